Background: an optimization exercise with open tools, aiming at small area and a short achievable clock period. Do not read the settings as production practice.
RTL that was checked went through simulation tests only; none was proved equivalent to the original.
Order is by start time. A run may have started before the one above it ended, and the first run may already hold edits.
Some runs may be left out. An edit can pass the tests and still lose a function that they never use.
Function not checked in runs 3, 4, 7, 8, 10 and 11: the RTL went through the layout flow alone.
No activity file was given, so power comes from the tool's default toggle rates.

File: flow/config.mk
export PLATFORM = sky130hd
export DESIGN_NAME = mem_responder
export DESIGN_NICKNAME = mem_responder
export VERILOG_FILES = /design/flow/design.v
export SDC_FILE = /design/flow/constraint.sdc
export NUM_CORES = 4
export LEC_CHECK = 0
export CAP_MARGIN = 20
export CORE_MARGIN = 2
export CORE_UTILIZATION = 45
export PLACE_DENSITY = 0.6
export SETUP_SLACK_MARGIN = 1.5
export SLEW_MARGIN = 20
File: flow/constraint.sdc
create_clock -name core_clock -period 5.0 [get_ports {clk}]
set_input_delay 1.0000 -clock core_clock [delete_from_list [all_inputs] [get_ports {clk}]]
set_output_delay 1.0000 -clock core_clock [all_outputs]
set_load 0.01 [all_outputs]
File: flow/design.v
module mem_responder #(
  parameter int WORD_SIZE = 16,
  parameter int ADDR_BITS = 8,
  parameter int LATENCY   = 2
) (
  input  logic                 clk,
  input  logic                 reset_n,
  input  logic                 readM,
  input  logic                 writeM,
  input  logic [WORD_SIZE-1:0] address,
  input  logic [WORD_SIZE-1:0] data_in,
  output logic [WORD_SIZE-1:0] data_out,
  output logic                 ready,
  output logic                 error
);
  localparam int DEPTH = 1 << ADDR_BITS;
  localparam logic [3:0] CNT_INIT = 4'(LATENCY - 1);
  typedef enum logic [1:0] {
    IDLE = 2'd0,
    BUSY = 2'd1,
    DONE = 2'd2
  } state_t;
  state_t                 state;
  logic [3:0]             cnt;
  logic                   op_write;
  logic [ADDR_BITS-1:0]   lat_addr;
  logic [WORD_SIZE-1:0]   lat_data;
  logic [WORD_SIZE-1:0]   mem [0:DEPTH-1];
  logic                   complete;
  logic unused_addr_hi;
  assign unused_addr_hi = ^address[WORD_SIZE-1:ADDR_BITS];
  assign complete = (state == BUSY) && (cnt == 4'd0);
  always_ff @(posedge clk) begin
    if (reset_n && complete && op_write) begin
      mem[lat_addr] <= lat_data;
    end
  end
  always_ff @(posedge clk) begin
    if (!reset_n) begin
      state    <= IDLE;
      data_out <= '0;
      ready    <= 1'b0;
      error    <= 1'b0;
      cnt      <= 4'd0;
    end else begin
      case (state)
        IDLE: begin
          ready <= 1'b0;
          error <= 1'b0;
          if (readM ^ writeM) begin
            op_write <= writeM;
            lat_addr <= address[ADDR_BITS-1:0];
            lat_data <= data_in;
            cnt      <= CNT_INIT;
            state    <= BUSY;
          end else if (readM && writeM) begin
            error <= 1'b1;
            state <= DONE;
          end
        end
        BUSY: begin
          if (cnt != 4'd0) begin
            cnt <= cnt - 4'd1;
          end else begin
            if (!op_write) begin
              data_out <= mem[lat_addr];
            end
            ready <= 1'b1;
            state <= DONE;
          end
        end
        DONE: begin
          ready <= 1'b0;
          error <= 1'b0;
          if (!readM && !writeM) begin
            state <= IDLE;
          end
        end
        default: begin
          state <= IDLE;
        end
      endcase
    end
  end
endmodule
File: flow/run.sh
#!/bin/bash
# synth_recipe.tcl (not shown) runs the flow's synth.tcl, then flattens the netlist and writes it again
# the make line also repeats each setting of config.mk as NAME=value (left out here)
make -C /OpenROAD-flow-scripts/flow DESIGN_CONFIG=/design/flow/config.mk WORK_HOME=/design/flow/orfs CLKGATE_MAP_FILE= SYNTH_SCRIPT=/design/flow/synth_recipe.tcl finish
==> impl_results.md, run 1 <==
- First-pass GRT wire length: 632 mm
- DP Cell Count: 12,200
- # DRC: 0
- Via/cell ratio: 6.17
- RSZ-0062 raised after global routing: true
- Total Wirelength: 457 mm
- Syn_area_per_cell: 21.9 um^2
- Average wire per standard cell: 35.0 um
- Clock buffer depth: 4
- GR Util All Layers: 25.3%
- Worst Hold Class: reg -> reg
- Row count: 218
- Critical path class: reg -> reg
- Flop2flop setup slack: 1.43 ns
- Vias in the first global route: 79,800
- RR Startpoint: lat_addr[1]$_DFFE_PP_
- Largest net degree at the start of global routing: 193
- Port buffer count: 45
- Setup TNS: 0 ns
- Starting Density: 45.2%
- Initial drt markers: 11,200
- Worst Path Required: 5.82 ns
- Hold depth: 1
- Hold path endpoint: ready$_SDFFE_PN0P_
- Total placed instance area: 0.169 mm^2
- Area Overhead vs Synth: 16.0%
- Syn nets: 7,307
- Synth warn: 1
- Worst skew pair latency: 0.99 ns
- Commonest non-fill, non-tap cell in the layout: edfxtp_1
- Most used DFF post-synth: edfxtp_1
- Height of the die: 599 um
- Max Clock Freq: 280 MHz
- Slew Limit Fails: 0
- Slew @ Worst Pin: 1.34 ns
- CTS sink cnt: 4,145
- Area of the die: 0.359 mm^2
- Worst slew margin: 10.4%
- Crit path capture type: flop
- Final instance count without filler cells: 13,000
- Post-synth EDFFs: 4,121
- Grt ovf: 0
- H-tree levels: 5
- Synth unique cells: 72
- Core area: 0.352 mm^2
- Vias: 80,400
- Peak supply drop: 0.282 mV
- Root Driver: clkbuf_16
- Fillers: 27,300
- Number of nets with antenna violations after routing: 0
- Critical Path AT: 4.39 ns
- Cells on worst reg2reg path: 11
- Fin nets: 7,996
- Final core utilization: 52.4%
- GP Congestion: 0.913
- Capturing point of the worst reg2reg path: data_out[4]$_SDFFE_PN0P_
- Max-cap violations: 0
- Fin. Hold Viols: 0
- Initial antenna violation count: 16
- Pre-antenna DRT Iters: 6
- Leakage: 58.3 nW
- Min Tclk post-route: 3.57 ns
- Post-synthesis sequential area ratio: 78.0%
- TritonCTS clock tree: done
- PwrDens: 399 mW/mm^2
- Share of layout cells above drive strength 1: 29.8%
- Most frequent cells in the layout: edfxtp_1, mux4_2, buf_4
- #FFs+latches synth: 4,145
- Setup ws final: 1.43 ns
- Hold Slack: 0.505 ns
- Worst-path clk slew: 0.06 ns
- DPL Wire Length: 276 mm
- FFs w/ async S/R, synth: 0%
- Critical path startpoint category: flop
- Post-Syn Instances: 7,267
- I/O pin total: 54
- Crit Path Max Fanout: 24
- Clock Skews: 0.0562 ns
- Final period util: 71.5%
- Final Instance Area: 0.185 mm^2
- Final setup viols: 0
- Syn Std Cell Area: 0.159 mm^2
- Tot Pwr: 73.6 mW
- Status: timing/DRC/antenna clean
- Die Wd: 599 um
- Hold wc startpoint: state[0]$_SDFFE_PN0P_
- CTS Buf Count: 420
- Pre-CTS setup slack: 0.362 ns
-- synth_stat cells (5+ instances only) --
library cell	number	share of area (%)
mux2i_1	260	1.6
buf_6	6	0.042
a2111oi_0	17	0.094
and3_1	11	0.043
nand3b_1	6	0.028
a22o_1	16	0.088
nand2b_1	11	0.043
a31oi_1	23	0.090
o221ai_1	8	0.044
buf_1	27	0.064
nand2_1	416	0.98
o22a_1	5	0.028
edfxtp_1	4121	78
clkbuf_1	143	0.34
inv_1	8	0.019
o22ai_1	50	0.20
nor2_1	326	0.77
nand3_1	58	0.18
nor4_1	8	0.031
a221oi_1	18	0.099
nor3_1	17	0.053
and2_1	6	0.024
mux2_2	16	0.11
o21ai_0	47	0.15
a211oi_1	19	0.090
nand4_1	11	0.043
o2111ai_1	6	0.033
buf_4	70	0.33
buf_2	179	0.56
dfxtp_1	24	0.30
a32oi_1	104	0.57
a311oi_1	6	0.033
a21oi_1	72	0.23
mux4_2	1000	14
nor2b_1	21	0.083
a22oi_1	42	0.20
o211ai_1	10	0.047
-- registers in the layout, summed over array words and instances, names as in the netlist --
name      cells
data_out     16
lat_addr      8
mem        4096
lat_data     16
state         2
op_write      1
ready         1
cnt           4
error         1
-- logic make-up after synthesis --
family,share of synthesized area [%]
mux,15.9
xor+xnor,0.0110
compound gates,2.20
buf+inv,1.37
simple gates,2.46
flops,78.0
fa+ha+maj,0.0314
-- critical path: stages, from the launching register on --
cell and delay, ns:
edfxtp_1 0.48, buf_12 0.19, buf_16 0.25, buf_16 0.24, mux4_2 0.35, mux4_2 0.54, a2111oi_1 0.41, buf_4 0.24
o21ai_1 0.07, a31oi_1 0.16, buf_4 0.25, o22ai_1 0.10
-- final cells by class --
| type | count | area, um^2 | share of cell area (%) |
|---|---|---|---|
| Antenna cell | 12 | 30.0 | 0.0163 |
| Inverter | 10 | 68.8 | 0.0373 |
| Timing Repair inverter | 1 | 8.76 | 0.00474 |
| Clock inverter | 246 | 2460 | 1.33 |
| Multi-Input combinational cell | 2687 | 33800 | 18.3 |
| Clock buffer | 520 | 11000 | 5.95 |
| Timing Repair Buffer | 691 | 7080 | 3.83 |
| Tap cell | 4730 | 5920 | 3.21 |
| Sequential cell | 4145 | 124000 | 67.3 |
-- what timing repair did --
action / 4_1_cts / 5_1_grt
pin swaps: 8 / 6
gates cloned: 9 / 4
setup buffers: 21 / 14
setup endpoints to repair: 3326 / 1394
gates resized for setup: 99 / 119
hold buffers: 0 / 0
-- worst max path at each step --
stage | start | end | cells after the start
3_5_place_dp | reset_n | mem[113][0]$_DFFE_PP_ | 5
2_1_floorplan | lat_data[0]$_DFFE_PP_ | mem[0][0]$_DFFE_PP_ | 0
4_1_cts | lat_addr[0]$_DFFE_PP_ | data_out[0]$_SDFFE_PN0P_ | 12
5_1_grt | lat_addr[0]$_DFFE_PP_ | data_out[15]$_SDFFE_PN0P_ | 11
6_report | lat_addr[1]$_DFFE_PP_ | data_out[4]$_SDFFE_PN0P_ | 11
3_3_place_gp | reset_n | mem[113][0]$_DFFE_PP_ | 5
-- power by group --
part	internal (mW)	switching, mW	total [mW]
clock	17.8	13.2	31.0
sequential	38.3	0.0699	38.4
combinational	1.47	2.80	4.28
-- per-layer routing --
| layer | vias up | wire length [um] | track usage (%) |
|---|---|---|---|
| met5 | - | 189 | 0 |
| met2 | 4321 | 209000 | 38.5 |
| li1 | 32000 | - | - |
| met1 | 43200 | 176000 | 34.9 |
| met3 | 866 | 46300 | 5.69 |
| met4 | 12 | 25400 | 11.8 |
==> run 2: changes to the inputs <==
==> flow/design.v (replaced) <==
module mem_responder #(
  parameter int WORD_SIZE = 16,
  parameter int ADDR_BITS = 8,
  parameter int LATENCY   = 2
) (
  input  logic                 clk,
  input  logic                 reset_n,
  input  logic                 readM,
  input  logic                 writeM,
  input  logic [WORD_SIZE-1:0] address,
  input  logic [WORD_SIZE-1:0] data_in,
  output logic [WORD_SIZE-1:0] data_out,
  output logic                 ready,
  output logic                 error
);
  localparam int RING  = 4;
  localparam int RBITS = 2;
  localparam int NRING = (1 << ADDR_BITS) / RING;
  localparam int KBITS = ADDR_BITS - RBITS;
  typedef enum logic [1:0] {
    S_IDLE = 2'd0,
    S_B1   = 2'd1,
    S_B2   = 2'd2,
    S_DONE = 2'd3
  } state_t;
  state_t               state;
  logic                 st_idle, st_b1, st_b2;
  logic                 op_write;
  logic [KBITS-1:0]     lat_ring;
  logic [RBITS-1:0]     lat_pos;     
  logic [WORD_SIZE-1:0] lat_data;
  logic                 pend_valid;
  logic [KBITS-1:0]     pend_ring;
  logic [RBITS-1:0]     pend_pos;
  logic [WORD_SIZE-1:0] pend_data;
  logic [RBITS-1:0]     phase;
  logic [WORD_SIZE-1:0] ring [NRING][RING];
  logic [WORD_SIZE-1:0] tap_q;
  logic [WORD_SIZE-1:0] tap_hold;
  logic unused_addr_hi;
  assign unused_addr_hi = ^address[WORD_SIZE-1:ADDR_BITS];
  assign st_idle = (state == S_IDLE);
  assign st_b1   = (state == S_B1);
  assign st_b2   = (state == S_B2);
  logic accept, conflict;
  assign accept   = st_idle && (readM ^ writeM);
  assign conflict = st_idle && readM && writeM;
  logic insert;
  assign insert = (pend_pos == RBITS'(RING - 1)) &&
                  (pend_valid || (st_b2 && op_write && reset_n));
  always_ff @(posedge clk) begin
    phase <= phase + 1'b1;
  end
  for (genvar k = 0; k < NRING; k++) begin : g_ring
    always_ff @(posedge clk) begin
      ring[k][0] <= (insert && pend_ring == KBITS'(k)) ? pend_data : ring[k][RING-1];
      for (int j = 1; j < RING; j++) ring[k][j] <= ring[k][j-1];
    end
  end
  always_comb begin
    tap_q = ring[lat_ring][{lat_pos[RBITS-1:1], 1'b0}];
  end
  always_ff @(posedge clk) begin
    tap_hold <= tap_q;
  end
  always_ff @(posedge clk) begin
    lat_pos  <= lat_pos + 1'b1;
    pend_pos <= pend_pos + 1'b1;
    if (accept) begin
      op_write <= writeM;
      lat_ring <= address[ADDR_BITS-1:RBITS];
      lat_pos  <= address[RBITS-1:0] + phase + 1'b1;
      lat_data <= data_in;
    end
    if (st_b1 && op_write) begin
      pend_ring <= lat_ring;
      pend_pos  <= lat_pos + 1'b1;
      pend_data <= lat_data;
    end
    if (insert) begin
      pend_valid <= 1'b0;
    end else if (st_b2 && op_write && reset_n) begin
      pend_valid <= 1'b1;
    end
  end
  always_ff @(posedge clk) begin
    if (!reset_n) begin
      state    <= S_IDLE;
      data_out <= '0;
      ready    <= 1'b0;
      error    <= 1'b0;
    end else begin
      ready <= (state == S_B2);
      error <= conflict;
      case (state)
        S_IDLE: if (accept) state <= S_B1;
                else if (conflict) state <= S_DONE;
        S_B1:   state <= S_B2;
        S_B2: begin
          if (!op_write) data_out <= lat_pos[0] ? tap_hold : tap_q;
          state <= S_DONE;
        end
        default: if (!readM && !writeM) state <= S_IDLE;
      endcase
    end
  end
endmodule
==> run 2 against run 1 <==
Compared with the run above:
- largest power group unchanged
- cell count decreased by 6.7%
- via count down 6.2%
- still clean on timing, DRC and antenna
- clock-buffer cell count grew 55
- first-iteration DRC count rose by 12%
- critical path depth unchanged
- non-clock buffer count is 13 higher
- sequential share of layout area shrank 5.5 points
- combinational power increased by 51%
- critical endpoint is now tap_hold[6]$_DFF_P_
==> impl_results.md, run 2 <==
- Status: timing/DRC/antenna clean
- Reg power frac: 47.6%
- Synth warn: 2
- Setup TNS: 0 ns
- # DRC: 0
- RSZ-0062 raised after global routing: true
- I/O pin total: 54
- Post-synthesis sequential area ratio: 75.3%
- Comb pwr share: 8.8%
- Net Sw Power: 18.7 mW
- Most frequent cells in the layout: dfxtp_1, mux2_2, a22oi_1
- Pint: 54.9 mW
- Fin nets: 8,495
- Crit Path Max Fanout: 15
- Critical path's largest stage delay: 0.61 ns
- Largest cells by area after synthesis: dfxtp_1, mux2_2, a22oi_1, edfxtp_1, clkbuf_1
- Area Overhead vs Synth: 21.8%
- Hold Slack: 0.227 ns
- Cell repeated most along the worst path: buf_4
- Area of the die: 0.253 mm^2
- GR peak layer: met2
- Peak supply drop: 0.450 mV
- Core area: 0.248 mm^2
- Top cells by count, synth: dfxtp_1, mux2_2, a22oi_1
- Post-synth top area share: 74.0%
- H-tree levels: 5
- Critical Path AT: 4.57 ns
- Commonest non-fill, non-tap cell in the layout: dfxtp_1
- Slew Limit Fails: 0
- Final instance count without filler cells: 12,200
- Critical path class: reg -> reg
- Fin. Hold Viols: 0
- Syn Std Cell Area: 0.112 mm^2
- Count leader, synth: dfxtp_1
- CTS Buf Count: 409
- Syn_area_per_cell: 14.4 um^2
- Height of the die: 503 um
- Max Clock Freq: 274 MHz
- Total Wirelength: 519 mm
- DP Cell Count: 11,200
- Synth unique cells: 77
- GR Util All Layers: 39.9%
- Via/cell ratio: 6.20
- Critical path startpoint category: flop
- Vias in the first global route: 71,000
- Max-cap violations: 0
- Die Wd: 503 um
- FFs w/ async S/R, synth: 0%
- GRT met3 Usage: 14.3%
- Worst-path clk slew: 0.07 ns
- Met2 Track Usage GR: 55.6%
- Initial drt markers: 12,600
- Grt ovf: 0
- Vias: 75,400
- Worst slew margin: 8.25%
- PwrDens: 539 mW/mm^2
- CTS sink cnt: 4,184
- Min Tclk post-route: 3.64 ns
- Initial antenna violation count: 86
- Share of layout cells above drive strength 1: 29.7%
- Average wire per standard cell: 42.6 um
- DPL Wire Length: 333 mm
- Slew @ Worst Pin: 1.38 ns
- GP Congestion: 1.03
- Post-synth EDFFs: 45
- Syn nets: 7,831
- Worst Hold Class: in -> reg
- Row count: 183
- #FFs+latches synth: 4,184
- Worst Path Required: 5.92 ns
- First-pass GRT wire length: 668 mm
- Crit path capture type: flop
- Final period util: 72.9%
- TritonCTS clock tree: done
- Largest net degree at the start of global routing: 65
- Final setup viols: 0
- Clock buffer depth: 4
- Clock Skews: 0.0892 ns
- Post-Syn Instances: 7,788
- Register bank with the most flops: ring
- Cell Chain, Critical Path: buf_4, or4b_4, buf_4, nor2_2, buf_4, a22oi_1, nand4_1, nor3_2, nor4bb_4, buf_4, a21oi_1
- Largest register FFs: 4,096
- Pre-antenna DRT Iters: 9
- Tot Pwr: 73.5 mW
- Worst skew pair latency: 1.04 ns
- Switching share of power: 25.4%
- Leading area contributor after synthesis: dfxtp_1
- Starting Density: 45.1%
- Met1 usage: 50.5%
- Port buffer count: 45
- Crit-path slowest cell: or4b_4
- Final core utilization: 55.0%
- Leakage: 54.3 nW
- Clk pwr share: 43.6%
- Root Driver: clkbuf_16
- Most used DFF post-synth: dfxtp_1
- Number of nets with antenna violations after routing: 0
[run 2: repair_timing]
| item | in CTS | in global routing |
|---|---|---|
| hold buffers | 0 | 0 |
| endpoints found under the setup margin | 110 | 287 |
| cloned | 10 | 4 |
| pin swaps | 27 | 41 |
| setup buffers | 78 | 63 |
| resized for setup | 90 | 92 |
[run 2: cell type report]
| class | count | area [um^2] |
|---|---|---|
| antenna | 51 | 128 |
| clock buffer | 575 | 11900 |
| clock inverter | 166 | 2120 |
| fill | 20200 | 112000 |
| inverter | 8 | 31.3 |
| multi-input combinational | 3145 | 27000 |
| sequential | 4184 | 84200 |
| tap | 3330 | 4170 |
| timing repair buffer | 704 | 6780 |
[run 2: kinds of logic after synthesis]
group	after synthesis	synth area share (%)
AOI/OAI and AO/OA	1227	8.23
xor gates and xnor gates	4	0.0313
adders and majority gates	7	0.0783
buffers and inverters	467	1.79
DFF	4184	75.3
muxes	1051	10.6
and+or+nand+nor	848	4.06
[run 2: power by group through the flow]
stage	clock, mW	combinational [mW]	sequential [mW]
finish	32.1	6.48	35.0
global route	33.4	6.24	35.0
CTS	32.0	5.87	34.9
detailed placement	0	5.36	35.7
global placement	0	5.33	35.7
floorplan	0	1.97	35.4
[run 2: metal layers]
| layer | up-vias | part of all wire, % |
|---|---|---|
| li1 | 29300 | - |
| met1 | 38000 | 38 |
| met2 | 6295 | 40 |
| met3 | 1788 | 13 |
| met4 | 47 | 9.0 |
| met5 | - | 0.096 |
[run 2: worst paths after layout]
| check | endpoint | slack (ns) | from | depth (start not counted) |
|---|---|---|---|---|
| setup reg to reg | tap_hold[6]$_DFF_P_ | 1.36 | lat_pos[1]$_DFF_P_ | 11 |
| hold reg to reg | ring[218][15]$_DFF_P_ | 0.28 | ring[217][15]$_DFF_P_ | 0 |
| setup / recovery | tap_hold[6]$_DFF_P_ | 1.36 | lat_pos[1]$_DFF_P_ | 11 |
| hold / removal | ready$_SDFF_PN0_ | 0.23 | reset_n | 2 |
[run 2: worst max-delay path: cells and delay by family, from the launching register on]
family,cells,cell delay (ns)
and+or+nand+nor,5,1.54
buffers and inverters,4,1.13
DFF,1,0.52
AOI/OAI and AO/OA,2,0.35
[run 2: per-stage QoR]
stage                     worst slack, ns  area (um^2)
after floorplan                      1.95       112000
after global placement              0.503       120000
after detailed placement            0.465       120000
after CTS                            1.42       135000
after global routing                 1.43       136000
final                                1.36       136000
==> run 3: changes to the inputs <==
==> flow/design.v (replaced) <==
module mem_responder #(
  parameter int WORD_SIZE = 16,
  parameter int ADDR_BITS = 8,
  parameter int LATENCY   = 2
) (
  input  logic                 clk,
  input  logic                 reset_n,
  input  logic                 readM,
  input  logic                 writeM,
  input  logic [WORD_SIZE-1:0] address,
  input  logic [WORD_SIZE-1:0] data_in,
  output logic [WORD_SIZE-1:0] data_out,
  output logic                 ready,
  output logic                 error
);
  localparam int RING  = 4;
  localparam int NRING = (1 << ADDR_BITS) / RING;    
  localparam int NTAP  = 2 * NRING;                  
  localparam int NHI   = 8;                          
  localparam int NLO   = NTAP / NHI;                 
  typedef enum logic [1:0] {
    S_IDLE = 2'd0,
    S_B1   = 2'd1,
    S_B2   = 2'd2,
    S_DONE = 2'd3
  } state_t;
  state_t               state;
  logic                 op_write;
  logic [5:0]           lat_ring;
  logic [1:0]           lat_sn;       
  logic [WORD_SIZE-1:0] lat_data;
  logic [NHI-1:0]       sel_hi;       
  logic [NLO-1:0]       sel_lo;       
  logic                 rd_late;      
  logic                 ld_tap, ld_hold;
  logic                 pend_valid;
  logic [5:0]           pend_ring;
  logic [1:0]           pend_sn;
  logic [WORD_SIZE-1:0] pend_data;
  logic [1:0]           phase;
  logic [WORD_SIZE-1:0] ring [NRING][RING];
  logic [WORD_SIZE-1:0] tap_q;
  logic [WORD_SIZE-1:0] tap_hold;
  logic unused_addr_hi;
  assign unused_addr_hi = ^address[WORD_SIZE-1:ADDR_BITS];
  logic st_idle, accept, conflict, wr_done;
  assign st_idle  = (state == S_IDLE);
  assign accept   = st_idle && (readM ^ writeM);
  assign conflict = st_idle && readM && writeM;
  assign wr_done  = (state == S_B2) && op_write && reset_n;
  logic insert;
  assign insert = (phase == pend_sn) && (pend_valid || wr_done);
  always_ff @(posedge clk) begin
    phase <= phase + 1'b1;
  end
  for (genvar k = 0; k < NRING; k++) begin : g_ring
    always_ff @(posedge clk) begin
      ring[k][0] <= (insert && pend_ring == 6'(k)) ? pend_data : ring[k][RING-1];
      for (int j = 1; j < RING; j++) ring[k][j] <= ring[k][j-1];
    end
  end
  always_comb begin
    tap_q = '0;
    for (int k = 0; k < NRING; k++) begin
      for (int h = 0; h < 2; h++) begin
        if (sel_hi[(2 * k + h) / NLO] && sel_lo[(2 * k + h) % NLO]) begin
          tap_q = tap_q | ring[k][2 * h];
        end
      end
    end
  end
  always_ff @(posedge clk) begin
    tap_hold <= tap_q;
  end
  logic [1:0] pos1;    
  logic [1:0] pos_t;   
  logic [6:0] tap_idx;
  assign pos1    = address[1:0] + phase + 2'd1;
  assign pos_t   = pos1 + {1'b0, pos1[0]};
  assign tap_idx = {address[7:2], pos_t[1]};
  always_ff @(posedge clk) begin
    if (st_idle) begin
      op_write <= writeM;
      lat_ring <= address[7:2];
      lat_sn   <= ~address[1:0];
      lat_data <= data_in;
      rd_late  <= pos1[0];
      for (int i = 0; i < NHI; i++) sel_hi[i] <= (tap_idx[6:4] == 3'(i));
      for (int i = 0; i < NLO; i++) sel_lo[i] <= (tap_idx[3:0] == 4'(i));
    end
    if (state == S_B1 && op_write) begin
      pend_ring <= lat_ring;
      pend_sn   <= lat_sn;
      pend_data <= lat_data;
    end
    if (insert) begin
      pend_valid <= 1'b0;
    end else if (wr_done) begin
      pend_valid <= 1'b1;
    end
  end
  always_ff @(posedge clk) begin
    ld_tap  <= reset_n && (state == S_B1) && !op_write && rd_late;
    ld_hold <= reset_n && (state == S_B1) && !op_write && !rd_late;
  end
  always_ff @(posedge clk) begin
    if (!reset_n) begin
      state    <= S_IDLE;
      data_out <= '0;
      ready    <= 1'b0;
      error    <= 1'b0;
    end else begin
      ready <= (state == S_B2);
      error <= conflict;
      if (ld_tap) data_out <= tap_q;
      else if (ld_hold) data_out <= tap_hold;
      case (state)
        S_IDLE: if (accept) state <= S_B1;
                else if (conflict) state <= S_DONE;
        S_B1:   state <= S_B2;
        S_B2:   state <= S_DONE;
        default: if (!readM && !writeM) state <= S_IDLE;
      endcase
    end
  end
endmodule
--- a/flow/config.mk
+++ b/flow/config.mk
@@ -8,6 +8,9 @@
 export CAP_MARGIN = 20
 export CORE_MARGIN = 2
 export CORE_UTILIZATION = 45
+export CTS_BUF_LIST = sky130_fd_sc_hd__clkbuf_8
+export CTS_CLUSTER_DIAMETER = 50
+export CTS_CLUSTER_SIZE = 20
 export PLACE_DENSITY = 0.6
 export SETUP_SLACK_MARGIN = 1.5
 export SLEW_MARGIN = 20
==> run 3 against run 2 <==
Compared with the run above:
- critical path type unchanged
- first-iteration DRC count decreased by 35%
- critical path depth down 4
- setup slack worse by 0.051 ns
- still clean on timing, DRC and antenna
- core utilization decreased by 4.5 points
- clock power is 36% lower
- clock skew is 0.0014 ns higher
==> impl_results.md, run 3 <==
- RSZ-0062 raised after global routing: true
- RR Startpoint: sel_lo[8]$_DFFE_PP_
- Post-synth EDFFs: 74
- GR Util All Layers: 29.4%
- Vias: 66,200
- TritonCTS clock tree: done
- Synth unique cells: 67
- Total Wirelength: 381 mm
- Xor and xnor area share after synthesis: 0.0546%
- Reg power frac: 52.9%
- Post-CTS Hold Fix Bufs: 0
- Net Sw Power: 22.2 mW
- Hold depth: 0
- Worst slew margin: 18.7%
- Crit Path Max Fanout: 27
- Grt ovf: 0
- Critical Path AT: 4.72 ns
- Pre-antenna DRT Iters: 9
- Worst skew pair latency: 1.15 ns
- GRT met3 Usage: 5.60%
- Share of layout cells above drive strength 1: 23.9%
- Crit path capture type: flop
- Cells on worst reg2reg path: 7
- Peak supply drop: 0.375 mV
- Family with the most delay on the worst path: compound AO/OA/AOI/OAI gates
- Hold wc startpoint: ring[93][13]$_DFF_P_
- GP Congestion: 0.879
- Crit-path slowest cell: or4_1
- CTS sink cnt: 4,211
- Via/cell ratio: 5.74
- Max-cap violations: 0
- Fin. Hold Viols: 0
- Post-synthesis simple-gate area fraction: 3.95%
- Largest register FFs: 4,096
- Final setup viols: 0
- Capturing point of the worst reg2reg path: data_out[8]$_SDFFE_PN0P_
- Largest cells by area after synthesis: dfxtp_1, mux2_2, a22oi_1, edfxtp_1, nand3_1
- Area Overhead vs Synth: 11.7%
- #FFs+latches synth: 4,211
- Max Clock Freq: 271 MHz
- CTS Buf Count: 337
- FFs w/ async S/R, synth: 0%
- Largest family of logic cells by synthesized area: multiplexers
- Syn_area_per_cell: 14.4 um^2
- Critical path class: reg -> reg
- Final period util: 73.9%
- Total placed instance area: 0.117 mm^2
- Hold Slack: 0.288 ns
- Clock buffer depth: 4
- Root Driver: clkbuf_8
- First-pass GRT wire length: 521 mm
- # DRC: 0
- Post-Syn Instances: 7,795
- Final instance count without filler cells: 11,500
- Comb pwr share: 16.5%
- Slew Limit Fails: 0
- Met1 usage: 41.0%
- Leading area contributor after synthesis: dfxtp_1
- Flop2flop setup slack: 1.30 ns
- Critical path's largest stage delay: 0.80 ns
- Worst Hold Class: reg -> reg
- Critical path startpoint category: flop
- H-tree levels: 5
- Hold path endpoint: ring[94][13]$_DFF_P_
- Post-synthesis mux area share: 10.4%
- Average wire per standard cell: 33.1 um
- Syn Std Cell Area: 0.112 mm^2
- Die Wd: 503 um
- Clock Skews: 0.0906 ns
- Count leader, synth: dfxtp_1
- Number of nets with antenna violations after routing: 0
- Area of the die: 0.253 mm^2
- Initial drt markers: 8,217
- Fin nets: 8,000
- Worst Path Required: 6.03 ns
- Post-synthesis compound-gate area fraction: 7.83%
- Port buffer count: 45
- Met2 Track Usage GR: 44.4%
- GR peak layer: met2
- Register bank with the most flops: ring
- DPL Wire Length: 227 mm
- Pint: 44.6 mW
- Final Instance Area: 0.125 mm^2
- Setup TNS: 0 ns
- Slew @ Worst Pin: 1.22 ns
- Most used DFF post-synth: dfxtp_1
- PwrDens: 534 mW/mm^2
- Synth warn: 2
- Adder-cell share of the synthesized area: 0.0669%
- I/O pin total: 54
- Min Tclk post-route: 3.70 ns
- Starting Density: 45.2%
- Largest net degree at the start of global routing: 75
- Switching share of power: 33.3%
- Crit path buf inv count: 1
- Cell Chain, Critical Path: buf_4, a22oi_1, a21oi_1, nor2_1, nand4_1, or4_1, o211a_1
- Top cells by count, synth: dfxtp_1, mux2_2, a22oi_1
- Core area: 0.248 mm^2
- Initial antenna violation count: 23
- Vias in the first global route: 66,000
- Syn nets: 7,837
- Worst-path clk slew: 0.11 ns
- Post-synth top area share: 73.8%
- Clk pwr share: 30.6%
- Commonest non-fill, non-tap cell in the layout: dfxtp_1
- Leakage: 49.1 nW
- Post-synthesis sequential area ratio: 75.8%
- Most frequent cells in the layout: dfxtp_1, mux2_2, a22oi_1
- DP Cell Count: 10,900
- Row count: 183
- Status: timing/DRC/antenna clean
- Height of the die: 503 um
## run 3: changes by cell type after synthesis, moves of 49 or more
| cell | delta |
|---|---|
| nand3_1 | +190 |
| nor2_1 | -138 |
| clkbuf_1 | +92 |
| buf_2 | -90 |
| a22o_1 | -68 |
| nand2_1 | -67 |
| a22oi_1 | +63 |
| a32oi_1 | -61 |
| buf_1 | +51 |
| o22ai_1 | +49 |
## run 3: cell type report
| type | count | area, um^2 |
|---|---|---|
| timing repair buffer | 331 | 3220 |
| clock buffer | 360 | 4950 |
| sequential | 4211 | 85000 |
| fill | 21000 | 123000 |
| tap | 3330 | 4170 |
| clock inverter | 210 | 2410 |
| multi-input combinational | 3043 | 25400 |
| inverter | 34 | 144 |
| antenna | 6 | 15.0 |
## run 3: worst max-delay path by stage
stage                                from                       end  slack (ns)  cells past startpoint
global route        state[0]$_SDFFE_PN0P_      ring[220][8]$_DFF_P_        1.49                      9
global placement                  reset_n      ring[96][10]$_DFF_P_        0.74                      8
floorplan                         reset_n     ring[172][10]$_DFF_P_        1.88                      8
detailed placement                reset_n       ring[16][5]$_DFF_P_        0.68                      8
CTS                 state[0]$_SDFFE_PN0P_       ring[20][2]$_DFF_P_        1.36                      9
finish                sel_lo[8]$_DFFE_PP_  data_out[8]$_SDFFE_PN0P_        1.30                      7
## run 3: kinds of logic (layout without fill, tap and decap cells)
logic type               Yosys count  count (layout)
flip-flops                      4211            4211
AO/OA/AOI/OAI                   1187            1187
multiplexers                    1040            1040
AND/OR/NAND/NOR                  803             803
buffers and inverters            541             935
XOR/XNOR                           7               7
adder cells (fa/ha/maj)            6               6
other                              0               6
## run 3: stage by stage
stage	utilization [%]	power, mW	worst slack [ns]
floorplan	-	39.6	1.88
global placement	47.3	46.5	0.739
detailed placement	47.3	46.6	0.676
CTS	50.4	66.6	1.36
global route	50.5	68.2	1.49
finish	50.5	66.9	1.30
## run 3: layer usage
metal | part of all wire [%] | routed length [um]
met1 | 43 | 163000
met2 | 44 | 166000
met3 | 8.7 | 33000
met4 | 4.8 | 18300
met5 | 0.0071 | 27
## run 3: power groups by stage
stage	combinational, mW	clock, mW	sequential [mW]
after floorplan	3.87	0	35.7
after global placement	10.3	0	36.2
after detailed placement	10.3	0	36.3
after CTS	10.6	20.7	35.4
after global routing	10.8	22.0	35.5
final	11.0	20.5	35.4
## run 3: repair_timing
action	CTS	global route
gates resized for setup	37	15
setup buffers	23	3
pin swaps	4	2
endpoints found under the setup margin	612	276
==> run 4: changes to the inputs <==
==> flow/design.v (replaced) <==
module mem_responder #(
  parameter int WORD_SIZE = 16,
  parameter int ADDR_BITS = 8,
  parameter int LATENCY   = 2
) (
  input  logic                 clk,
  input  logic                 reset_n,
  input  logic                 readM,
  input  logic                 writeM,
  input  logic [WORD_SIZE-1:0] address,
  input  logic [WORD_SIZE-1:0] data_in,
  output logic [WORD_SIZE-1:0] data_out,
  output logic                 ready,
  output logic                 error
);
  localparam int RING  = 4;
  localparam int NRING = (1 << ADDR_BITS) / RING;    
  localparam int NTAP  = 2 * NRING;                  
  typedef enum logic [1:0] {
    S_IDLE = 2'd0,
    S_B1   = 2'd1,
    S_B2   = 2'd2,
    S_DONE = 2'd3
  } state_t;
  state_t               state;
  logic                 op_write;
  logic [5:0]           lat_ring;
  logic [1:0]           lat_sn;       
  logic                 lat_pol;      
  logic [WORD_SIZE-1:0] lat_data;
  logic [6:0]           lat_tap;      
  logic [NTAP-1:0]      tap_sel;      
  logic                 rd_late;      
  logic                 ld_tap, ld_hold;
  logic                 pend_valid;
  logic [7:0]           pw_hi, pw_hi_n;    
  logic [7:0]           pw_lo, pw_lo_n;    
  logic [1:0]           pend_sn;
  logic                 pm;                
  logic                 ins_a, ins_b, ins_a_n, ins_b_n;
  logic [WORD_SIZE-1:0] pend_data;
  logic [2:0]           phase;       
  logic [2:0]           phase_p1;    
  logic [WORD_SIZE-1:0] ring [NRING][RING];
  logic [WORD_SIZE-1:0] tap_q;
  logic [WORD_SIZE-1:0] tap_hold;
  logic unused_addr_hi;
  assign unused_addr_hi = ^address[WORD_SIZE-1:ADDR_BITS];
  logic st_idle, accept, conflict, wr_done;
  assign st_idle  = (state == S_IDLE);
  assign accept   = st_idle && (readM ^ writeM);
  assign conflict = st_idle && readM && writeM;
  assign wr_done  = (state == S_B2) && op_write && reset_n;
  logic insert, no_insert;
  assign insert    = ins_a || (ins_b && reset_n);
  assign no_insert = ins_a_n && (ins_b_n || !reset_n);
  always_ff @(posedge clk) begin
    phase    <= phase + 3'd1;
    phase_p1 <= phase + 3'd2;
  end
  logic [WORD_SIZE-1:0] wbus;
  assign wbus = pend_data ^ {WORD_SIZE{phase[2]}};
  for (genvar k = 0; k < NRING; k++) begin : g_ring
    logic ins, ins_n;
    assign ins   = insert && pw_hi[k / 8] && pw_lo[k % 8];
    assign ins_n = no_insert || pw_hi_n[k / 8] || pw_lo_n[k % 8];
    always_ff @(posedge clk) begin
      ring[k][0] <= ~((ring[k][RING-1] | {WORD_SIZE{ins}}) & (wbus | {WORD_SIZE{ins_n}}));
      for (int j = 1; j < RING; j++) ring[k][j] <= ring[k][j-1];
    end
  end
  logic [WORD_SIZE-1:0] ring_tap_n [NRING];        
  logic [WORD_SIZE-1:0] or8 [NRING / 4];           
  logic [WORD_SIZE-1:0] or32_n [NRING / 16];       
  for (genvar k = 0; k < NRING; k++) begin : g_tap
    assign ring_tap_n[k] = ~((ring[k][0] & {WORD_SIZE{tap_sel[2 * k]}}) |
                             (ring[k][2] & {WORD_SIZE{tap_sel[2 * k + 1]}}));
  end
  for (genvar g = 0; g < NRING / 4; g++) begin : g_or8
    for (genvar b = 0; b < WORD_SIZE; b++) begin : g_b
      mem_responder_nand4 u_nand (
        .a(ring_tap_n[4 * g][b]), .b(ring_tap_n[4 * g + 1][b]),
        .c(ring_tap_n[4 * g + 2][b]), .d(ring_tap_n[4 * g + 3][b]),
        .y(or8[g][b])
      );
    end
  end
  for (genvar g = 0; g < NRING / 16; g++) begin : g_or32
    for (genvar b = 0; b < WORD_SIZE; b++) begin : g_b
      mem_responder_nor4 u_nor (
        .a(or8[4 * g][b]), .b(or8[4 * g + 1][b]),
        .c(or8[4 * g + 2][b]), .d(or8[4 * g + 3][b]),
        .y(or32_n[g][b])
      );
    end
  end
  for (genvar b = 0; b < WORD_SIZE; b++) begin : g_or128
    mem_responder_nand4 u_nand (
      .a(or32_n[0][b]), .b(or32_n[1][b]), .c(or32_n[2][b]), .d(or32_n[3][b]),
      .y(tap_q[b])
    );
  end
  logic [WORD_SIZE-1:0] tap_d;
  assign tap_d = tap_q ^ {WORD_SIZE{lat_pol}};
  always_ff @(posedge clk) begin
    tap_hold <= tap_d;
  end
  logic [2:0] pos1;    
  logic [2:0] pos_t;   
  logic [6:0] tap_idx, tap_next;
  logic       c0, c1;
  assign c0      = address[0] & phase_p1[0];
  assign c1      = (address[1] & phase_p1[1]) | (c0 & (address[1] ^ phase_p1[1]));
  assign pos1    = {phase_p1[2] ^ c1, address[1] ^ phase_p1[1] ^ c0, address[0] ^ phase_p1[0]};
  assign pos_t   = {pos1[2] ^ (pos1[1] & pos1[0]), pos1[1] ^ pos1[0], 1'b0};
  assign tap_idx = {address[7:2], pos_t[1]};
  assign tap_next = st_idle ? tap_idx : lat_tap;
  always_ff @(posedge clk) begin
    for (int i = 0; i < NTAP; i++) tap_sel[i] <= (tap_next == 7'(i));
  end
  logic       pend_load;
  logic [1:0] next_phase, next_sn;
  assign pend_load  = (state == S_B1) && op_write;
  assign next_phase = phase[1:0] + 2'd1;
  assign next_sn    = pend_load ? lat_sn : pend_sn;
  logic pm_next, pv_next, ib_next;
  assign pm_next = (next_phase == next_sn);
  assign pv_next = !insert && (wr_done || pend_valid);
  assign ib_next = pm_next && pend_load && reset_n;
  always_ff @(posedge clk) begin
    if (st_idle) begin
      op_write <= writeM;
      lat_ring <= address[7:2];
      lat_sn   <= ~address[1:0];
      lat_data <= data_in;
      rd_late  <= pos1[0];
      lat_pol  <= pos_t[2];
      lat_tap  <= tap_idx;
    end
    if (pend_load) begin
      pend_sn   <= lat_sn;
      pend_data <= lat_data;
      for (int i = 0; i < 8; i++) begin
        pw_hi[i]   <= (lat_ring[5:3] == 3'(i));
        pw_lo[i]   <= (lat_ring[2:0] == 3'(i));
        pw_hi_n[i] <= (lat_ring[5:3] != 3'(i));
        pw_lo_n[i] <= (lat_ring[2:0] != 3'(i));
      end
    end
    pm         <= pm_next;
    pend_valid <= pv_next;
    ins_a      <= pm_next && pv_next;
    ins_a_n    <= !(pm_next && pv_next);
    ins_b      <= ib_next;
    ins_b_n    <= !ib_next;
  end
  always_ff @(posedge clk) begin
    ld_tap  <= reset_n && (state == S_B1) && !op_write && rd_late;
    ld_hold <= reset_n && (state == S_B1) && !op_write && !rd_late;
  end
  always_ff @(posedge clk) begin
    if (!reset_n) begin
      state    <= S_IDLE;
      data_out <= '0;
      ready    <= 1'b0;
      error    <= 1'b0;
    end else begin
      ready <= (state == S_B2);
      error <= conflict;
      if (ld_tap) data_out <= tap_d;
      else if (ld_hold) data_out <= tap_hold;
      case (state)
        S_IDLE: if (accept) state <= S_B1;
                else if (conflict) state <= S_DONE;
        S_B1:   state <= S_B2;
        S_B2:   state <= S_DONE;
        default: if (!readM && !writeM) state <= S_IDLE;
      endcase
    end
  end
endmodule
module mem_responder_nand4 (
  input  logic a, b, c, d,
  output logic y
);
  assign y = ~(a & b & c & d);
endmodule
module mem_responder_nor4 (
  input  logic a, b, c, d,
  output logic y
);
  assign y = ~(a | b | c | d);
endmodule
==> flow/config.mk (replaced) <==
export PLATFORM = sky130hd
export DESIGN_NAME = mem_responder
export DESIGN_NICKNAME = mem_responder
export VERILOG_FILES = /design/flow/design.v
export SDC_FILE = /design/flow/constraint.sdc
export NUM_CORES = 4
export LEC_CHECK = 0
export CAP_MARGIN = 20
export CORE_MARGIN = 2
export CORE_UTILIZATION = 60
export CTS_BUF_LIST = sky130_fd_sc_hd__clkbuf_16
export CTS_CLUSTER_DIAMETER = 60
export CTS_CLUSTER_SIZE = 25
export PLACE_DENSITY = 0.7
export SETUP_SLACK_MARGIN = 2.5
export SLEW_MARGIN = 20
export SYNTH_HIERARCHICAL = 1
export SYNTH_MINIMUM_KEEP_SIZE = 0
==> run 4 against run 3 <==
Compared with the run above:
- synthesized cell count grew 1.4%
- clock-buffer cell count shrank 156
- cell count shrank 11%
- clock power shrank 11%
- global-route usage grew 0.67 points
- power grew 25%
- critical path type unchanged
- highest routed layer unchanged
==> impl_results.md, run 4 <==
- GP Congestion: 0.874
- Largest net degree at the start of global routing: 65
- Crit path capture type: flop
- Final core utilization: 66.0%
- Worst slew margin: 15.4%
- Crit Path Max Fanout: 6
- Hold depth: 0
- Post-synthesis simple-gate area fraction: 3.97%
- Worst-path clk slew: 0.09 ns
- Post-synth EDFFs: 75
- Cell repeated most along the worst path: nand4_1
- Sequential cell area: 0.0883 mm^2
- Row count: 157
- Syn_area_per_cell: 14.0 um^2
- Worst skew pair latency: 0.86 ns
- Fin nets: 7,711
- Adder-cell share of the synthesized area: 0.108%
- Root Driver: clkbuf_16
- Setup ws final: 2.12 ns
- Pre-antenna DRT Iters: 6
- Synth unique cells: 57
- Clock Skews: 0.0323 ns
- Xor and xnor area share after synthesis: 0.450%
- Syn nets: 7,947
- Top cells by count, synth: dfxtp_1, o22ai_1, a22oi_1
- Largest cells by area after synthesis: dfxtp_1, a22oi_1, o22ai_1, edfxtp_1, nand4_1
- Max Clock Freq: 347 MHz
- Total Wirelength: 288 mm
- TritonCTS clock tree: done
- CTS sink cnt: 4,357
- Clk pwr share: 21.9%
- Critical path startpoint category: flop
- Post-synthesis compound-gate area fraction: 13.2%
- Register bank with the most flops: ring
- Critical path class: reg -> reg
- Final setup viols: 0
- RSZ-0062 raised after global routing: true
- Height of the die: 434 um
- Max-cap violations: 0
- Average wire per standard cell: 28.2 um
- Post-CTS Hold Fix Bufs: 0
- Cells on worst reg2reg path: 8
- H-tree levels: 4
- Net Sw Power: 23.9 mW
- Reg power frac: 65.3%
- Port buffer count: 45
- Starting Density: 60.5%
- CTS Buf Count: 203
- Slew @ Worst Pin: 1.27 ns
- Clock buffer depth: 3
- Vias: 63,200
- Initial antenna violation count: 21
- Initial drt markers: 5,938
- FFs w/ async S/R, synth: 0%
- Final Instance Area: 0.121 mm^2
- Synth warn: 13
- I/O pin total: 54
- Pint: 60.0 mW
- #FFs+latches synth: 4,357
- DPL Wire Length: 169 mm
- Cell Chain, Critical Path: buf_12, buf_6, a22oi_2, nand4_1, nor4_4, nand4_1, xor2_2, o211a_1
- Setup TNS: 0 ns
- Share of layout cells above drive strength 1: 11.5%
- Grt ovf: 0
- Core area: 0.183 mm^2
- First-pass GRT wire length: 422 mm
- Fillers: 13,000
- Post-synthesis sequential area ratio: 79.3%
- Number of nets with antenna violations after routing: 0
- Post-Syn Instances: 7,902
- Post-synthesis mux area share: 0.194%
- Leakage: 46.3 nW
- Total placed instance area: 0.112 mm^2
- Switching share of power: 28.5%
- Slew Limit Fails: 0
- Comb pwr share: 12.8%
- Crit-path slowest cell: nor4_4
- Final period util: 57.6%
- Count leader, synth: dfxtp_1
- Pre-CTS setup slack: 1.20 ns
- Leading area contributor after synthesis: dfxtp_1
- Post-synth top area share: 77.3%
- Worst Path Required: 5.74 ns
- Critical path's largest stage delay: 0.71 ns
- Vias in the first global route: 64,300
- Die Wd: 434 um
- Min Tclk post-route: 2.88 ns
- Commonest non-fill, non-tap cell in the layout: dfxtp_1
- Area of the multi-input gates: 0.0214 mm^2
- Worst Hold Class: reg -> reg
- # DRC: 0
- Area of the die: 0.188 mm^2
- Status: timing/DRC/antenna clean
- Critical Path AT: 3.63 ns
- Area Overhead vs Synth: 9.18%
- Syn Std Cell Area: 0.111 mm^2
- Fin. Hold Viols: 0
- PwrDens: 692 mW/mm^2
- Biggest regs: ring: 4096 flops, tap_sel: 128 flops
- Via/cell ratio: 6.18
- Most frequent cells in the layout: dfxtp_1, o22ai_1, a22oi_1
- Largest family of logic cells by synthesized area: compound AO/OA/AOI/OAI gates
- Largest register FFs: 4,096
- Peak supply drop: 0.446 mV
- GR Util All Layers: 30.1%
- Most used DFF post-synth: dfxtp_1
## run 4: cell types whose count changed after synthesis, moves of 64 or more
| cell | delta |
|---|---|
| buf_2 | +251 |
| nand3_1 | -313 |
| o22ai_1 | +880 |
| mux2_2 | -1013 |
| a21oi_1 | -116 |
| a22oi_1 | +375 |
| nor4_2 | +64 |
| nand2b_1 | +69 |
| buf_1 | -85 |
| nand4_1 | +202 |
| dfxtp_1 | +145 |
## run 4: timing repair
action,4_1_cts,5_1_grt
gates cloned,1,0
endpoints found under the setup margin,1193,601
pin swaps,96,41
setup buffers,101,15
gates resized for setup,485,60
## run 4: worst max-delay path: cells and delay by family, from the launching register on
kind	cells	cell delay, ns
xor+xnor	1	0.28
simple gates	3	1.40
compound gates	2	0.40
buf+inv	2	0.26
flops	1	0.42
## run 4: final cells by class
class                      instances  area share, %
clock inverter                    78          0.620
multi-input combinational       2857           17.7
timing repair buffer             215           1.94
tap                             2464           2.55
clock buffer                     204           4.21
inverter                          32          0.102
sequential                      4357           72.9
antenna                           18         0.0372
## run 4: power by group through the flow
| stage | registers (mW) | logic, mW | clock network (mW) |
|---|---|---|---|
| 2_1_floorplan | 52.7 | 5.55 | 0 |
| 3_3_place_gp | 54.3 | 9.04 | 0 |
| 3_5_place_dp | 55.0 | 9.33 | 0 |
| 4_1_cts | 54.6 | 10.4 | 18.5 |
| 5_1_grt | 55.9 | 11.1 | 19.8 |
| 6_report | 54.8 | 10.8 | 18.3 |
## run 4: kinds of logic (layout without fill, tap and decap cells)
kind of cell    Yosys count  in the layout
mux                      21             21
fa+ha+maj                 9              9
compound gates         2095           2095
xor+xnor                 39             40
flops                  4357           4357
simple gates            692            692
buf+inv                 689            529
other cells               0             18
## run 4: Yosys stat by module, one instance, submodules excluded
module               area, um^2  flops+latches
mem_responder            108000           4357
mem_responder_nor4         12.5              0
mem_responder_nand4        6.26              0
## run 4: path summary, 6_finish.rpt
| path | startpoint | to | slack (ns) |
|---|---|---|---|
| worst max-delay path | tap_sel[56]$_DFF_P_ | data_out[2]$_SDFFE_PN0P_ | 2.12 |
| worst min-delay path | ring[113][12]$_DFF_P_ | ring[114][12]$_DFF_P_ | 0.31 |
| worst max register to register | tap_sel[56]$_DFF_P_ | data_out[2]$_SDFFE_PN0P_ | 2.12 |
| worst min register to register | ring[113][12]$_DFF_P_ | ring[114][12]$_DFF_P_ | 0.31 |
## run 4: through the flow
step,total power [mW],hold WS (ns),cells
detailed placement,64.4,0.312,9805
CTS,83.4,0.311,10200
global route,86.8,0.316,10200
global placement,63.4,0.310,9805
finish,83.9,0.311,10200
floorplan,58.2,0.310,7902
## run 4: metal layers
layer / part of all wire (%) / wire (um) / global-route usage (%) / up-vias
met5: 0.0059 / 17 / 0 / -
met2: 46 / 132000 / 47.3 / 2638
li1: - / - / - / 28000
met4: 5.1 / 14800 / 14.3 / 4
met1: 41 / 119000 / 40.1 / 31900
met3: 7.9 / 22900 / 6.02 / 573
==> run 5: changes to the inputs <==
==> flow/design.v (replaced) <==
module mem_responder #(
  parameter int WORD_SIZE = 16,
  parameter int ADDR_BITS = 8,
  parameter int LATENCY   = 2
) (
  input  logic                 clk,
  input  logic                 reset_n,
  input  logic                 readM,
  input  logic                 writeM,
  input  logic [WORD_SIZE-1:0] address,
  input  logic [WORD_SIZE-1:0] data_in,
  output logic [WORD_SIZE-1:0] data_out,
  output logic                 ready,
  output logic                 error
);
  localparam int RING  = 4;
  localparam int NRING = (1 << ADDR_BITS) / RING;    
  localparam int NTAP  = 2 * NRING;                  
  typedef enum logic [1:0] {
    S_IDLE = 2'd0,
    S_B1   = 2'd1,
    S_B2   = 2'd2,
    S_DONE = 2'd3
  } state_t;
  state_t               state;
  logic                 op_write;
  logic [7:0]           lat_addr;
  logic [WORD_SIZE-1:0] lat_data;
  logic                 lat_pol;      
  logic [6:0]           lat_tap;      
  logic                 rd_late;      
  logic [NTAP-1:0]      tap_sel;      
  logic                 ld_tap, ld_hold;
  logic                 pend_valid;
  logic [7:0]           pend_addr;
  logic [WORD_SIZE-1:0] pend_data;
  logic [7:0]           pw_hi, pw_hi_n;    
  logic [7:0]           pw_lo, pw_lo_n;    
  logic                 ins, ins_n;        
  logic [2:0]           phase;
  logic [2:0]           phase_p1;          
  logic [WORD_SIZE-1:0] ring [NRING][RING];
  logic [WORD_SIZE-1:0] tap_q, tap_d, tap_hold;
  logic unused_addr_hi;
  assign unused_addr_hi = ^address[WORD_SIZE-1:ADDR_BITS];
  logic st_idle, accept, conflict, wr_done;
  assign st_idle  = (state == S_IDLE);
  assign accept   = st_idle && (readM ^ writeM);
  assign conflict = st_idle && readM && writeM;
  assign wr_done  = (state == S_B2) && op_write && reset_n;
  always_ff @(posedge clk) begin
    phase    <= phase + 3'd1;
    phase_p1 <= phase + 3'd2;
  end
  logic [WORD_SIZE-1:0] wbus;
  assign wbus = pend_data ^ {WORD_SIZE{phase[2]}};
  for (genvar k = 0; k < NRING; k++) begin : g_ring
    logic en, en_n;
    assign en   = ins && pw_hi[k / 8] && pw_lo[k % 8];
    assign en_n = ins_n || pw_hi_n[k / 8] || pw_lo_n[k % 8];
    always_ff @(posedge clk) begin
      ring[k][0] <= ~((ring[k][RING-1] | {WORD_SIZE{en}}) & (wbus | {WORD_SIZE{en_n}}));
      for (int j = 1; j < RING; j++) ring[k][j] <= ring[k][j-1];
    end
  end
  logic       pv_next, ins_next;
  logic [1:0] sn_next;
  assign pv_next  = wr_done || (pend_valid && !ins);
  assign sn_next  = wr_done ? ~lat_addr[1:0] : ~pend_addr[1:0];
  assign ins_next = pv_next && (phase_p1[1:0] == sn_next);
  always_ff @(posedge clk) begin
    if (wr_done) begin
      pend_addr <= lat_addr;
      pend_data <= lat_data;
      for (int i = 0; i < 8; i++) begin
        pw_hi[i]   <= (lat_addr[7:5] == 3'(i));
        pw_lo[i]   <= (lat_addr[4:2] == 3'(i));
        pw_hi_n[i] <= (lat_addr[7:5] != 3'(i));
        pw_lo_n[i] <= (lat_addr[4:2] != 3'(i));
      end
    end
    pend_valid <= pv_next;
    ins        <= ins_next;
    ins_n      <= !ins_next;
  end
  logic [WORD_SIZE-1:0] t1 [NRING];         
  logic [WORD_SIZE-1:0] t2 [NRING / 4];     
  logic [WORD_SIZE-1:0] t3 [NRING / 8];     
  logic [WORD_SIZE-1:0] t4 [NRING / 16];    
  logic [WORD_SIZE-1:0] t5 [NRING / 32];    
  for (genvar k = 0; k < NRING; k++) begin : g_t1
    assign t1[k] = ~((ring[k][0] & {WORD_SIZE{tap_sel[2 * k]}}) |
                     (ring[k][2] & {WORD_SIZE{tap_sel[2 * k + 1]}}));
  end
  for (genvar g = 0; g < NRING / 4; g++) begin : g_t2
    for (genvar b = 0; b < WORD_SIZE; b++) begin : g_b
      mem_responder_nand4 u_g (.a(t1[4*g][b]), .b(t1[4*g+1][b]), .c(t1[4*g+2][b]),
                               .d(t1[4*g+3][b]), .y(t2[g][b]));
    end
  end
  for (genvar g = 0; g < NRING / 8; g++) begin : g_t3
    for (genvar b = 0; b < WORD_SIZE; b++) begin : g_b
      mem_responder_nor2 u_g (.a(t2[2*g][b]), .b(t2[2*g+1][b]), .y(t3[g][b]));
    end
  end
  for (genvar g = 0; g < NRING / 16; g++) begin : g_t4
    for (genvar b = 0; b < WORD_SIZE; b++) begin : g_b
      mem_responder_nand2 u_g (.a(t3[2*g][b]), .b(t3[2*g+1][b]), .y(t4[g][b]));
    end
  end
  for (genvar g = 0; g < NRING / 32; g++) begin : g_t5
    for (genvar b = 0; b < WORD_SIZE; b++) begin : g_b
      mem_responder_nor2 u_g (.a(t4[2*g][b]), .b(t4[2*g+1][b]), .y(t5[g][b]));
    end
  end
  for (genvar b = 0; b < WORD_SIZE; b++) begin : g_t6
    mem_responder_nand2 u_g (.a(t5[0][b]), .b(t5[1][b]), .y(tap_q[b]));
  end
  assign tap_d = tap_q ^ {WORD_SIZE{lat_pol}};
  logic fwd;
  assign fwd = pend_valid && (pend_addr == lat_addr);
  always_ff @(posedge clk) begin
    tap_hold <= fwd ? pend_data : tap_d;
  end
  logic [2:0] pos1, pos_t;
  logic       c0, c1;
  logic [6:0] tap_idx, tap_next;
  assign c0       = address[0] & phase_p1[0];
  assign c1       = (address[1] & phase_p1[1]) | (c0 & (address[1] ^ phase_p1[1]));
  assign pos1     = {phase_p1[2] ^ c1, address[1] ^ phase_p1[1] ^ c0, address[0] ^ phase_p1[0]};
  assign pos_t    = {pos1[2] ^ (pos1[1] & pos1[0]), pos1[1] ^ pos1[0], 1'b0};
  assign tap_idx  = {address[7:2], pos_t[1]};
  assign tap_next = st_idle ? tap_idx : lat_tap;
  always_ff @(posedge clk) begin
    if (st_idle) begin
      op_write <= writeM;
      lat_addr <= address[7:0];
      lat_data <= data_in;
      rd_late  <= pos1[0];
      lat_pol  <= pos_t[2];
      lat_tap  <= tap_idx;
    end
    for (int i = 0; i < NTAP; i++) tap_sel[i] <= (tap_next == 7'(i));
  end
  always_ff @(posedge clk) begin
    ld_tap  <= reset_n && (state == S_B1) && !op_write && rd_late;
    ld_hold <= reset_n && (state == S_B1) && !op_write && !rd_late;
  end
  always_ff @(posedge clk) begin
    if (!reset_n) begin
      state    <= S_IDLE;
      data_out <= '0;
      ready    <= 1'b0;
      error    <= 1'b0;
    end else begin
      ready <= (state == S_B2);
      error <= conflict;
      if (ld_tap) data_out <= tap_d;
      else if (ld_hold) data_out <= tap_hold;
      case (state)
        S_IDLE: if (accept) state <= S_B1;
                else if (conflict) state <= S_DONE;
        S_B1:   state <= S_B2;
        S_B2:   state <= S_DONE;
        default: if (!readM && !writeM) state <= S_IDLE;
      endcase
    end
  end
endmodule
module mem_responder_nand4 (
  input  logic a, b, c, d,
  output logic y
);
  assign y = ~(a & b & c & d);
endmodule
module mem_responder_nand2 (
  input  logic a, b,
  output logic y
);
  assign y = ~(a & b);
endmodule
module mem_responder_nor2 (
  input  logic a, b,
  output logic y
);
  assign y = ~(a | b);
endmodule
==> flow/flow/run.sh (new file) <==
#!/bin/bash
# The standard layout, with the port buffers made from sky130_fd_sc_hd__buf_4
# instead of the delay buffer that buffer_ports picks by default.
set -euo pipefail
export BUFFER_PORTS_ARGS="-buffer_cell sky130_fd_sc_hd__buf_4"
bash standard.sh > standard_flow.log 2>&1
==> flow/standard.sh (new file) <==
#!/bin/bash
# synth_recipe.tcl (not shown) runs the flow's synth.tcl, then flattens the netlist and writes it again
# the make line also repeats each setting of config.mk as NAME=value (left out here)
make -C /OpenROAD-flow-scripts/flow DESIGN_CONFIG=/design/flow/config.mk WORK_HOME=/design/flow/orfs CLKGATE_MAP_FILE= SYNTH_SCRIPT=/design/flow/synth_recipe.tcl "${@:-finish}"
removed: flow/run.sh
==> run 5 against run 4 <==
Compared with the run above:
- core utilization decreased by 1.2 points
- still clean on timing, DRC and antenna
- clock skew increased by 0.0051 ns
- sequential cell count up 4
- non-clock buffer count shrank 85
- critical path depth fell by 6
- clock-buffer cell count increased by 4
==> impl_results.md, run 5 <==
- Starting Density: 60.6%
- Flop2flop setup slack: 2.41 ns
- # DRC: 0
- Critical path startpoint category: flop
- Count leader, synth: dfxtp_1
- GP Congestion: 0.853
- Worst-path clk slew: 0.10 ns
- I/O pin total: 54
- Syn nets: 8,132
- Min Tclk post-route: 2.59 ns
- Port buffer count: 45
- Syn_area_per_cell: 13.7 um^2
- Family with the most delay on the worst path: flip-flops
- Area Overhead vs Synth: 7.01%
- #FFs+latches synth: 4,361
- Via/cell ratio: 6.19
- Worst Setup SP: pw_lo[3]$_DFFE_PN_
- First-pass GRT wire length: 418 mm
- GR Util All Layers: 29.7%
- Clock buffer depth: 3
- Worst skew pair latency: 0.88 ns
- H-tree levels: 4
- Post-synth top area share: 77.1%
- Post-Syn Instances: 8,087
- Largest net degree at the start of global routing: 66
- Crit path buf inv count: 0
- Worst Hold Class: in -> reg
- Most frequent cells in the layout: dfxtp_1, o22ai_1, a22oi_1
- Max-cap violations: 0
- CTS Buf Count: 199
- Max Clock Freq: 385 MHz
- Die Wd: 434 um
- Synth unique cells: 51
- Biggest regs: ring: 4096 flops, tap_sel: 128 flops
- Syn Std Cell Area: 0.111 mm^2
- Fillers: 13,200
- PwrDens: 652 mW/mm^2
- Critical path class: reg -> reg
- CTS sink cnt: 4,361
- Crit-path slowest cell: edfxtp_1
- RSZ-0062 raised after global routing: true
- Status: timing/DRC/antenna clean
- Core area: 0.183 mm^2
- Synth warn: 15
- Leakage: 45.6 nW
- Share of layout cells above drive strength 1: 8.04%
- Initial drt markers: 6,677
- Top cells by count, synth: dfxtp_1, a22oi_1, o22ai_1
- Setup TNS: 0 ns
- Row count: 157
- Commonest non-fill, non-tap cell in the layout: dfxtp_1
- Crit path capture type: flop
- Grt ovf: 0
- Leading area contributor after synthesis: dfxtp_1
- FFs w/ async S/R, synth: 0%
- Total Wirelength: 285 mm
- Vias: 63,800
- Cell Chain, Critical Path: and3_1, o22ai_1
- Worst slew margin: 13.5%
- Area of the die: 0.189 mm^2
- TritonCTS clock tree: done
- Post-synthesis sequential area ratio: 79.3%
- Critical path's largest stage delay: 1.23 ns
- Post-CTS Hold Fix Bufs: 0
- Worst Path Required: 5.70 ns
- Hold wc startpoint: data_in[6]
- Hold Slack: 0.302 ns
- DPL Wire Length: 168 mm
- Crit Path Max Fanout: 16
- Number of nets with antenna violations after routing: 0
- Fin nets: 7,794
- Root Driver: clkbuf_16
- Peak supply drop: 0.471 mV
- Most used DFF post-synth: dfxtp_1
- Slew @ Worst Pin: 1.30 ns
- Pre-antenna DRT Iters: 6
- Average wire per standard cell: 27.7 um
- Clock Skews: 0.0374 ns
- Slew Limit Fails: 0
- Post-synth EDFFs: 83
- Largest cells by area after synthesis: dfxtp_1, a22oi_1, o22ai_1, edfxtp_1, nand4_1
- Fin. Hold Viols: 0
- Initial antenna violation count: 16
- Height of the die: 434 um
- RR Startpoint: pw_lo[3]$_DFFE_PN_
- Final period util: 51.9%
- Final setup viols: 0
- Register bank with the most flops: ring
- Vias in the first global route: 64,700
- Critical Path AT: 3.30 ns
- Largest register FFs: 4,096
==> run 5: changes by cell type in the layout (fill, tap and decap cells not counted), moves of 26 or more <==
cell             previous run  this run
nor2_2                      0        35
and3_1                     21        62
nand2b_2                   51         0
a22oi_1                   974      1016
and3_2                     44         4
a22oi_2                    50         9
clkdlybuf4s50_1            26         0
or3_1                       6        66
dfxtp_4                    57        18
nor4_4                     53         0
nand2_1                    32        98
nor2_1                     87       210
==> run 5: modules after synthesis (local to each module, per instance) <==
| module | flip-flops and latches | cells | area [um^2] | copies in the design |
|---|---|---|---|---|
| mem_responder | 4361 | 7591 | 109000 | 1 |
| mem_responder_nand4 | 0 | 1 | 6.26 | 256 |
| mem_responder_nand2 | 0 | 1 | 3.75 | 80 |
| mem_responder_nor2 | 0 | 1 | 3.75 | 160 |
==> run 5: per-stage QoR <==
step	util, %	cells	worst slack (ns)	area [um^2]	total power [mW]
2_1_floorplan	-	8087	2.07	111000	54.6
3_3_place_gp	61.2	9978	1.25	112000	58.5
3_5_place_dp	61.2	9979	1.21	112000	59.3
4_1_cts	64.6	10300	2.49	119000	77.2
5_1_grt	64.8	10300	2.43	119000	80.3
6_report	64.8	10300	2.41	119000	77.5
==> run 5: power by group <==
part / total [mW] / internal (mW) / switching, mW
registers: 51.8 / 46.6 / 5.23
clock network: 17.9 / 7.61 / 10.3
logic: 7.80 / 2.59 / 5.21
==> run 5: what timing repair did <==
action | in CTS | in global routing
pin swaps | 7 | 10
setup buffers | 22 | 8
resized for setup | 139 | 74
setup endpoints to repair | 753 | 243
gates cloned | 1 | 1
==> run 5: worst paths after layout <==
| path | cells past startpoint | end |
|---|---|---|
| min reg2reg | 0 | ring[78][6]$_DFF_P_ |
| max | 2 | ring[204][4]$_DFF_P_ |
| min | 1 | lat_data[6]$_DFFE_PP_ |
| max reg2reg | 2 | ring[204][4]$_DFF_P_ |
==> run 5: final cells by class <==
type | count | area (um^2) | area share, %
timing repair inverter | 1 | 5.00 | 0.00421
multi-input combinational | 3025 | 20500 | 17.2
clock inverter | 58 | 439 | 0.369
clock buffer | 208 | 5200 | 4.38
timing repair buffer | 130 | 1190 | 1.00
tap | 2464 | 3080 | 2.59
antenna | 25 | 62.6 | 0.0526
sequential | 4361 | 88300 | 74.3
inverter | 31 | 120 | 0.101
==> run 5: cell families after synthesis <==
kind of cell	Yosys count	share of synthesized area [%]
buf+inv	702	2.77
flops	4361	79.3
compound gates	2086	13.0
xor+xnor	45	0.490
simple gates	849	3.98
fa+ha+maj	9	0.108
mux	35	0.333
==> run 5: routing by layer <==
metal,wire [um],GRT usage (%),vias to the layer above
li1,-,-,28300
met3,22300,5.76,601
met4,13500,13.5,4
met2,130000,46.4,2720
met5,35,0,-
met1,120000,40.4,32200
==> run 6: changes to the inputs <==
==> flow/run.sh (new file) <==
#!/bin/bash
# synth_recipe.tcl (not shown) runs the flow's synth.tcl, then flattens the netlist and writes it again
# the make line also repeats each setting of config.mk as NAME=value (left out here)
make -C /OpenROAD-flow-scripts/flow DESIGN_CONFIG=/design/flow/config.mk WORK_HOME=/design/flow/orfs CLKGATE_MAP_FILE= SYNTH_SCRIPT=/design/flow/synth_recipe.tcl finish
removed: flow/flow/run.sh
removed: flow/standard.sh
==> run 6 against run 5 <==
Compared with the run above:
- highest routed layer unchanged
- global-route usage fell by 0.31 points
- first-iteration DRC count fell by 6.1%
- clock skew fell by 0.0011 ns
- synthesized cell count did not move
- hold slack improved by 0.0043 ns
- critical endpoint is now ring[64][1]$_DFF_P_
==> impl_results.md, run 6 <==
- # DRC: 0
- Pint: 56.9 mW
- Synth warn: 15
- Root Driver: clkbuf_16
- Family with the most delay on the worst path: flip-flops
- Worst slew margin: 12.4%
- Core area: 0.183 mm^2
- Number of nets with antenna violations after routing: 0
- Net Sw Power: 20.8 mW
- Leakage: 45.7 nW
- Critical Path AT: 3.27 ns
- Row count: 157
- Post-synthesis mux area share: 0.333%
- Crit path capture type: flop
- Largest family of logic cells by synthesized area: compound AO/OA/AOI/OAI gates
- Worst skew pair latency: 0.88 ns
- Largest net degree at the start of global routing: 65
- Reg power frac: 66.6%
- H-tree levels: 4
- Most frequent cells in the layout: dfxtp_1, o22ai_1, a22oi_1
- Adder-cell share of the synthesized area: 0.108%
- Cell Chain, Critical Path: and3_1, o22ai_1
- Pre-antenna DRT Iters: 5
- First-pass GRT wire length: 415 mm
- Post-synth EDFFs: 83
- Post-synthesis sequential area ratio: 79.3%
- Post-synthesis simple-gate area fraction: 3.98%
- Post-synth top area share: 77.1%
- #FFs+latches synth: 4,361
- Worst Hold Class: reg -> reg
- Count leader, synth: dfxtp_1
- Initial antenna violation count: 15
- Leading area contributor after synthesis: dfxtp_1
- Clock buffer depth: 3
- Fin. Hold Viols: 0
- Status: timing/DRC/antenna clean
- Clk pwr share: 23.4%
- Syn_area_per_cell: 13.7 um^2
- Crit path buf inv count: 0
- GR Util All Layers: 29.4%
- Register bank with the most flops: ring
- Max-cap violations: 0
- Largest cells by area after synthesis: dfxtp_1, a22oi_1, o22ai_1, edfxtp_1, nand4_1
- TritonCTS clock tree: done
- Height of the die: 434 um
- DPL Wire Length: 169 mm
- FFs w/ async S/R, synth: 0%
- Pre-CTS setup slack: 1.07 ns
- Synth unique cells: 51
- Setup ws final: 2.41 ns
- Hold Slack: 0.306 ns
- Via/cell ratio: 6.18
- Comb pwr share: 10.0%
- Critical path class: reg -> reg
- Area Overhead vs Synth: 7.40%
- Fin nets: 7,815
- Fillers: 13,300
- Setup TNS: 0 ns
- Average wire per standard cell: 27.4 um
- Final instance count without filler cells: 10,300
- Slew @ Worst Pin: 1.31 ns
- Vias in the first global route: 64,300
- Max Clock Freq: 385 MHz
- Worst-path clk slew: 0.10 ns
- RSZ-0062 raised after global routing: true
- Hold wc startpoint: ring[77][15]$_DFF_P_
- Worst Setup SP: pw_lo[0]$_DFFE_PN_
- Syn Std Cell Area: 0.111 mm^2
- Vias: 63,900
- Clock Skews: 0.0363 ns
- CTS Buf Count: 201
- Largest register FFs: 4,096
- Top cells by count, synth: dfxtp_1, a22oi_1, o22ai_1
- Crit-path slowest cell: edfxtp_1
- Post-CTS Hold Fix Bufs: 0
- Area of the die: 0.189 mm^2
- Critical path startpoint category: flop
- Initial drt markers: 6,272
- Worst Path Required: 5.68 ns
- CTS sink cnt: 4,361
- Share of layout cells above drive strength 1: 8.50%
- Final setup viols: 0
- Crit Path Max Fanout: 16
- I/O pin total: 54
- Slew Limit Fails: 0
- Xor and xnor area share after synthesis: 0.490%
- Peak supply drop: 0.406 mV
- Biggest regs: ring: 4096 flops, tap_sel: 128 flops
- Syn nets: 8,132
- Switching share of power: 26.7%
- Most used DFF post-synth: dfxtp_1
- Port buffer count: 45
- Starting Density: 60.6%
- Post-Syn Instances: 8,087
- RR Startpoint: pw_lo[0]$_DFFE_PN_
- Total Wirelength: 283 mm
- DP Cell Count: 10,000
- Post-synthesis compound-gate area fraction: 13.0%
- Final period util: 51.9%
- GP Congestion: 0.875
- Grt ovf: 0
- Die Wd: 434 um
- Critical path's largest stage delay: 1.23 ns
- Commonest non-fill, non-tap cell in the layout: dfxtp_1
- PwrDens: 650 mW/mm^2
- Min Tclk post-route: 2.59 ns
-- run 6: cell counts after synthesis --
Identical to the previous run, type by type.
-- run 6: cells by family after synthesis --
kind of cell               Yosys count
AOI/OAI and AO/OA                 2086
and+or+nand+nor                    849
adders and majority gates            9
xor gates and xnor gates            45
buffers and inverters              702
DFF                               4361
muxes                               35
-- run 6: Yosys stat by module, one instance, submodules excluded --
module | cell area [um^2] | flops+latches | cells
mem_responder_nand4 | 6.26 | 0 | 1
mem_responder | 109000 | 4361 | 7591
mem_responder_nand2 | 3.75 | 0 | 1
mem_responder_nor2 | 3.75 | 0 | 1
-- run 6: per-stage QoR --
step | utilization, % | area (um^2) | power, mW
detailed placement | 61.5 | 113000 | 59.3
global route | 65.0 | 119000 | 80.3
CTS | 64.9 | 119000 | 77.4
floorplan | - | 111000 | 54.6
finish | 65.0 | 119000 | 77.6
global placement | 61.4 | 113000 | 58.5
-- run 6: cell type report --
type	count	area (um^2)	share of cell area, %
clock buffer	210	5260	4.40
timing repair buffer	149	1410	1.18
clock inverter	62	531	0.445
sequential	4361	88300	74.0
multi-input combinational	3026	20500	17.2
tap	2464	3080	2.58
inverter	31	120	0.101
antenna	37	92.6	0.0776
-- run 6: power groups by stage --
stage | Clock (mW) | Sequential (mW) | Combinational, mW
6_report | 18.2 | 51.7 | 7.77
5_1_grt | 19.6 | 52.7 | 8.09
4_1_cts | 18.3 | 51.6 | 7.53
3_5_place_dp | 0 | 52.0 | 7.30
3_3_place_gp | 0 | 51.4 | 7.05
2_1_floorplan | 0 | 50.1 | 4.59
-- run 6: worst reg2reg max path: cells and delay by family (launching register included) --
family           cells  cell delay [ns]
flip-flops           1             1.23
AND/OR/NAND/NOR      1             0.95
AO/OA/AOI/OAI        1             0.22
-- run 6: repair_timing --
action / 4_1_cts / 5_1_grt
setup endpoints to repair: 830 / 352
gates resized for setup: 223 / 89
pin swaps: 11 / 11
cloned: 2 / 0
setup buffers: 14 / 0
-- run 6: path summary, 6_finish.rpt --
| path | slack, ns | depth (start not counted) | to |
|---|---|---|---|
| worst min register to register | 0.31 | 0 | ring[78][15]$_DFF_P_ |
| worst max-delay path | 2.41 | 2 | ring[64][1]$_DFF_P_ |
| worst min-delay path | 0.31 | 0 | ring[78][15]$_DFF_P_ |
| worst max register to register | 2.41 | 2 | ring[64][1]$_DFF_P_ |
-- run 6: layer usage --
layer  GRT usage [%]  vias to the layer above  share of wire, %
li1                -                    28300                 -
met4            14.2                        2               5.0
met2            45.6                     2656                45
met5               0                        -            0.0046
met3            4.86                      584               7.3
met1            40.4                    32300                42
==> run 7: changes to the inputs <==
--- a/flow/design.v
+++ b/flow/design.v
@@ -39,6 +39,7 @@
   logic                 ins, ins_n;        
   logic [2:0]           phase;
   logic [2:0]           phase_p1;          
+  logic [3:0]           rd_late_v, tap_h_v, pol_v;
   logic [WORD_SIZE-1:0] ring [NRING][RING];
   logic [WORD_SIZE-1:0] tap_q, tap_d, tap_hold;
   logic unused_addr_hi;
@@ -51,6 +52,13 @@
   always_ff @(posedge clk) begin
     phase    <= phase + 3'd1;
     phase_p1 <= phase + 3'd2;
+    for (int a = 0; a < 4; a++) begin
+      logic [2:0] p1;
+      p1 = 3'(a) + phase + 3'd2;
+      rd_late_v[a] <= p1[0];
+      tap_h_v[a]   <= p1[1] ^ p1[0];
+      pol_v[a]     <= p1[2] ^ (p1[1] & p1[0]);
+    end
   end
   logic [WORD_SIZE-1:0] wbus;
   assign wbus = pend_data ^ {WORD_SIZE{phase[2]}};
@@ -68,16 +76,18 @@
   assign pv_next  = wr_done || (pend_valid && !ins);
   assign sn_next  = wr_done ? ~lat_addr[1:0] : ~pend_addr[1:0];
   assign ins_next = pv_next && (phase_p1[1:0] == sn_next);
+  logic [7:0] pa_next;
+  assign pa_next = wr_done ? lat_addr : pend_addr;
   always_ff @(posedge clk) begin
     if (wr_done) begin
       pend_addr <= lat_addr;
       pend_data <= lat_data;
-      for (int i = 0; i < 8; i++) begin
-        pw_hi[i]   <= (lat_addr[7:5] == 3'(i));
-        pw_lo[i]   <= (lat_addr[4:2] == 3'(i));
-        pw_hi_n[i] <= (lat_addr[7:5] != 3'(i));
-        pw_lo_n[i] <= (lat_addr[4:2] != 3'(i));
-      end
+    end
+    for (int i = 0; i < 8; i++) begin
+      pw_hi[i]   <= (pa_next[7:5] == 3'(i));
+      pw_lo[i]   <= (pa_next[4:2] == 3'(i));
+      pw_hi_n[i] <= (pa_next[7:5] != 3'(i));
+      pw_lo_n[i] <= (pa_next[4:2] != 3'(i));
     end
     pend_valid <= pv_next;
     ins        <= ins_next;
@@ -122,22 +132,16 @@
   always_ff @(posedge clk) begin
     tap_hold <= fwd ? pend_data : tap_d;
   end
-  logic [2:0] pos1, pos_t;
-  logic       c0, c1;
   logic [6:0] tap_idx, tap_next;
-  assign c0       = address[0] & phase_p1[0];
-  assign c1       = (address[1] & phase_p1[1]) | (c0 & (address[1] ^ phase_p1[1]));
-  assign pos1     = {phase_p1[2] ^ c1, address[1] ^ phase_p1[1] ^ c0, address[0] ^ phase_p1[0]};
-  assign pos_t    = {pos1[2] ^ (pos1[1] & pos1[0]), pos1[1] ^ pos1[0], 1'b0};
-  assign tap_idx  = {address[7:2], pos_t[1]};
+  assign tap_idx  = {address[7:2], tap_h_v[address[1:0]]};
   assign tap_next = st_idle ? tap_idx : lat_tap;
   always_ff @(posedge clk) begin
     if (st_idle) begin
       op_write <= writeM;
       lat_addr <= address[7:0];
       lat_data <= data_in;
-      rd_late  <= pos1[0];
-      lat_pol  <= pos_t[2];
+      rd_late  <= rd_late_v[address[1:0]];
+      lat_pol  <= pol_v[address[1:0]];
       lat_tap  <= tap_idx;
     end
     for (int i = 0; i < NTAP; i++) tap_sel[i] <= (tap_next == 7'(i));
--- a/flow/config.mk
+++ b/flow/config.mk
@@ -7,12 +7,12 @@
 export LEC_CHECK = 0
 export CAP_MARGIN = 20
 export CORE_MARGIN = 2
-export CORE_UTILIZATION = 60
+export CORE_UTILIZATION = 65
 export CTS_BUF_LIST = sky130_fd_sc_hd__clkbuf_16
 export CTS_CLUSTER_DIAMETER = 60
 export CTS_CLUSTER_SIZE = 25
-export PLACE_DENSITY = 0.7
-export SETUP_SLACK_MARGIN = 2.5
+export PLACE_DENSITY = 0.75
+export SETUP_SLACK_MARGIN = 2.6
 export SLEW_MARGIN = 20
 export SYNTH_HIERARCHICAL = 1
 export SYNTH_MINIMUM_KEEP_SIZE = 0
==> run 7 against run 6 <==
Compared with the run above:
- setup slack got worse by 0.11 ns
- global-route usage increased by 2.8 points
- wire length increased by 1.5%
- maximum frequency decreased by 4.2%
- core utilization increased by 5.1 points
- critical path type unchanged
- largest cell class unchanged
- largest power group unchanged
==> impl_results.md, run 7 <==
- Commonest non-fill, non-tap cell in the layout: dfxtp_1
- Peak supply drop: 0.430 mV
- Fin. Hold Viols: 0
- RSZ-0062 raised after global routing: true
- Syn Std Cell Area: 0.111 mm^2
- Synth warn: 15
- Fillers: 11,000
- Largest family of logic cells by synthesized area: compound AO/OA/AOI/OAI gates
- Most frequent cells in the layout: dfxtp_1, o22ai_1, a22oi_1
- Register bank with the most flops: ring
- Post-synth EDFFs: 45
- Max-cap violations: 0
- Largest cells by area after synthesis: dfxtp_1, a22oi_1, o22ai_1, clkbuf_1, nand4_1
- Initial antenna violation count: 15
- Largest net degree at the start of global routing: 65
- Largest register FFs: 4,096
- Top cells by count, synth: dfxtp_1, o22ai_1, a22oi_1
- Port buffer count: 45
- Crit path capture type: flop
- Synth unique cells: 48
- # DRC: 0
- Status: timing/DRC/antenna clean
- Syn_area_per_cell: 13.7 um^2
- Post-synthesis simple-gate area fraction: 3.89%
- Cell Chain, Critical Path: inv_1, ha_4, buf_4, nand2b_1, o22ai_1, nand2_1, nor3b_1
- I/O pin total: 54
- Total placed instance area: 0.112 mm^2
- Leading area contributor after synthesis: dfxtp_1
- Worst Path Required: 5.76 ns
- Crit Path Max Fanout: 8
- Min Tclk post-route: 2.71 ns
- Setup TNS: 0 ns
- Grt ovf: 0
- Critical Path AT: 3.47 ns
- Worst slew margin: 13.8%
- CTS sink cnt: 4,367
- Worst skew pair latency: 0.88 ns
- Fin nets: 7,823
- Critical path class: reg -> reg
- Post-synthesis compound-gate area fraction: 13.0%
- Initial drt markers: 7,444
- First-pass GRT wire length: 419 mm
- Xor and xnor area share after synthesis: 0.453%
- Syn nets: 8,139
- Clock buffer depth: 3
- GP Congestion: 0.913
- Critical path's largest stage delay: 0.68 ns
- Final Instance Area: 0.119 mm^2
- Hold wc startpoint: ring[125][14]$_DFF_P_
- Share of layout cells above drive strength 1: 7.87%
- Via/cell ratio: 6.46
- CTS Buf Count: 200
- Critical path startpoint category: flop
- Post-synthesis mux area share: 0.550%
- Pre-antenna DRT Iters: 7
- Worst Hold Class: reg -> reg
- Vias: 65,200
- Slew Limit Fails: 0
- Core area: 0.169 mm^2
- #FFs+latches synth: 4,367
- Average wire per standard cell: 28.5 um
- Final core utilization: 70.1%
- Post-synth top area share: 78.3%
- Height of the die: 416 um
- Crit-path slowest cell: nand2_1
- H-tree levels: 4
- Slew @ Worst Pin: 1.29 ns
- Adder-cell share of the synthesized area: 0.102%
- Vias in the first global route: 65,500
- Final period util: 54.2%
- Row count: 151
- Number of nets with antenna violations after routing: 0
- Count leader, synth: dfxtp_1
- Clock Skews: 0.0371 ns
- Post-Syn Instances: 8,094
- Worst-path clk slew: 0.10 ns
- RR Startpoint: state[0]$_SDFFE_PN0P_
- Area of the die: 0.173 mm^2
- Area Overhead vs Synth: 7.25%
- Max Clock Freq: 369 MHz
- PwrDens: 556 mW/mm^2
- Worst Setup SP: state[0]$_SDFFE_PN0P_
- Post-synthesis sequential area ratio: 79.5%
- FFs w/ async S/R, synth: 0%
- TritonCTS clock tree: done
- GR Util All Layers: 32.2%
- Die Wd: 416 um
- Starting Density: 65.4%
- Root Driver: clkbuf_16
- Leakage: 45.2 nW
- Biggest regs: ring: 4096 flops, tap_sel: 128 flops
- Total Wirelength: 287 mm
- DPL Wire Length: 169 mm
- Flop2flop setup slack: 2.29 ns
- Most used DFF post-synth: dfxtp_1
- Final setup viols: 0
run 7: cell count changes after synthesis, sizes merged, moves of 17 or more:
cell and delta:
buf -49, clkbuf +17, dfxtp +44, edfxtp -38, nand2 +26, nor2 +44
nor3 -33, or2 -17
run 7: final cells by class:
type / count / area [um^2] / share of cell area [%]
flip-flops and latches: 4367 / 88100 / 74.3
diodes: 25 / 62.6 / 0.0528
clock buffers: 203 / 5080 / 4.28
clock inverters: 61 / 656 / 0.553
repair buffers: 121 / 1140 / 0.965
multi-input cells: 3052 / 20700 / 17.4
inverters: 36 / 139 / 0.117
well taps: 2218 / 2780 / 2.34
run 7: power breakdown:
group / internal [mW] / total (mW) / leakage [nW] / switching (mW)
Clock: 7.69 / 18.1 / 2.86 / 10.5
Combinational: 2.33 / 7.90 / 5.82 / 5.57
Sequential: 37.7 / 39.9 / 36.5 / 2.18
run 7: what timing repair did:
item,4_1_cts,5_1_grt
endpoints found under the setup margin,658,236
hold buffers,0,0
pin swaps,6,25
resized for setup,272,92
setup buffers,10,2
run 7: final timing paths:
check,end,cells past startpoint
worst max-delay path,tap_sel[30]$_DFF_P_,7
worst min-delay path,ring[126][14]$_DFF_P_,0
worst max register to register,tap_sel[30]$_DFF_P_,7
worst min register to register,ring[126][14]$_DFF_P_,0
run 7: cell families after synthesis:
family                     after synthesis
muxes                                   48
DFF                                   4367
xor gates and xnor gates                49
adders and majority gates                9
and+or+nand+nor                        860
buffers and inverters                  675
AOI/OAI and AO/OA                     2086
run 7: worst max-delay path, delay by kind of cell, from the launching register on:
kind                     cells  cell delay (ns)
AO/OA/AOI/OAI                1             0.43
buffers and inverters        2             0.29
adder cells (fa/ha/maj)      1             0.23
flip-flops                   1             0.38
AND/OR/NAND/NOR              3             1.26
run 7: per-module statistics from Yosys (local to each module, per instance):
| module | times used | cells inside | cell area (um^2) |
|---|---|---|---|
| mem_responder_nor2 | 160 | 1 | 3.75 |
| mem_responder | 1 | 7598 | 108000 |
| mem_responder_nand4 | 256 | 1 | 6.26 |
| mem_responder_nand2 | 80 | 1 | 3.75 |
run 7: stage by stage:
stage	hold slack [ns]	instances	worst slack, ns	power (mW)
6_report	0.311	10100	2.29	65.9
3_3_place_gp	0.310	9778	1.50	47.0
3_5_place_dp	0.312	9780	1.47	47.3
5_1_grt	0.312	10100	2.39	67.5
4_1_cts	0.314	10100	2.43	65.2
2_1_floorplan	0.310	8094	2.61	43.1
run 7: layer usage:
layer	global-route usage, %	up-vias	part of all wire (%)
li1	-	28300	-
met1	43.3	32700	40
met2	49.1	3343	44
met3	7.62	764	9.4
met4	16.4	2	5.6
met5	0	-	0.0038
==> run 8: changes to the inputs <==
--- a/flow/design.v
+++ b/flow/design.v
@@ -49,6 +49,10 @@
   assign accept   = st_idle && (readM ^ writeM);
   assign conflict = st_idle && readM && writeM;
   assign wr_done  = (state == S_B2) && op_write && reset_n;
+  logic idle_q;
+  always_ff @(posedge clk) begin
+    idle_q <= !reset_n || ((st_idle || state == S_DONE) && !readM && !writeM);
+  end
   always_ff @(posedge clk) begin
     phase    <= phase + 3'd1;
     phase_p1 <= phase + 3'd2;
@@ -134,9 +138,9 @@
   end
   logic [6:0] tap_idx, tap_next;
   assign tap_idx  = {address[7:2], tap_h_v[address[1:0]]};
-  assign tap_next = st_idle ? tap_idx : lat_tap;
+  assign tap_next = idle_q ? tap_idx : lat_tap;
   always_ff @(posedge clk) begin
-    if (st_idle) begin
+    if (idle_q) begin
       op_write <= writeM;
       lat_addr <= address[7:0];
       lat_data <= data_in;
--- a/flow/config.mk
+++ b/flow/config.mk
@@ -7,12 +7,12 @@
 export LEC_CHECK = 0
 export CAP_MARGIN = 20
 export CORE_MARGIN = 2
-export CORE_UTILIZATION = 65
+export CORE_UTILIZATION = 70
 export CTS_BUF_LIST = sky130_fd_sc_hd__clkbuf_16
 export CTS_CLUSTER_DIAMETER = 60
 export CTS_CLUSTER_SIZE = 25
-export PLACE_DENSITY = 0.75
-export SETUP_SLACK_MARGIN = 2.6
+export PLACE_DENSITY = 0.8
+export SETUP_SLACK_MARGIN = 2.7
 export SLEW_MARGIN = 20
 export SYNTH_HIERARCHICAL = 1
 export SYNTH_MINIMUM_KEEP_SIZE = 0
==> run 8 against run 7 <==
Compared with the run above:
- synthesized cell count about the same
- highest routed layer unchanged
- global-route usage up 2.7 points
- die area down 7.1%
- still clean
- sequential cell count up 1
- combinational power down 53%
- critical path type unchanged
- cell count down 1.3%
==> impl_results.md, run 8 <==
- Biggest regs: ring: 4096 flops, tap_sel: 128 flops
- Register bank with the most flops: ring
- Status: timing/DRC/antenna clean
- Starting Density: 70.6%
- Most frequent cells in the layout: dfxtp_1, o22ai_1, a22oi_1
- H-tree levels: 4
- Core area: 0.157 mm^2
- Slew Limit Fails: 0
- Total placed instance area: 0.112 mm^2
- RSZ-0062 raised after global routing: true
- Post-Syn Instances: 8,102
- Post-synth EDFFs: 45
- Initial drt markers: 8,104
- Vias: 66,000
- Most used DFF post-synth: dfxtp_1
- GR Util All Layers: 34.9%
- Post-synthesis sequential area ratio: 79.5%
- Top cells by count, synth: dfxtp_1, o22ai_1, a22oi_1
- Final setup viols: 0
- Total Wirelength: 290 mm
- Syn_area_per_cell: 13.6 um^2
- Worst Path Required: 5.74 ns
- Number of nets with antenna violations after routing: 0
- Die Wd: 401 um
- Slew @ Worst Pin: 1.37 ns
- Final period util: 51.4%
- Syn nets: 8,147
- Share of layout cells above drive strength 1: 10.2%
- Xor and xnor area share after synthesis: 0.443%
- Clock Skews: 0.0318 ns
- Net Sw Power: 14.8 mW
- Worst skew pair latency: 0.87 ns
- Min Tclk post-route: 2.57 ns
- Via/cell ratio: 6.63
- Clock buffer depth: 3
- Vias in the first global route: 66,300
- Worst-path clk slew: 0.10 ns
- Critical Path AT: 3.31 ns
- Area Overhead vs Synth: 7.79%
- Setup TNS: 0 ns
- Count leader, synth: dfxtp_1
- Syn Std Cell Area: 0.111 mm^2
- Average wire per standard cell: 29.2 um
- Commonest non-fill, non-tap cell in the layout: dfxtp_1
- DPL Wire Length: 167 mm
- Post-synthesis simple-gate area fraction: 3.91%
- Root Driver: clkbuf_16
- Adder-cell share of the synthesized area: 0.102%
- Area of the die: 0.161 mm^2
- Leading area contributor after synthesis: dfxtp_1
- Clk pwr share: 29.0%
- PwrDens: 512 mW/mm^2
- Post-synth top area share: 78.3%
- Worst Hold Class: reg -> reg
- CTS sink cnt: 4,368
- # DRC: 0
- FFs w/ async S/R, synth: 0%
- Reg power frac: 64.9%
- Largest net degree at the start of global routing: 53
- Fin. Hold Viols: 0
- Port buffer count: 45
- Largest family of logic cells by synthesized area: compound AO/OA/AOI/OAI gates
- #FFs+latches synth: 4,368
- Pre-antenna DRT Iters: 6
- Post-synthesis compound-gate area fraction: 13.0%
- Comb pwr share: 6.1%
- Grt ovf: 0
- Max Clock Freq: 389 MHz
- Critical path startpoint category: flop
- First-pass GRT wire length: 423 mm
- Max-cap violations: 0
- CTS Buf Count: 197
- I/O pin total: 54
- Post-synthesis mux area share: 0.514%
- Fin nets: 7,869
- Leakage: 45.4 nW
- TritonCTS clock tree: done
- Row count: 145
- Switching share of power: 24.3%
- Critical path class: reg -> reg
- Height of the die: 401 um
- Peak supply drop: 0.473 mV
- Largest register FFs: 4,096
- Synth warn: 15
- Worst slew margin: 8.73%
- GP Congestion: 0.925
- Crit Path Max Fanout: 6
- Fillers: 8,833
- Initial antenna violation count: 19
- Pint: 46.2 mW
- Final Instance Area: 0.119 mm^2
- Largest cells by area after synthesis: dfxtp_1, a22oi_1, o22ai_1, clkbuf_1, nand4_1
- Synth unique cells: 42
- Crit path capture type: flop
[run 8: worst paths after layout]
check	cells past startpoint	slack, ns	endpoint	from
hold reg to reg	0	0.31	ring[142][15]$_DFF_P_	ring[141][15]$_DFF_P_
setup / recovery	9	2.43	tap_hold[0]$_DFF_P_	tap_sel[70]$_DFF_P_
hold / removal	0	0.31	ring[142][15]$_DFF_P_	ring[141][15]$_DFF_P_
setup reg to reg	9	2.43	tap_hold[0]$_DFF_P_	tap_sel[70]$_DFF_P_
[run 8: routing by layer]
layer  routed length, um  global-route usage (%)  vias up
met5                 231                  0.0892        -
met4               12400                    15.3       24
met3               32400                    10.4      675
met2              129000                    51.8     3823
met1              117000                    47.8    33100
li1                    -                       -    28400
[run 8: cell families after synthesis]
logic type / after synthesis
AO/OA/AOI/OAI: 2086
XOR/XNOR: 49
adder cells (fa/ha/maj): 9
buffers and inverters: 678
flip-flops: 4368
multiplexers: 48
AND/OR/NAND/NOR: 864
[run 8: layout make-up]
type                    instances  area [um^2]  share of cell area (%)
inverters                      39          150                   0.126
diodes                         27         67.6                  0.0567
clock inverters                46          429                   0.360
well taps                    2058         2570                    2.16
clock buffers                 200         5000                    4.20
repair buffers                162         1550                    1.30
flip-flops and latches       4368        88200                    74.0
multi-input cells            3056        21200                    17.8
[run 8: power groups by stage]
stage	sequential (mW)	combinational [mW]	clock [mW]
2_1_floorplan	39.1	1.84	0
3_3_place_gp	40.0	3.03	0
3_5_place_dp	40.1	3.15	0
4_1_cts	39.4	3.32	17.7
5_1_grt	39.7	3.85	18.9
6_report	39.6	3.75	17.7
[run 8: timing repair]
item                       in CTS  in global routing
pin swaps                      30                 66
hold endpoints to repair        0                  0
hold buffers                    0                  0
setup endpoints to repair     968                468
gates resized for setup       406                196
setup buffers                  39                 23
[run 8: worst max-delay path, cell delays in order (launching register included)]
cell and delay, ns:
dfxtp_4 0.41, buf_4 0.15, a22oi_2 0.27, nand4_1 0.37, nor2_4 0.32, nand2_2 0.10
nor2_4 0.17, nand2_2 0.08, xor2_2 0.19, mux2_4 0.36
[run 8: per-module statistics from Yosys (local to each module, per instance)]
| module | cells inside | copies in the design | flops+latches |
|---|---|---|---|
| mem_responder | 7606 | 1 | 4368 |
| mem_responder_nand4 | 1 | 256 | 0 |
| mem_responder_nand2 | 1 | 80 | 0 |
| mem_responder_nor2 | 1 | 160 | 0 |
[run 8: through the flow]
step	cells	worst slack (ns)	util (%)	hold slack, ns	power, mW
floorplan	8102	2.77	-	0.310	41.0
global placement	9620	1.35	71.3	0.310	43.0
detailed placement	9621	1.26	71.3	0.312	43.3
CTS	9906	2.52	75.4	0.314	60.4
global route	9941	2.46	76.1	0.317	62.5
finish	9956	2.43	76.1	0.310	61.0
==> run 9: changes to the inputs <==
--- a/flow/design.v
+++ b/flow/design.v
@@ -49,10 +49,6 @@
   assign accept   = st_idle && (readM ^ writeM);
   assign conflict = st_idle && readM && writeM;
   assign wr_done  = (state == S_B2) && op_write && reset_n;
-  logic idle_q;
-  always_ff @(posedge clk) begin
-    idle_q <= !reset_n || ((st_idle || state == S_DONE) && !readM && !writeM);
-  end
   always_ff @(posedge clk) begin
     phase    <= phase + 3'd1;
     phase_p1 <= phase + 3'd2;
@@ -80,18 +76,16 @@
   assign pv_next  = wr_done || (pend_valid && !ins);
   assign sn_next  = wr_done ? ~lat_addr[1:0] : ~pend_addr[1:0];
   assign ins_next = pv_next && (phase_p1[1:0] == sn_next);
-  logic [7:0] pa_next;
-  assign pa_next = wr_done ? lat_addr : pend_addr;
   always_ff @(posedge clk) begin
     if (wr_done) begin
       pend_addr <= lat_addr;
       pend_data <= lat_data;
-    end
-    for (int i = 0; i < 8; i++) begin
-      pw_hi[i]   <= (pa_next[7:5] == 3'(i));
-      pw_lo[i]   <= (pa_next[4:2] == 3'(i));
-      pw_hi_n[i] <= (pa_next[7:5] != 3'(i));
-      pw_lo_n[i] <= (pa_next[4:2] != 3'(i));
+      for (int i = 0; i < 8; i++) begin
+        pw_hi[i]   <= (lat_addr[7:5] == 3'(i));
+        pw_lo[i]   <= (lat_addr[4:2] == 3'(i));
+        pw_hi_n[i] <= (lat_addr[7:5] != 3'(i));
+        pw_lo_n[i] <= (lat_addr[4:2] != 3'(i));
+      end
     end
     pend_valid <= pv_next;
     ins        <= ins_next;
@@ -138,9 +132,9 @@
   end
   logic [6:0] tap_idx, tap_next;
   assign tap_idx  = {address[7:2], tap_h_v[address[1:0]]};
-  assign tap_next = idle_q ? tap_idx : lat_tap;
+  assign tap_next = st_idle ? tap_idx : lat_tap;
   always_ff @(posedge clk) begin
-    if (idle_q) begin
+    if (st_idle) begin
       op_write <= writeM;
       lat_addr <= address[7:0];
       lat_data <= data_in;
==> flow/flow/run.sh (new file) <==
#!/bin/bash
# The standard layout, with the port buffers made from sky130_fd_sc_hd__buf_4
# instead of the delay buffer that buffer_ports picks by default.
set -euo pipefail
export BUFFER_PORTS_ARGS="-buffer_cell sky130_fd_sc_hd__buf_4"
bash standard.sh > standard_flow.log 2>&1
==> flow/standard.sh (new file) <==
#!/bin/bash
# synth_recipe.tcl (not shown) runs the flow's synth.tcl, then flattens the netlist and writes it again
# the make line also repeats each setting of config.mk as NAME=value (left out here)
make -C /OpenROAD-flow-scripts/flow DESIGN_CONFIG=/design/flow/config.mk WORK_HOME=/design/flow/orfs CLKGATE_MAP_FILE= SYNTH_SCRIPT=/design/flow/synth_recipe.tcl "${@:-finish}"
--- a/flow/config.mk
+++ b/flow/config.mk
@@ -7,12 +7,12 @@
 export LEC_CHECK = 0
 export CAP_MARGIN = 20
 export CORE_MARGIN = 2
-export CORE_UTILIZATION = 70
+export CORE_UTILIZATION = 65
 export CTS_BUF_LIST = sky130_fd_sc_hd__clkbuf_16
 export CTS_CLUSTER_DIAMETER = 60
 export CTS_CLUSTER_SIZE = 25
-export PLACE_DENSITY = 0.8
-export SETUP_SLACK_MARGIN = 2.7
+export PLACE_DENSITY = 0.75
+export SETUP_SLACK_MARGIN = 2.6
 export SLEW_MARGIN = 20
 export SYNTH_HIERARCHICAL = 1
 export SYNTH_MINIMUM_KEEP_SIZE = 0
removed: flow/run.sh
==> run 9 against run 8 <==
Compared with the run above:
- critical endpoint is now tap_sel[19]$_DFF_P_
- combinational power rose to 2.6 times the previous value
- maximum frequency up 2.1%
- clock power about the same
- sequential cell count down 1
- cell count up 0.95%
==> impl_results.md, run 9 <==
- Average wire per standard cell: 28.7 um
- Final setup viols: 0
- Grt ovf: 0
- RSZ-0062 raised after global routing: true
- Share of layout cells above drive strength 1: 8.40%
- Post-synthesis sequential area ratio: 79.5%
- Fillers: 11,100
- Worst Hold Class: in -> reg
- Post-synthesis simple-gate area fraction: 3.89%
- Largest register FFs: 4,096
- H-tree levels: 4
- Root Driver: clkbuf_16
- Final core utilization: 70.1%
- Worst Path Required: 5.78 ns
- Worst-path clk slew: 0.09 ns
- Starting Density: 65.5%
- CTS sink cnt: 4,367
- Max Clock Freq: 397 MHz
- Worst slew margin: 19.4%
- Top cells by count, synth: dfxtp_1, o22ai_1, a22oi_1
- Post-synth EDFFs: 83
- Syn_area_per_cell: 13.7 um^2
- Initial antenna violation count: 16
- FFs w/ async S/R, synth: 0%
- Leakage: 45.7 nW
- Syn nets: 8,131
- Critical path class: reg -> reg
- I/O pin total: 54
- Status: timing/DRC/antenna clean
- Post-synth top area share: 77.2%
- Min Tclk post-route: 2.52 ns
- Crit Path Max Fanout: 32
- Clock buffer depth: 3
- Largest family of logic cells by synthesized area: compound AO/OA/AOI/OAI gates
- Vias in the first global route: 65,400
- Register bank with the most flops: ring
- Biggest regs: ring: 4096 flops, tap_sel: 128 flops
- GP Congestion: 0.883
- Slew Limit Fails: 0
- Most frequent cells in the layout: dfxtp_1, o22ai_1, a22oi_1
- Adder-cell share of the synthesized area: 0.101%
- Count leader, synth: dfxtp_1
- Synth warn: 15
- Pre-antenna DRT Iters: 8
- Total Wirelength: 288 mm
- Synth unique cells: 51
- Xor and xnor area share after synthesis: 0.552%
- Fin. Hold Viols: 0
- Crit path capture type: flop
- Commonest non-fill, non-tap cell in the layout: dfxtp_1
- Area of the die: 0.174 mm^2
- Port buffer count: 45
- Leading area contributor after synthesis: dfxtp_1
- Setup TNS: 0 ns
- Area Overhead vs Synth: 6.94%
- Fin nets: 7,812
- CTS Buf Count: 197
- # DRC: 0
- First-pass GRT wire length: 421 mm
- Post-Syn Instances: 8,086
- Number of nets with antenna violations after routing: 0
- Final period util: 50.3%
- Clock Skews: 0.0304 ns
- Most used DFF post-synth: dfxtp_1
- Critical path startpoint category: flop
- Max-cap violations: 0
- Critical Path AT: 3.30 ns
- Post-synthesis compound-gate area fraction: 13.0%
- Largest net degree at the start of global routing: 65
- Post-CTS Hold Fix Bufs: 0
- GR Util All Layers: 32.3%
- Height of the die: 417 um
- Slew @ Worst Pin: 1.21 ns
- TritonCTS clock tree: done
- #FFs+latches synth: 4,367
- Worst skew pair latency: 0.87 ns
- Post-synthesis mux area share: 0.469%
- Row count: 151
- PwrDens: 666 mW/mm^2
- Core area: 0.169 mm^2
- DPL Wire Length: 167 mm
- Flop2flop setup slack: 2.48 ns
- Hold Slack: 0.300 ns
- Syn Std Cell Area: 0.111 mm^2
- Via/cell ratio: 6.45
- Largest cells by area after synthesis: dfxtp_1, a22oi_1, o22ai_1, edfxtp_1, nand4_1
- Vias: 64,800
- Peak supply drop: 0.420 mV
- Die Wd: 417 um
- Initial drt markers: 7,074
[run 9: cell count changes after synthesis, moves of 10 or more]
| cell | delta |
|---|---|
| buf_1 | +14 |
| buf_2 | +51 |
| clkbuf_1 | -63 |
| dfxtp_1 | -39 |
| edfxtp_1 | +38 |
| mux2_4 | +10 |
[run 9: final timing paths]
path / to / start / cells after the start
setup / recovery: tap_sel[19]$_DFF_P_ / state[1]$_SDFFE_PN0P_ / 7
hold / removal: lat_data[3]$_DFFE_PP_ / data_in[3] / 1
hold reg to reg: ring[254][15]$_DFF_P_ / ring[253][15]$_DFF_P_ / 0
setup reg to reg: tap_sel[19]$_DFF_P_ / state[1]$_SDFFE_PN0P_ / 7
[run 9: stage by stage]
stage / total power, mW / cells / worst slack, ns / instance area [um^2]
after global placement: 59.6 / 9770 / 1.87 / 112000
final: 79.1 / 10100 / 2.48 / 119000
after CTS: 78.4 / 10000 / 2.47 / 118000
after global routing: 81.6 / 10000 / 2.47 / 119000
after floorplan: 55.0 / 8086 / 2.69 / 111000
after detailed placement: 60.5 / 9771 / 1.79 / 112000
[run 9: Yosys stat by module (local to each module, per instance)]
module / flip-flops and latches / copies in the design / area (um^2)
mem_responder: 4367 / 1 / 109000
mem_responder_nor2: 0 / 160 / 3.75
mem_responder_nand2: 0 / 80 / 3.75
mem_responder_nand4: 0 / 256 / 6.26
[run 9: final cells by class]
type                            count  area (um^2)  area share (%)
Timing Repair inverter              2         12.5          0.0105
Multi-Input combinational cell   3042        20700            17.4
Timing Repair Buffer              124         1170           0.987
Tap cell                         2218         2780            2.34
Sequential cell                  4367        88400            74.5
Clock inverter                     52          440           0.371
Clock buffer                      202         5050            4.26
Inverter                           33          131           0.111
Antenna cell                       11         27.5          0.0232
[run 9: kinds of logic (layout without fill, tap and decap cells)]
family / after synthesis / count (layout)
compound gates: 2086 / 2086
other cells: 0 / 11
xor+xnor: 49 / 49
fa+ha+maj: 9 / 9
mux: 42 / 42
simple gates: 856 / 856
buf+inv: 677 / 413
flops: 4367 / 4367
[run 9: what timing repair did]
action                                  in CTS  in global routing
resized for setup                          220                104
endpoints found under the hold margin        0                  0
cloned                                       1                  1
pin swaps                                   11                 22
endpoints found under the setup margin     716                394
setup buffers                                8                  3
[run 9: where the power goes]
part	total (mW)	internal, mW	switching (mW)
clock	17.8	7.49	10.3
sequential	51.7	46.4	5.31
combinational	9.61	3.19	6.42
total	79.1	57.1	22.0
[run 9: critical path, cell delays in order (launching register included)]
cell,delay [ns]
dfxtp_1,0.38
inv_1,0.12
ha_4,0.24
buf_12,0.21
nor2b_1,0.35
a22o_1,0.40
nand2_2,0.45
nor2_1,0.27
[run 9: layer usage]
layer	global-route usage (%)	wire length, um
met1	43.5	117000
met2	49.5	129000
met3	6.83	26300
met4	16.9	16500
met5	0.361	112
==> run 10: changes to the inputs <==
--- a/flow/design.v
+++ b/flow/design.v
@@ -49,6 +49,10 @@
   assign accept   = st_idle && (readM ^ writeM);
   assign conflict = st_idle && readM && writeM;
   assign wr_done  = (state == S_B2) && op_write && reset_n;
+  logic idle_q;
+  always_ff @(posedge clk) begin
+    idle_q <= !reset_n || ((st_idle || state == S_DONE) && !readM && !writeM);
+  end
   always_ff @(posedge clk) begin
     phase    <= phase + 3'd1;
     phase_p1 <= phase + 3'd2;
@@ -76,16 +80,18 @@
   assign pv_next  = wr_done || (pend_valid && !ins);
   assign sn_next  = wr_done ? ~lat_addr[1:0] : ~pend_addr[1:0];
   assign ins_next = pv_next && (phase_p1[1:0] == sn_next);
+  logic [7:0] pa_next;
+  assign pa_next = wr_done ? lat_addr : pend_addr;
   always_ff @(posedge clk) begin
     if (wr_done) begin
       pend_addr <= lat_addr;
       pend_data <= lat_data;
-      for (int i = 0; i < 8; i++) begin
-        pw_hi[i]   <= (lat_addr[7:5] == 3'(i));
-        pw_lo[i]   <= (lat_addr[4:2] == 3'(i));
-        pw_hi_n[i] <= (lat_addr[7:5] != 3'(i));
-        pw_lo_n[i] <= (lat_addr[4:2] != 3'(i));
-      end
+    end
+    for (int i = 0; i < 8; i++) begin
+      pw_hi[i]   <= (pa_next[7:5] == 3'(i));
+      pw_lo[i]   <= (pa_next[4:2] == 3'(i));
+      pw_hi_n[i] <= (pa_next[7:5] != 3'(i));
+      pw_lo_n[i] <= (pa_next[4:2] != 3'(i));
     end
     pend_valid <= pv_next;
     ins        <= ins_next;
@@ -132,9 +138,9 @@
   end
   logic [6:0] tap_idx, tap_next;
   assign tap_idx  = {address[7:2], tap_h_v[address[1:0]]};
-  assign tap_next = st_idle ? tap_idx : lat_tap;
+  assign tap_next = idle_q ? tap_idx : lat_tap;
   always_ff @(posedge clk) begin
-    if (st_idle) begin
+    if (idle_q) begin
       op_write <= writeM;
       lat_addr <= address[7:0];
       lat_data <= data_in;
==> flow/run.sh (new file) <==
#!/bin/bash
# synth_recipe.tcl (not shown) runs the flow's synth.tcl, then flattens the netlist and writes it again
# the make line also repeats each setting of config.mk as NAME=value (left out here)
make -C /OpenROAD-flow-scripts/flow DESIGN_CONFIG=/design/flow/config.mk WORK_HOME=/design/flow/orfs CLKGATE_MAP_FILE= SYNTH_SCRIPT=/design/flow/synth_recipe.tcl finish
removed: flow/flow/run.sh
removed: flow/standard.sh
==> run 10 against run 9 <==
Compared with the run above:
- still clean on timing, DRC and antenna
- via count is 0.19% higher
- combinational power is 64% lower
- setup slack worse by 0.093 ns
==> impl_results.md, run 10 <==
- Vias: 64,900
- Tot Pwr: 60.7 mW
- Area Overhead vs Synth: 7.15%
- Worst Hold Class: reg -> reg
- Crit-path slowest cell: nand2_1
- Via/cell ratio: 6.43
- Sequential cell area: 0.0881 mm^2
- DPL Wire Length: 169 mm
- Fin nets: 7,835
- TritonCTS clock tree: done
- Average wire per standard cell: 28.2 um
- H-tree levels: 4
- FFs w/ async S/R, synth: 0%
- Synth unique cells: 42
- Worst skew pair latency: 0.88 ns
- Commonest non-fill, non-tap cell in the layout: dfxtp_1
- Port buffer count: 45
- Post-CTS Hold Fix Bufs: 0
- Worst Path Required: 5.77 ns
- # DRC: 0
- Largest register FFs: 4,096
- I/O pin total: 54
- Leakage: 45.2 nW
- Syn nets: 8,147
- Family with the most delay on the worst path: simple AND/OR/NAND/NOR gates
- Min Tclk post-route: 2.61 ns
- Critical path's largest stage delay: 0.69 ns
- Leading area contributor after synthesis: dfxtp_1
- Core area: 0.169 mm^2
- Clock Skews: 0.0347 ns
- Crit path buf inv count: 1
- Initial antenna violation count: 20
- Row count: 151
- Post-Syn Instances: 8,102
- Peak supply drop: 0.389 mV
- Post-synth top area share: 78.3%
- PwrDens: 513 mW/mm^2
- Largest net degree at the start of global routing: 66
- RSZ-0062 raised after global routing: true
- Most used DFF post-synth: dfxtp_1
- Share of layout cells above drive strength 1: 7.37%
- Vias in the first global route: 65,200
- Slew @ Worst Pin: 1.22 ns
- Register bank with the most flops: ring
- Height of the die: 416 um
- Total Wirelength: 285 mm
- Crit path capture type: flop
- Starting Density: 65.4%
- Root Driver: clkbuf_16
- Fin. Hold Viols: 0
- Fillers: 11,200
- Syn_area_per_cell: 13.6 um^2
- Max-cap violations: 0
- #FFs+latches synth: 4,368
- GR Util All Layers: 32.1%
- Grt ovf: 0
- Status: timing/DRC/antenna clean
- Cell repeated most along the worst path: nand2_1
- Final setup viols: 0
- Worst-path clk slew: 0.10 ns
- Slew Limit Fails: 0
- Largest cells by area after synthesis: dfxtp_1, a22oi_1, o22ai_1, clkbuf_1, nand4_1
- Setup TNS: 0 ns
- Post-synth EDFFs: 45
- Hold Slack: 0.316 ns
- CTS Buf Count: 198
- Area of the multi-input gates: 0.0206 mm^2
- Critical path class: reg -> reg
- Post-synthesis sequential area ratio: 79.5%
- Critical Path AT: 3.38 ns
- Critical path startpoint category: flop
- Cell Chain, Critical Path: buf_6, nand2_1, o22ai_1, nand2_1, nor3_1
- Area of the die: 0.173 mm^2
- Most frequent cells in the layout: dfxtp_1, o22ai_1, a22oi_1
- Final period util: 52.2%
- Clock buffer depth: 3
- Count leader, synth: dfxtp_1
- Crit Path Max Fanout: 52
- CTS sink cnt: 4,368
- GP Congestion: 0.897
- Initial drt markers: 6,901
- Number of nets with antenna violations after routing: 0
- Max Clock Freq: 383 MHz
- Biggest regs: ring: 4096 flops, tap_sel: 128 flops
- First-pass GRT wire length: 419 mm
- Top cells by count, synth: dfxtp_1, o22ai_1, a22oi_1
- Worst slew margin: 18.3%
- Pre-antenna DRT Iters: 6
- Syn Std Cell Area: 0.111 mm^2
- Synth warn: 15
- Die Wd: 416 um
run 10: cell count changes after synthesis, moves of 8 or more:
cell	previous run	this run
buf_1	50	36
buf_2	175	124
clkbuf_1	411	474
dfxtp_1	4284	4323
edfxtp_1	83	45
mux2_2	10	18
mux2_4	10	0
xor2_2	0	8
xor2_4	8	0
run 10: routing by layer:
layer	vias up	track usage (%)	wire length (um)
li1	28300	-	-
met1	32600	43.6	117000
met2	3212	49.4	128000
met3	725	6.01	24600
met4	4	16.5	15000
met5	-	0	27
run 10: worst paths after layout:
| path | start | endpoint | slack, ns | cells past startpoint |
|---|---|---|---|---|
| min reg2reg | ring[37][14]$_DFF_P_ | ring[38][14]$_DFF_P_ | 0.32 | 0 |
| min | ring[37][14]$_DFF_P_ | ring[38][14]$_DFF_P_ | 0.32 | 0 |
| max | idle_q$_DFF_P_ | tap_sel[60]$_DFF_P_ | 2.39 | 5 |
| max reg2reg | idle_q$_DFF_P_ | tap_sel[60]$_DFF_P_ | 2.39 | 5 |
run 10: power breakdown:
part | switching [mW] | leakage, nW | internal, mW
logic | 2.40 | 5.90 | 1.09
registers | 1.91 | 36.5 | 37.6
clock network | 10.3 | 2.77 | 7.43
run 10: kinds of logic (layout without fill, tap and decap cells):
family,Yosys count,after routing,synth area share (%)
multiplexers,48,48,0.514
flip-flops,4368,4368,79.5
AND/OR/NAND/NOR,864,864,3.91
adder cells (fa/ha/maj),9,9,0.102
other,0,29,0
XOR/XNOR,49,50,0.443
buffers and inverters,678,422,2.47
AO/OA/AOI/OAI,2086,2086,13.0
run 10: area by class of cell:
type	instances	share of cell area (%)
Tap cell	2218	2.34
Clock buffer	201	4.25
Multi-Input combinational cell	3057	17.4
Antenna cell	29	0.0613
Sequential cell	4368	74.4
Timing Repair Buffer	126	1.08
Inverter	39	0.124
Clock inverter	56	0.374
run 10: through the flow:
step	worst slack, ns	utilization, %	area (um^2)	std cells
floorplan	2.77	-	111000	8102
global route	2.43	70.0	118000	10100
detailed placement	1.21	66.2	112000	9788
finish	2.39	70.0	118000	10100
CTS	2.53	69.8	118000	10100
global placement	1.28	66.2	112000	9786
run 10: worst register-to-register path, stage by stage, from the launching register on:
cell     delay, ns
dfxtp_2       0.33
buf_6         0.46
nand2_1       0.21
o22ai_1       0.44
nand2_1       0.70
nor3_1        0.39
run 10: repair_timing:
| item | 4_1_cts | 5_1_grt |
|---|---|---|
| cloned | 1 | 0 |
| endpoints found under the hold margin | 0 | 0 |
| setup buffers | 15 | 2 |
| endpoints found under the setup margin | 853 | 169 |
| resized for setup | 259 | 85 |
| pin swaps | 6 | 19 |
run 10: per-module statistics from Yosys, one instance, submodules excluded:
module               flops+latches  cells  area [um^2]  copies in the design
mem_responder_nand2              0      1         3.75                    80
mem_responder_nor2               0      1         3.75                   160
mem_responder                 4368   7606       108000                     1
mem_responder_nand4              0      1         6.26                   256
==> run 11: changes to the inputs <==
--- a/flow/design.v
+++ b/flow/design.v
@@ -49,9 +49,10 @@
   assign accept   = st_idle && (readM ^ writeM);
   assign conflict = st_idle && readM && writeM;
   assign wr_done  = (state == S_B2) && op_write && reset_n;
-  logic idle_q;
+  logic idle_q, busy_t;
   always_ff @(posedge clk) begin
     idle_q <= !reset_n || ((st_idle || state == S_DONE) && !readM && !writeM);
+    busy_t <= reset_n && !((st_idle || state == S_DONE) && !readM && !writeM);
   end
   always_ff @(posedge clk) begin
     phase    <= phase + 3'd1;
@@ -131,14 +132,23 @@
     mem_responder_nand2 u_g (.a(t5[0][b]), .b(t5[1][b]), .y(tap_q[b]));
   end
   assign tap_d = tap_q ^ {WORD_SIZE{lat_pol}};
-  logic fwd;
-  assign fwd = pend_valid && (pend_addr == lat_addr);
-  always_ff @(posedge clk) begin
-    tap_hold <= fwd ? pend_data : tap_d;
+  logic fwd, fwd_h;
+  logic [WORD_SIZE-1:0] hold_val;
+  assign fwd      = pend_valid && (pend_addr == lat_addr);
+  assign hold_val = fwd_h ? pend_data : (tap_hold ^ {WORD_SIZE{lat_pol}});
+  always_ff @(posedge clk) begin
+    tap_hold <= tap_q;
+    fwd_h    <= fwd;
   end
   logic [6:0] tap_idx, tap_next;
   assign tap_idx  = {address[7:2], tap_h_v[address[1:0]]};
-  assign tap_next = idle_q ? tap_idx : lat_tap;
+  assign tap_next = busy_t ? lat_tap : tap_idx;
+  logic [7:0]  sel_hi;
+  logic [15:0] sel_lo;
+  always_comb begin
+    for (int i = 0; i < 8; i++)  sel_hi[i] = (tap_next[6:4] == 3'(i));
+    for (int i = 0; i < 16; i++) sel_lo[i] = (tap_next[3:0] == 4'(i));
+  end
   always_ff @(posedge clk) begin
     if (idle_q) begin
       op_write <= writeM;
@@ -148,7 +158,7 @@
       lat_pol  <= pol_v[address[1:0]];
       lat_tap  <= tap_idx;
     end
-    for (int i = 0; i < NTAP; i++) tap_sel[i] <= (tap_next == 7'(i));
+    for (int i = 0; i < NTAP; i++) tap_sel[i] <= sel_hi[i / 16] && sel_lo[i % 16];
   end
   always_ff @(posedge clk) begin
     ld_tap  <= reset_n && (state == S_B1) && !op_write && rd_late;
@@ -164,7 +174,7 @@
       ready <= (state == S_B2);
       error <= conflict;
       if (ld_tap) data_out <= tap_d;
-      else if (ld_hold) data_out <= tap_hold;
+      else if (ld_hold) data_out <= hold_val;
       case (state)
         S_IDLE: if (accept) state <= S_B1;
                 else if (conflict) state <= S_DONE;
==> run 11 against run 10 <==
Compared with the run above:
- still clean on timing, DRC and antenna
- via count increased by 0.33%
- setup slack improved by 0.10 ns
- final area increased by 0.33%
- sequential power about the same
- critical path depth decreased by 3
- sequential share of layout area decreased by 0.22 points
- power decreased by 0.88%
- synthesized cell count increased by 1.2%
- clock-buffer cell count increased by 1
- cell count increased by 0.44%
- area after synthesis increased by 0.43%
- clock skew increased by 0.019 ns
- largest power group unchanged
- highest routed layer unchanged
==> impl_results.md, run 11 <==
- Status: timing/DRC/antenna clean
- Syn nets: 8,242
- Largest net degree at the start of global routing: 57
- Commonest non-fill, non-tap cell in the layout: dfxtp_1
- Starting Density: 65.5%
- Pre-antenna DRT Iters: 6
- Initial drt markers: 6,863
- Post-synth top area share: 77.9%
- Area of the multi-input gates: 0.0210 mm^2
- Setup TNS: 0 ns
- RSZ-0062 raised after global routing: true
- Most used DFF post-synth: dfxtp_1
- Die Wd: 417 um
- CTS Buf Count: 198
- GP Congestion: 0.870
- Row count: 151
- Area of the die: 0.174 mm^2
- H-tree levels: 4
- Via/cell ratio: 6.42
- Most frequent cells in the layout: dfxtp_1, o22ai_1, a22oi_1
- Port buffer count: 45
- Number of nets with antenna violations after routing: 0
- Vias in the first global route: 65,100
- Syn_area_per_cell: 13.5 um^2
- Slew Limit Fails: 0
- Largest register FFs: 4,096
- Worst Path Required: 5.70 ns
- I/O pin total: 54
- Vias: 65,100
- Final period util: 50.1%
- Largest cells by area after synthesis: dfxtp_1, a22oi_1, o22ai_1, clkbuf_1, nand4_1
- Post-synth EDFFs: 46
- Count leader, synth: dfxtp_1
- Sequential cell area: 0.0881 mm^2
- Synth unique cells: 55
- Final setup viols: 0
- Top cells by count, synth: dfxtp_1, a22oi_1, o22ai_1
- Total Wirelength: 287 mm
- PwrDens: 507 mW/mm^2
- Worst skew pair latency: 0.89 ns
- Leakage: 44.9 nW
- Post-Syn Instances: 8,197
- Critical path startpoint category: flop
- Worst slew margin: 16.6%
- Hold depth: 0
- Fin. Hold Viols: 0
- Initial antenna violation count: 15
- Core area: 0.169 mm^2
- Clock buffer depth: 3
- TritonCTS clock tree: done
- Average wire per standard cell: 28.3 um
- Register bank with the most flops: ring
- Clock Skews: 0.0538 ns
- Fin nets: 7,897
- DP Cell Count: 9,846
- Post-synthesis sequential area ratio: 79.1%
- Crit path capture type: flop
- Worst Hold Class: reg -> reg
- Peak supply drop: 0.441 mV
- Leading area contributor after synthesis: dfxtp_1
- GR Util All Layers: 32.3%
- Critical path class: reg -> reg
- Slew @ Worst Pin: 1.25 ns
- Min Tclk post-route: 2.50 ns
- Final instance count without filler cells: 10,100
- DPL Wire Length: 171 mm
- Syn Std Cell Area: 0.111 mm^2
- Fillers: 11,100
- Worst-path clk slew: 0.09 ns
- Critical Path AT: 3.20 ns
- Height of the die: 417 um
- Max-cap violations: 0
- Biggest regs: ring: 4096 flops, tap_sel: 128 flops
- First-pass GRT wire length: 421 mm
- Area Overhead vs Synth: 7.04%
- #FFs+latches synth: 4,364
- Grt ovf: 0
- # DRC: 0
- Cells on worst reg2reg path: 2
- CTS sink cnt: 4,364
- Crit Path Max Fanout: 16
- Max Clock Freq: 399 MHz
- Share of layout cells above drive strength 1: 7.68%
- Root Driver: clkbuf_16
- FFs w/ async S/R, synth: 0%
- Synth warn: 15
==> run 11: cell count changes after synthesis, sizes merged, moves of 9 or more <==
cell | previous run | this run
mux2i | 28 | 11
inv | 39 | 22
o21ai | 2 | 18
a21boi | 0 | 11
clkbuf | 474 | 442
xnor2 | 15 | 28
buf | 165 | 224
nor3 | 15 | 47
nor2 | 288 | 265
nand2b | 4 | 13
mux2 | 18 | 1
o211a | 16 | 0
==> run 11: timing repair <==
| action | CTS | global route |
|---|---|---|
| resized for setup | 275 | 133 |
| setup buffers | 11 | 13 |
| hold endpoints to repair | 0 | 0 |
| endpoints found under the setup margin | 923 | 278 |
| hold buffers | 0 | 0 |
| pin swaps | 12 | 28 |
==> run 11: worst max-delay path, stage by stage, from the launching register on <==
cell and delay [ns]:
dfxtp_1 1.14, and3_1 0.95, o22ai_1 0.22
==> run 11: path summary, 6_finish.rpt <==
path	startpoint	slack [ns]	to
max	pw_lo[7]$_DFF_P_	2.50	ring[28][9]$_DFF_P_
min	ring[185][15]$_DFF_P_	0.30	ring[186][15]$_DFF_P_
max reg2reg	pw_lo[7]$_DFF_P_	2.50	ring[28][9]$_DFF_P_
min reg2reg	ring[185][15]$_DFF_P_	0.30	ring[186][15]$_DFF_P_
==> run 11: area by class of cell <==
class                      count  area share, %
antenna                       12         0.0253
tap                         2218           2.34
multi-input combinational   3143           17.7
clock inverter                54          0.450
sequential                  4364           74.2
inverter                      24         0.0822
clock buffer                 202           4.26
timing repair buffer         121          0.984
==> run 11: modules after synthesis (local to each module, per instance) <==
module | area [um^2] | cells | copies in the design | flip-flops and latches
mem_responder_nand4 | 6.26 | 1 | 256 | 0
mem_responder | 108000 | 7701 | 1 | 4364
mem_responder_nand2 | 3.75 | 1 | 80 | 0
mem_responder_nor2 | 3.75 | 1 | 160 | 0
==> run 11: routing by layer <==
layer  vias up  global-route usage (%)  wire, um
met5         -                   0.389       144
met4        10                    15.8     14200
met3       638                    6.75     25500
met2      3151                    49.7    130000
met1     32700                    43.6    117000
li1      28600                       -         -
==> run 11: logic make-up (layout without fill, tap and decap cells) <==
logic type	Yosys count	in the layout	share of synthesized area, %
AND/OR/NAND/NOR	917	917	4.21
flip-flops	4364	4364	79.1
adder cells (fa/ha/maj)	9	9	0.101
multiplexers	13	13	0.133
XOR/XNOR	65	65	0.567
buffers and inverters	690	401	2.56
other	0	12	0
AO/OA/AOI/OAI	2139	2139	13.3
==> run 11: where the power goes <==
group	internal, mW	switching [mW]	total (mW)
clock	7.66	10.3	18.0
sequential	37.4	1.79	39.2
combinational	0.948	2.07	3.02
total	46.0	14.2	60.2
==> run 11: per-stage QoR <==
stage	hold slack [ns]	power (mW)	util [%]	worst slack [ns]	area, um^2
floorplan	0.310	40.5	-	2.71	111000
global placement	0.310	42.3	66.2	1.44	112000
detailed placement	0.312	42.5	66.2	1.40	112000
CTS	0.312	60.0	69.8	2.28	118000
global route	0.315	61.7	70.1	2.51	119000
finish	0.303	60.2	70.1	2.50	119000
==> run 12: changes to the inputs <==
--- a/flow/design.v
+++ b/flow/design.v
@@ -49,10 +49,9 @@
   assign accept   = st_idle && (readM ^ writeM);
   assign conflict = st_idle && readM && writeM;
   assign wr_done  = (state == S_B2) && op_write && reset_n;
-  logic idle_q, busy_t;
+  logic idle_q;
   always_ff @(posedge clk) begin
     idle_q <= !reset_n || ((st_idle || state == S_DONE) && !readM && !writeM);
-    busy_t <= reset_n && !((st_idle || state == S_DONE) && !readM && !writeM);
   end
   always_ff @(posedge clk) begin
     phase    <= phase + 3'd1;
@@ -142,13 +141,7 @@
   end
   logic [6:0] tap_idx, tap_next;
   assign tap_idx  = {address[7:2], tap_h_v[address[1:0]]};
-  assign tap_next = busy_t ? lat_tap : tap_idx;
-  logic [7:0]  sel_hi;
-  logic [15:0] sel_lo;
-  always_comb begin
-    for (int i = 0; i < 8; i++)  sel_hi[i] = (tap_next[6:4] == 3'(i));
-    for (int i = 0; i < 16; i++) sel_lo[i] = (tap_next[3:0] == 4'(i));
-  end
+  assign tap_next = idle_q ? tap_idx : lat_tap;
   always_ff @(posedge clk) begin
     if (idle_q) begin
       op_write <= writeM;
@@ -158,7 +151,7 @@
       lat_pol  <= pol_v[address[1:0]];
       lat_tap  <= tap_idx;
     end
-    for (int i = 0; i < NTAP; i++) tap_sel[i] <= sel_hi[i / 16] && sel_lo[i % 16];
+    for (int i = 0; i < NTAP; i++) tap_sel[i] <= (tap_next == 7'(i));
   end
   always_ff @(posedge clk) begin
     ld_tap  <= reset_n && (state == S_B1) && !op_write && rd_late;
==> run 12 against run 11 <==
Compared with the run above:
- maximum frequency increased by 1.4%
- global-route usage hardly changed
- area after synthesis grew 0.26%
- register-to-register slack better by 0.03 ns
- sequential power about the same
- hold slack gained 0.013 ns
- power up 0.14%
- critical endpoint is now ring[36][7]$_DFF_P_
- largest cell class unchanged
- highest routed layer unchanged
==> impl_results.md, run 12 <==
- Worst skew pair latency: 0.88 ns
- Die Wd: 418 um
- Largest register FFs: 4,096
- Most frequent cells in the layout: dfxtp_1, o22ai_1, a22oi_1
- Port buffer count: 45
- Final instance count without filler cells: 10,100
- Post-Syn Instances: 8,182
- Critical path startpoint category: flop
- I/O pin total: 54
- Final Instance Area: 0.119 mm^2
- CTS sink cnt: 4,369
- Biggest regs: ring: 4096 flops, tap_sel: 128 flops
- Slew Limit Fails: 0
- Max Clock Freq: 405 MHz
- Leading area contributor after synthesis: dfxtp_1
- Commonest non-fill, non-tap cell in the layout: dfxtp_1
- Clk pwr share: 29.3%
- Clock Skews: 0.0511 ns
- Fin. Hold Viols: 0
- H-tree levels: 4
- Comb pwr share: 5.2%
- GRT met3 Usage: 6.85%
- Via/cell ratio: 6.44
- Initial drt markers: 7,491
- Worst-path clk slew: 0.09 ns
- Worst Hold Class: reg -> reg
- Final setup viols: 0
- Critical path class: reg -> reg
- Leakage: 45.0 nW
- Register bank with the most flops: ring
- Core area: 0.170 mm^2
- Row count: 151
- Pre-antenna DRT Iters: 6
- Switching share of power: 23.9%
- Root Driver: clkbuf_16
- Syn nets: 8,227
- Largest cells by area after synthesis: dfxtp_1, a22oi_1, o22ai_1, nand4_1, clkbuf_1
- Setup TNS: 0 ns
- Number of nets with antenna violations after routing: 0
- Syn_area_per_cell: 13.6 um^2
- GP Congestion: 0.877
- Reg power frac: 65.5%
- #FFs+latches synth: 4,369
- Synth unique cells: 60
- Top cells by count, synth: dfxtp_1, a22oi_1, o22ai_1
- # DRC: 0
- Post-CTS Hold Fix Bufs: 0
- RSZ-0062 raised after global routing: true
- Final period util: 49.4%
- Max-cap violations: 0
- DPL Wire Length: 169 mm
- Total placed instance area: 0.112 mm^2
- Min Tclk post-route: 2.47 ns
- Post-synth top area share: 77.8%
- Syn Std Cell Area: 0.111 mm^2
- Fin nets: 7,895
- Peak supply drop: 0.425 mV
- GR Util All Layers: 32.2%
- Share of layout cells above drive strength 1: 8.28%
- Pint: 45.9 mW
- Met1 usage: 42.9%
- Crit Path Max Fanout: 16
- Worst Path Required: 5.69 ns
- Area of the die: 0.174 mm^2
- Height of the die: 418 um
- Initial antenna violation count: 21
- Post-synthesis sequential area ratio: 79.0%
- Synth warn: 15
- Fillers: 11,300
- First-pass GRT wire length: 422 mm
- Clock buffer depth: 3
- Average wire per standard cell: 28.5 um
- Largest net degree at the start of global routing: 65
- Grt ovf: 0
- Starting Density: 65.6%
- Critical Path AT: 3.16 ns
- Most used DFF post-synth: dfxtp_1
- CTS Buf Count: 198
- FFs w/ async S/R, synth: 0%
- Status: timing/DRC/antenna clean
- Met2 Track Usage GR: 49.7%
- Area Overhead vs Synth: 6.78%
- Crit path capture type: flop
- DP Cell Count: 9,852
- Net Sw Power: 14.4 mW
- TritonCTS clock tree: done
- Slew @ Worst Pin: 1.26 ns
- Vias: 65,300
- Total Wirelength: 289 mm
- PwrDens: 507 mW/mm^2
- Post-synth EDFFs: 45
- Count leader, synth: dfxtp_1
- Vias in the first global route: 66,300
- GR peak layer: met2
- Worst slew margin: 15.8%
run 12: routing by layer:
layer  vias up  wire, um
met5         -        57
met4         8     15400
met3       737     25500
met2      3208    130000
met1     32800    118000
li1      28600         -
run 12: cells by family (layout without fill, tap and decap cells):
group,count (synthesis),after routing,share of synthesized area [%]
DFF,4369,4369,79.0
AOI/OAI and AO/OA,2129,2129,13.2
and+or+nand+nor,906,906,4.12
buffers and inverters,682,399,2.63
xor gates and xnor gates,65,67,0.647
muxes,22,22,0.241
adders and majority gates,9,9,0.101
other,0,28,0
run 12: Yosys stat by module, one instance, submodules excluded:
| module | cells inside | area (um^2) | copies in the design |
|---|---|---|---|
| mem_responder_nand2 | 1 | 3.75 | 80 |
| mem_responder | 7686 | 109000 | 1 |
| mem_responder_nor2 | 1 | 3.75 | 160 |
| mem_responder_nand4 | 1 | 6.26 | 256 |
run 12: timing repair:
action	4_1_cts	5_1_grt
resized for setup	274	159
setup buffers	8	5
cloned	2	0
pin swaps	16	50
setup endpoints to repair	730	411
run 12: cell type report:
| class | instances | area, um^2 | area share (%) |
|---|---|---|---|
| clock inverters | 51 | 393 | 0.331 |
| clock buffers | 200 | 5000 | 4.21 |
| repair buffers | 124 | 1130 | 0.949 |
| flip-flops and latches | 4369 | 88100 | 74.2 |
| diodes | 28 | 70.1 | 0.0590 |
| inverters | 24 | 90.1 | 0.0758 |
| multi-input cells | 3133 | 21200 | 17.9 |
| well taps | 2218 | 2780 | 2.34 |
run 12: final timing paths:
kind | start | endpoint | slack [ns] | depth (start not counted)
worst min-delay path | ring[169][4]$_DFF_P_ | ring[170][4]$_DFF_P_ | 0.32 | 0
worst max-delay path | pw_lo_n[1]$_DFF_P_ | ring[36][7]$_DFF_P_ | 2.53 | 2
worst min register to register | ring[169][4]$_DFF_P_ | ring[170][4]$_DFF_P_ | 0.32 | 0
worst max register to register | pw_lo_n[1]$_DFF_P_ | ring[36][7]$_DFF_P_ | 2.53 | 2
run 12: stage by stage:
step	utilization (%)	total power [mW]	hold slack (ns)	setup WS, ns
after global placement	66.2	42.7	0.310	1.61
after global routing	70.0	61.9	0.323	2.50
after floorplan	-	40.9	0.310	2.89
after CTS	69.7	60.0	0.313	2.50
after detailed placement	66.2	42.9	0.312	1.70
final	70.0	60.3	0.316	2.53
run 12: power by group through the flow:
stage               registers, mW  clock network (mW)  logic [mW]
floorplan                    39.1                   0        1.71
global placement             39.9                   0        2.77
detailed placement           40.1                   0        2.84
CTS                          39.4                17.7        2.98
global route                 39.6                18.9        3.28
finish                       39.5                17.6        3.16
run 12: worst max-delay path, cell delays in order, from the launching register on:
cell	delay, ns
dfxtp_1	1.07
or3_1	1.01
o22ai_1	0.18
==> run 13: changes to the inputs <==
--- a/flow/config.mk
+++ b/flow/config.mk
@@ -7,11 +7,11 @@
 export LEC_CHECK = 0
 export CAP_MARGIN = 20
 export CORE_MARGIN = 2
-export CORE_UTILIZATION = 65
+export CORE_UTILIZATION = 70
 export CTS_BUF_LIST = sky130_fd_sc_hd__clkbuf_16
 export CTS_CLUSTER_DIAMETER = 60
 export CTS_CLUSTER_SIZE = 25
-export PLACE_DENSITY = 0.75
+export PLACE_DENSITY = 0.8
 export SETUP_SLACK_MARGIN = 2.6
 export SLEW_MARGIN = 20
 export SYNTH_HIERARCHICAL = 1
==> run 13 against run 12 <==
Compared with the run above:
- still clean on timing, DRC and antenna
- die area is 7.1% lower
- wire length is 2.2% lower
- non-clock buffer count is 15 higher
- area after synthesis stayed put
- clock skew is 0.012 ns higher
- cell count is 1.4% lower
- sequential power hardly changed
- setup slack worse by 0.096 ns
- via count is 1.3% higher
- sequential cell count stayed put
- register-to-register slack worse by 0.096 ns
==> impl_results.md, run 13 <==
- Status: timing/DRC/antenna clean
- Crit-path slowest cell: dfxtp_1
- Height of the die: 403 um
- Vias in the first global route: 67,200
- Critical Path AT: 3.23 ns
- Syn nets: 8,227
- GR Util All Layers: 34.1%
- Peak supply drop: 0.446 mV
- Setup TNS: 0 ns
- I/O pin total: 54
- Register bank with the most flops: ring
- DPL Wire Length: 167 mm
- Final period util: 51.3%
- Syn Std Cell Area: 0.111 mm^2
- Largest register FFs: 4,096
- Row count: 146
- Slew @ Worst Pin: 1.27 ns
- Slew Limit Fails: 0
- #FFs+latches synth: 4,369
- Critical path startpoint category: flop
- Fillers: 9,214
- GP Congestion: 0.893
- Crit Path Max Fanout: 16
- Worst skew pair latency: 0.87 ns
- Fin nets: 7,910
- Area Overhead vs Synth: 6.60%
- Worst-path clk slew: 0.09 ns
- Largest net degree at the start of global routing: 66
- Initial drt markers: 7,682
- First-pass GRT wire length: 420 mm
- Pre-antenna DRT Iters: 7
- Hold wc startpoint: ring[185][0]$_DFF_P_
- Clock buffer depth: 3
- Biggest regs: ring: 4096 flops, tap_sel: 128 flops
- Grt ovf: 0
- Post-synth top area share: 77.8%
- Final instance count without filler cells: 10,000
- Fin. Hold Viols: 0
- Starting Density: 70.3%
- Initial antenna violation count: 15
- Max-cap violations: 0
- Worst Setup SP: pw_lo[3]$_DFF_P_
- Share of layout cells above drive strength 1: 7.74%
- Die Wd: 403 um
- Pre-CTS setup slack: 1.73 ns
- Final setup viols: 0
- Commonest non-fill, non-tap cell in the layout: dfxtp_1
- Port buffer count: 45
- Synth unique cells: 60
- Post-synthesis sequential area ratio: 79.0%
- Crit path capture type: flop
- TritonCTS clock tree: done
- Post-Syn Instances: 8,182
- Min Tclk post-route: 2.57 ns
- Largest cells by area after synthesis: dfxtp_1, a22oi_1, o22ai_1, nand4_1, clkbuf_1
- Clock Skews: 0.0636 ns
- Area of the multi-input gates: 0.0211 mm^2
- Hold Slack: 0.300 ns
- Syn_area_per_cell: 13.6 um^2
- Most used DFF post-synth: dfxtp_1
- Number of nets with antenna violations after routing: 0
- Worst slew margin: 15.2%
- Critical path's largest stage delay: 1.06 ns
- Most frequent cells in the layout: dfxtp_1, o22ai_1, a22oi_1
- RR Startpoint: pw_lo[3]$_DFF_P_
- Leading area contributor after synthesis: dfxtp_1
- Root Driver: clkbuf_16
- Count leader, synth: dfxtp_1
- Final core utilization: 75.0%
- Setup ws final: 2.43 ns
- CTS Buf Count: 199
- Leakage: 45.0 nW
- Top cells by count, synth: dfxtp_1, a22oi_1, o22ai_1
- Via/cell ratio: 6.61
- DP Cell Count: 9,721
- FFs w/ async S/R, synth: 0%
- Post-synth EDFFs: 45
- Average wire per standard cell: 28.2 um
- PwrDens: 510 mW/mm^2
- Total Wirelength: 282 mm
- H-tree levels: 4
- Synth warn: 15
- RSZ-0062 raised after global routing: true
- Sequential cell area: 0.0881 mm^2
- Max Clock Freq: 390 MHz
- Cell Chain, Critical Path: and3_1, o22ai_1
- Worst Path Required: 5.66 ns
- Worst Hold Class: reg -> reg
- Core area: 0.158 mm^2
- Area of the die: 0.162 mm^2
- CTS sink cnt: 4,369
- Critical path class: reg -> reg
- Vias: 66,100
- # DRC: 0
-- run 13: where the power goes --
part / switching, mW / internal, mW
Sequential: 1.94 / 37.6
Clock: 10.3 / 7.57
Combinational: 2.17 / 0.943
Total: 14.4 / 46.1
-- run 13: worst paths after layout --
| kind | to | slack (ns) | depth (start not counted) |
|---|---|---|---|
| hold reg to reg | ring[186][0]$_DFF_P_ | 0.30 | 0 |
| setup reg to reg | ring[140][6]$_DFF_P_ | 2.43 | 2 |
| hold / removal | ring[186][0]$_DFF_P_ | 0.30 | 0 |
| setup / recovery | ring[140][6]$_DFF_P_ | 2.43 | 2 |
-- run 13: what timing repair did --
item	in CTS	in global routing
cloned	1	0
gates resized for setup	232	124
endpoints found under the setup margin	1052	322
pin swaps	9	41
hold endpoints to repair	0	0
hold buffers	0	0
setup buffers	5	9
-- run 13: Yosys stat by module, one instance, submodules excluded --
module / flip-flops and latches / copies in the design / cells inside
mem_responder: 4369 / 1 / 7686
mem_responder_nand4: 0 / 256 / 1
mem_responder_nand2: 0 / 80 / 1
mem_responder_nor2: 0 / 160 / 1
-- run 13: metrics by stage --
stage          power, mW  cell area, um^2
2_1_floorplan       40.9           111000
3_3_place_gp        42.6           112000
3_5_place_dp        42.9           112000
4_1_cts             60.1           118000
5_1_grt             62.0           119000
6_report            60.5           119000
-- run 13: critical path: cells and delay by family, from the launching register on --
family | cells | cell delay [ns]
flops | 1 | 1.06
simple gates | 1 | 1.05
compound gates | 1 | 0.25
-- run 13: final cells by class --
| type | instances | area share (%) |
|---|---|---|
| antenna | 20 | 0.0422 |
| clock buffer | 204 | 4.30 |
| clock inverter | 40 | 0.371 |
| inverter | 24 | 0.0781 |
| multi-input combinational | 3132 | 17.7 |
| sequential | 4369 | 74.3 |
| tap | 2072 | 2.19 |
| timing repair buffer | 139 | 0.986 |
-- run 13: metal layers --
| metal | GRT usage (%) | share of wire (%) | wire [um] |
|---|---|---|---|
| met5 | 0 | 0.029 | 81 |
| met4 | 15.8 | 4.7 | 13300 |
| met3 | 6.85 | 9.9 | 27900 |
| met2 | 52.3 | 45 | 127000 |
| met1 | 47.2 | 40 | 114000 |
-- run 13: cell families (layout without fill, tap and decap cells) --
kind of cell / count (synthesis) / count (layout) / share of synthesized area, %
muxes: 22 / 22 / 0.241
other: 0 / 20 / 0
AOI/OAI and AO/OA: 2129 / 2129 / 13.2
buffers and inverters: 682 / 407 / 2.63
adders and majority gates: 9 / 9 / 0.101
and+or+nand+nor: 906 / 906 / 4.12
xor gates and xnor gates: 65 / 66 / 0.647
DFF: 4369 / 4369 / 79.0

==> what the ideal ports hide <==
In the flow no input, the clock included, has a driving cell. The finished layouts below were timed again as built, in two steps.
Step 1 (the two cells are an assumption about what drives the block):
set clk [get_ports {clk}]
set_driving_cell -lib_cell sky130_fd_sc_hd__clkbuf_16 $clk
set_driving_cell -lib_cell sky130_fd_sc_hd__buf_2 [delete_from_list [all_inputs] $clk]
Step 2 times the ports against the registers' clock, not the clock port: input delays grow and output delays shrink by t, the midpoint of the rising clock arrivals with the driver on.
Slacks: no drivers / after step 1 / after step 2; pairs: no drivers / after step 1.
run	t, ns	setup WS [ns]	latest minus earliest clock arrival (ns)	worst register clock-pin slew, ns
run 1	1.065	1.427 / 1.427 / 1.354	0.059 / 0.059	0.07 / 0.07
run 2	1.110	1.355 / 1.355 / 1.134	0.091 / 0.091	0.07 / 0.07
run 3	1.199	1.304 / 1.304 / 1.160	0.098 / 0.098	0.12 / 0.12
run 4	0.936	2.119 / 2.119 / 1.634	0.044 / 0.045	0.10 / 0.10
run 5	0.957	2.406 / 2.406 / 1.774	0.041 / 0.041	0.10 / 0.10
run 6	0.951	2.406 / 2.406 / 1.587	0.049 / 0.049	0.10 / 0.10
run 7	0.944	2.292 / 2.292 / 1.547	0.062 / 0.061	0.10 / 0.10
run 8	0.936	2.431 / 2.431 / 1.635	0.037 / 0.037	0.10 / 0.10
run 9	0.952	2.484 / 2.473 / 1.764	0.042 / 0.042	0.10 / 0.10
run 10	0.953	2.391 / 2.391 / 1.527	0.036 / 0.036	0.10 / 0.10
run 11	0.946	2.495 / 2.454 / 1.566	0.055 / 0.055	0.10 / 0.10
run 12	0.946	2.530 / 2.428 / 1.483	0.054 / 0.055	0.10 / 0.10
run 13	0.933	2.434 / 2.434 / 1.548	0.066 / 0.066	0.10 / 0.10
After both steps every run listed still meets setup and hold. The setup slack of run 12, which loses most, moves by -0.102 ns with the drivers and by -1.047 ns with both steps.
